This is an optimization exercise on Yosys and OpenROAD, whose aim is small area and a short achievable clock period, not a production implementation. At most, simulation tests tie the RTL to the original design; equivalence was not proved. Order is by start time. A run may have started before the one above it ended, and the first run may already hold edits. Some runs may be left out. An edit can pass the tests and still lose a function that they never use. Only the layout flow was run in runs 2 and 3; the RTL was not checked for function there. Power and IR drop assume default switching activity.

===== flow/config.mk =====
export PLATFORM = sky130hd
export DESIGN_NAME = mem_responder
export DESIGN_NICKNAME = mem_responder
export VERILOG_FILES = /design/flow/design.v
export SDC_FILE = /design/flow/constraint.sdc
export NUM_CORES = 4
export LEC_CHECK = 0
export CAP_MARGIN = 20
export CORE_MARGIN = 2
export CORE_UTILIZATION = 40
export SLEW_MARGIN = 20

===== flow/constraint.sdc =====
create_clock -name core_clock -period 5.0 [get_ports {clk}]
set_input_delay 1.0000 -clock core_clock [delete_from_list [all_inputs] [get_ports {clk}]]
set_output_delay 1.0000 -clock core_clock [all_outputs]
set_load 0.01 [all_outputs]

===== flow/design.v =====
package mem_pkg;
    typedef enum logic [1:0] {
        MEM_NONE    = 2'b00,
        MEM_WRITE   = 2'b01,
        MEM_READ    = 2'b10,
        MEM_ILLEGAL = 2'b11
    } mem_cmd_t;
    localparam logic [8:0] LED_ADDR = 9'h100;
    localparam logic [8:0] SW_ADDR  = 9'h140;
    typedef enum logic {
        ST_IDLE,
        ST_RESP
    } rsp_state_t;
    typedef enum logic [1:0] {
        RSEL_ZERO,
        RSEL_RAM,
        RSEL_SW
    } rd_sel_t;
endpackage
module ram_sp #(
    parameter int DEPTH = 256,
    parameter int WIDTH = 16,
    parameter int AW    = $clog2(DEPTH)
) (
    input  logic             i_clk,
    input  logic             i_we,
    input  logic             i_re,
    input  logic [AW-1:0]    i_addr,
    input  logic [WIDTH-1:0] i_wdata,
    output logic [WIDTH-1:0] o_rdata
);
    logic [WIDTH-1:0] r_mem [DEPTH];
    logic [WIDTH-1:0] r_rdata;
    always_ff @(posedge i_clk) begin
        if (i_we) begin
            r_mem[i_addr] <= i_wdata;
        end
        if (i_re) begin
            r_rdata <= r_mem[i_addr];
        end
    end
    assign o_rdata = r_rdata;
endmodule
module mem_responder #(
    parameter int                ADDR_W    = 9,
    parameter int                DATA_W    = 16,
    parameter int                RAM_WORDS = 256,
    parameter logic [ADDR_W-1:0] LED_ADDR  = mem_pkg::LED_ADDR,
    parameter logic [ADDR_W-1:0] SW_ADDR   = mem_pkg::SW_ADDR
) (
    input  logic              clk,
    input  logic              reset,
    input  logic [1:0]        mem_cmd,
    input  logic [ADDR_W-1:0] mem_addr,
    input  logic [DATA_W-1:0] write_data,
    output logic [DATA_W-1:0] read_data,
    output logic              rd_valid,
    input  logic [7:0]        sw,
    output logic [7:0]        leds,
    output logic              err,
    output logic [ADDR_W-1:0] err_addr
);
    localparam int              RAM_AW    = $clog2(RAM_WORDS);
    localparam logic [ADDR_W:0] RAM_LIMIT = (ADDR_W+1)'(RAM_WORDS);
    mem_pkg::mem_cmd_t          w_cmd;
    logic              w_in_ram;
    logic              w_is_read;
    logic              w_ram_we;
    logic              w_ram_re;
    logic              w_led_we;
    logic              w_sw_re;
    logic              w_bus_err;
    logic [DATA_W-1:0] w_ram_q;
    mem_pkg::rsp_state_t        r_state;
    logic              r_rd_valid;
    mem_pkg::rd_sel_t           r_rsel;
    logic [7:0]        r_sw_rd;
    logic [7:0]        r_leds;
    logic              r_err;
    logic [ADDR_W-1:0] r_err_addr;
    logic [7:0]        r_sync1;
    logic [7:0]        r_sync2;
    assign w_cmd     = mem_pkg::mem_cmd_t'(mem_cmd);
    assign w_in_ram  = {1'b0, mem_addr} < RAM_LIMIT;
    assign w_is_read = (w_cmd == mem_pkg::MEM_READ);
    always_comb begin
        w_ram_we  = 1'b0;
        w_ram_re  = 1'b0;
        w_led_we  = 1'b0;
        w_sw_re   = 1'b0;
        w_bus_err = 1'b0;
        unique case (w_cmd)
            mem_pkg::MEM_NONE: begin
            end
            mem_pkg::MEM_WRITE: begin
                if (w_in_ram)
                    w_ram_we = 1'b1;
                else if (mem_addr == LED_ADDR)
                    w_led_we = 1'b1;
                else
                    w_bus_err = 1'b1;
            end
            mem_pkg::MEM_READ: begin
                if (w_in_ram)
                    w_ram_re = 1'b1;
                else if (mem_addr == SW_ADDR)
                    w_sw_re = 1'b1;
                else
                    w_bus_err = 1'b1;
            end
            mem_pkg::MEM_ILLEGAL: begin
                w_bus_err = 1'b1;
            end
        endcase
    end
    ram_sp #(
        .DEPTH (RAM_WORDS),
        .WIDTH (DATA_W),
        .AW    (RAM_AW)
    ) u_ram (
        .i_clk   (clk),
        .i_we    (w_ram_we),
        .i_re    (w_ram_re),
        .i_addr  (mem_addr[RAM_AW-1:0]),
        .i_wdata (write_data),
        .o_rdata (w_ram_q)
    );
    always_ff @(posedge clk or posedge reset) begin
        if (reset) begin
            r_rsel     <= mem_pkg::RSEL_ZERO;
            r_sw_rd    <= '0;
            r_leds     <= '0;
            r_err      <= 1'b0;
            r_err_addr <= '0;
            r_sync1    <= '0;
            r_sync2    <= '0;
        end else begin
            r_sync1 <= sw;
            r_sync2 <= r_sync1;
            if (w_led_we)
                r_leds <= write_data[7:0];
            if (w_ram_re)
                r_rsel <= mem_pkg::RSEL_RAM;
            if (w_sw_re) begin
                r_rsel  <= mem_pkg::RSEL_SW;
                r_sw_rd <= r_sync2;
            end
            if (w_bus_err && !r_err) begin
                r_err      <= 1'b1;
                r_err_addr <= mem_addr;
            end
        end
    end
    always_ff @(posedge clk or posedge reset) begin
        if (reset) begin
            r_state    <= mem_pkg::ST_IDLE;
            r_rd_valid <= 1'b0;
        end else begin
            unique case (r_state)
                mem_pkg::ST_IDLE: begin
                    if (w_is_read) begin
                        r_state    <= mem_pkg::ST_RESP;
                        r_rd_valid <= 1'b1;
                    end
                end
                mem_pkg::ST_RESP: begin
                    if (w_is_read) begin
                        r_rd_valid <= 1'b1;
                    end else begin
                        r_state    <= mem_pkg::ST_IDLE;
                        r_rd_valid <= 1'b0;
                    end
                end
            endcase
        end
    end
    always_comb begin
        read_data = '0;
        unique case (r_rsel)
            mem_pkg::RSEL_RAM: read_data = w_ram_q;
            mem_pkg::RSEL_SW:  read_data = {{(DATA_W-8){1'b0}}, r_sw_rd};
            default:  read_data = '0;
        endcase
    end
    assign rd_valid = r_rd_valid;
    assign leds     = r_leds;
    assign err      = r_err;
    assign err_addr = r_err_addr;
endmodule

===== flow/run.sh =====
#!/bin/bash
# synth_recipe.tcl (not shown) runs the flow's synth.tcl, then flattens the netlist and writes it again
# the make line also repeats each setting of config.mk as NAME=value (left out here)
make -C /OpenROAD-flow-scripts/flow DESIGN_CONFIG=/design/flow/config.mk WORK_HOME=/design/flow/orfs CLKGATE_MAP_FILE= SYNTH_SCRIPT=/design/flow/synth_recipe.tcl finish

==> results of run 1 <==
## flip-flops by register name (all words and copies together), names as in the netlist
name / count
r_err: 1
r_err_addr: 9
r_leds: 8
r_rd_valid: 1
r_rsel: 2
r_state: 1
r_sw_rd: 8
r_sync1: 8
r_sync2: 8
u_ram.r_mem: 4096
u_ram.r_rdata: 16
## where the power goes
group	total (mW)	internal (mW)	switching, mW
Sequential	38.4	38.4	0.0340
Clock	32.0	18.7	13.3
Combinational	3.50	1.24	2.26
Total	73.9	58.3	15.6
## critical path, cell delays in order, from the launching register on
cell and delay (ns):
dfrtp_1 0.39, inv_1 0.08, ha_1 0.51, a22oi_1 0.20, nor2_1 0.50, clkdlybuf4s50_1 0.65
## metrics by stage
step / std cells / setup WS (ns) / util [%]
floorplan: 6835 / 1.44 / -
finish: 13200 / 0.666 / 46.7
global placement: 12400 / 0.00799 / 43.1
global route: 13200 / 0.643 / 46.7
CTS: 13200 / 0.648 / 46.7
detailed placement: 12400 / 0.226 / 43.1
## worst paths after layout
| kind | depth (start not counted) | end | from | slack [ns] |
|---|---|---|---|---|
| worst max-delay path | 5 | read_data[0] | r_rsel[1]$_DFFE_PP0P_ | 0.67 |
| worst min-delay path | 0 | r_sync2[5]$_DFF_PP0_ | r_sync1[5]$_DFF_PP0_ | 0.35 |
| worst max register to register | 6 | u_ram.r_rdata[14]$_DFFE_PP_ | u_ram.r_mem[248][14]$_DFFE_PP_ | 1.80 |
| worst min register to register | 0 | r_sync2[5]$_DFF_PP0_ | r_sync1[5]$_DFF_PP0_ | 0.35 |
| max in group asynchronous | 3 | r_sync1[7]$_DFF_PP0_ | reset | 3.96 |
| min in group asynchronous | 3 | r_sync1[2]$_DFF_PP0_ | reset | 0.53 |
## logic make-up (layout without fill, tap and decap cells)
logic type / after synthesis / after routing / share of synthesized area, %
AOI/OAI and AO/OA: 845 / 845 / 3.67
xor gates and xnor gates: 1 / 1 / 0.00557
adders and majority gates: 7 / 7 / 0.0557
buffers and inverters: 426 / 1529 / 1.27
DFF: 4158 / 4158 / 79.2
muxes: 1049 / 1049 / 14.8
other: 0 / 17 / 0
and+or+nand+nor: 349 / 349 / 0.911
## layer usage
metal	GRT usage, %	wire length (µm)	vias up
li1	-	-	31000
met1	29.6	169000	41900
met2	34.6	210000	3948
met3	2.98	34400	605
met4	6.58	13900	10
met5	0	74	-
## area by class of cell
cell class / count / area (µm²) / share of cell area [%]
Clock inverter: 269 / 3110 / 1.70
Sequential cell: 4158 / 125000 / 68.0
Multi-Input combinational cell: 2251 / 30900 / 16.9
Timing Repair Buffer: 751 / 6960 / 3.80
Antenna cell: 17 / 42.5 / 0.0232
Tap cell: 5220 / 6530 / 3.57
Inverter: 8 / 30.0 / 0.0164
Clock buffer: 501 / 10900 / 5.96
## cells in the final DEF, fill, tap and decap left out, drive strengths merged, types with 25 or more instances in the layout
cell and n:
nand2 31, o41ai 64, clkdlybuf4s50 53, dfrtp 46, mux2 25, a22oi 520, edfxtp 4112, bufinv 61
clkbuf 501, buf 698, nor2 268, clkinv 183, a21oi 256, mux4 1024
==> metrics.md, run 1 <==
| Metric | Value |
|---|---|
| Area of placed instances | `169000 µm²` |
| Die footprint | `398000 µm²` |
| Die X-Extent | `631 µm` |
| CTS buffer count | `417` |
| Postcts setup bufs | `0` |
| Clock tree sinks | `4158` |
| First-pass GRT wire length | `601000 µm` |
| IO Count | `72` |
| Post-synth top cells | `edfxtp_1 (4112), mux4_2 (1024), a22oi_1 (520)` |
| Setup_tns | `0 ns` |
| Fillers | `31900` |
| Routed len/inst | `32.4 µm` |
| # hold bufs at CTS | `0` |
| GR Overflow Total | `0` |
| Clock latency (worst-skew pair) | `0.99 ns` |
| Nets | `7631` |
| Worst ir drop on vdd | `0.318 mV` |
| CP arrival | `3.33 ns` |
| Sequential-to-total area share from yosys stat | `79.2%` |
| Slew Limit Fails | `0` |
| Drc violations | `0` |
| Port bufs | `71` |
| Worst hold margin | `0.352 ns` |
| Total Routing Usage GR | `21.2%` |
| #FFs+latches synth | `4158` |
| Routability Congestion | `0.854` |
| Post-synth cell types | `33` |
| Clock Skew | `0.0643 ns` |
| Max Cap Viol | `0` |
| Post-synth EDFFs | `4112` |
| Most common cell in the netlist | `edfxtp_1` |
| Worst Path Max Fanout | `16` |
| Synth top area share | `78.5%` |
| WS Path Type | `reg -> out` |
| Cell taking the most area after synthesis | `edfxtp_1` |
| Cell row count | `230` |
| CP Launch Type | `flip-flop` |
| Layout area overhead | `16.5%` |
| Top cells by area, synth | `edfxtp_1 (79%), mux4_2 (15%), a22oi_1 (2.5%), a21oi_1 (0.81%), dfrtp_1 (0.73%)` |
| Share of cells above drive strength 1 | `30.4%` |
| WL final | `427000 µm` |
| Syn. warnings | `2` |
| # setup viols final | `0` |
| TritonCTS clock tree | `done` |
| Root Driver | `clkbuf_16` |
| Final worst-path cycle share | `86.7%` |
| CP endpoint kind | `primary output` |
| Hold Vio Cnt, Final | `0` |
| Initial DRC count | `10300` |
| Worst rel slew slack | `21.3%` |
| Via count | `77500` |
| Status | `finished clean` |
| Fmax | `231 MHz` |
| Core ar. | `392000 µm²` |
| Total Power | `73.9 mW` |
| Drt pass-1 iters | `5` |
| DP Wirelength | `260000 µm` |
| Mean post-synth cell area | `23.0 µm²` |
| Design Area, Final | `183000 µm²` |
| Initial core utilization | `40.1%` |
| Synth Cell Area | `157000 µm²` |
| RSZ-0062 raised after global routing | `no` |
| Static Leakage | `57.1 nW` |
| Prevailing post-synth register cell | `edfxtp_1` |
| Critical Path RT | `4.00 ns` |
| Pin count of the biggest net entering global routing | `133` |
| Tmin final | `4.33 ns` |
| Synth async-reset ratio | `1.11%` |
| Vias/cell | `5.88` |
| Syn Nets | `6879` |
| Initial antenna violation count | `21` |
| Power per cell area | `404 nW/µm²` |
| Worst Tran Pin Value | `1.17 ns` |
| Post-route antenna net violation count | `0` |
| Maximum root-to-sink buffer count | `4` |
| Post-CTS sizing | `0` |
| Clock Pin Slew Worst Setup and Hold Paths | `0.06 ns` |
| H-tree lvl count | `5` |
| Vias in the first global route | `77200` |
| Cell count after synthesis | `6835` |
| Die Y | `631 µm` |
| Worst min path class | `reg -> reg` |
==> run 2, diff against run 1 <==
==> flow/design.v (replaced) <==
package mem_pkg;
    typedef enum logic [1:0] {
        MEM_NONE    = 2'b00,
        MEM_WRITE   = 2'b01,
        MEM_READ    = 2'b10,
        MEM_ILLEGAL = 2'b11
    } mem_cmd_t;
    localparam logic [8:0] LED_ADDR = 9'h100;
    localparam logic [8:0] SW_ADDR  = 9'h140;
    typedef enum logic {
        ST_IDLE,
        ST_RESP
    } rsp_state_t;
    typedef enum logic [1:0] {
        RSEL_ZERO,
        RSEL_RAM,
        RSEL_SW
    } rd_sel_t;
endpackage
module ram_aoi22 (
    input  logic a1, a2, b1, b2,
    output logic y
);
    assign y = !((a1 && a2) || (b1 && b2));
endmodule
module ram_nand4 (
    input  logic a, b, c, d,
    output logic y
);
    assign y = !(a && b && c && d);
endmodule
module ram_oai21 (
    input  logic a1, a2, b1,
    output logic y
);
    assign y = !((a1 || a2) && b1);
endmodule
module ram_nor4 (
    input  logic a, b, c, d,
    output logic y
);
    assign y = !(a || b || c || d);
endmodule
module ram_dec4 (
    input  logic [3:0]  a,
    output logic [15:0] y
);
    for (genvar i = 0; i < 16; i++) begin : g_y
        assign y[i] = (a == 4'(i));
    end
endmodule
module ram_rd_bit (
    input  logic [255:0] d,
    input  logic [15:0]  lo,
    input  logic [15:0]  hi,
    output logic         q_n
);
    logic [15:0] w_gn;
    logic [3:0]  w_p;
    for (genvar j = 0; j < 16; j++) begin : g_grp
        logic [7:0] w_y;
        logic [1:0] w_h;
        for (genvar k = 0; k < 8; k++) begin : g_pair
            ram_aoi22 u_aoi (
                .a1 (lo[2*k]),   .a2 (d[16*j + 2*k]),
                .b1 (lo[2*k+1]), .b2 (d[16*j + 2*k + 1]),
                .y  (w_y[k])
            );
        end
        ram_nand4 u_h0 (.a(w_y[0]), .b(w_y[1]), .c(w_y[2]), .d(w_y[3]), .y(w_h[0]));
        ram_nand4 u_h1 (.a(w_y[4]), .b(w_y[5]), .c(w_y[6]), .d(w_y[7]), .y(w_h[1]));
        ram_oai21 u_g (.a1(w_h[0]), .a2(w_h[1]), .b1(hi[j]), .y(w_gn[j]));
    end
    for (genvar q = 0; q < 4; q++) begin : g_quad
        ram_nand4 u_p (.a(w_gn[4*q]), .b(w_gn[4*q+1]), .c(w_gn[4*q+2]), .d(w_gn[4*q+3]),
                       .y(w_p[q]));
    end
    ram_nor4 u_q (.a(w_p[0]), .b(w_p[1]), .c(w_p[2]), .d(w_p[3]), .y(q_n));
endmodule
module ram_sp #(
    parameter int DEPTH = 256,
    parameter int WIDTH = 16,
    parameter int AW    = $clog2(DEPTH)
) (
    input  logic               i_we,
    input  logic [AW-1:0]      i_addr,
    input  logic [DEPTH*WIDTH-1:0] i_mem,
    output logic [DEPTH-1:0]   o_wsel,
    output logic [WIDTH-1:0]   o_rdata
);
    logic [15:0] w_lo;
    logic [15:0] w_hi;
    logic [WIDTH-1:0] w_q_n;
    ram_dec4 u_dlo (.a(i_addr[3:0]), .y(w_lo));
    ram_dec4 u_dhi (.a(i_addr[7:4]), .y(w_hi));
    for (genvar w = 0; w < DEPTH; w++) begin : g_wsel
        assign o_wsel[w] = i_we && w_hi[w/16] && w_lo[w%16];
    end
    for (genvar b = 0; b < WIDTH; b++) begin : g_bit
        logic [255:0] w_d;
        for (genvar w = 0; w < DEPTH; w++) begin : g_w
            assign w_d[w] = i_mem[w*WIDTH + b];
        end
        ram_rd_bit u_rd (.d(w_d), .lo(w_lo), .hi(w_hi), .q_n(w_q_n[b]));
    end
    assign o_rdata = ~w_q_n;
endmodule
module mem_responder #(
    parameter int                ADDR_W    = 9,
    parameter int                DATA_W    = 16,
    parameter int                RAM_WORDS = 256,
    parameter logic [ADDR_W-1:0] LED_ADDR  = mem_pkg::LED_ADDR,
    parameter logic [ADDR_W-1:0] SW_ADDR   = mem_pkg::SW_ADDR
) (
    input  logic              clk,
    input  logic              reset,
    input  logic [1:0]        mem_cmd,
    input  logic [ADDR_W-1:0] mem_addr,
    input  logic [DATA_W-1:0] write_data,
    output logic [DATA_W-1:0] read_data,
    output logic              rd_valid,
    input  logic [7:0]        sw,
    output logic [7:0]        leds,
    output logic              err,
    output logic [ADDR_W-1:0] err_addr
);
    localparam int RAM_AW = $clog2(RAM_WORDS);
    logic              w_in_ram;
    logic              w_is_read;
    logic              w_is_write;
    logic              w_ram_we;
    logic              w_ram_re;
    logic              w_led_we;
    logic              w_sw_re;
    logic              w_bus_err;
    logic [DATA_W-1:0] w_ram_q;
    logic [RAM_WORDS-1:0] w_wsel;
    logic [RAM_WORDS*DATA_W-1:0] w_mem;
    logic [DATA_W-1:0] r_mem [RAM_WORDS];
    logic [DATA_W-1:0] r_rdata;
    logic              r_rd_valid;
    logic [7:0]        r_leds;
    logic              r_err;
    logic [ADDR_W-1:0] r_err_addr;
    logic [7:0]        r_sync1;
    logic [7:0]        r_sync2;
    assign w_in_ram   = !mem_addr[ADDR_W-1];
    assign w_is_read  = (mem_cmd == mem_pkg::MEM_READ);
    assign w_is_write = (mem_cmd == mem_pkg::MEM_WRITE);
    assign w_ram_we   = w_is_write && w_in_ram;
    assign w_ram_re   = w_is_read && w_in_ram;
    assign w_led_we   = w_is_write && (mem_addr == LED_ADDR);
    assign w_sw_re    = w_is_read && (mem_addr == SW_ADDR);
    assign w_bus_err  = (mem_cmd == mem_pkg::MEM_ILLEGAL)
                     || (w_is_write && !w_in_ram && !(mem_addr == LED_ADDR))
                     || (w_is_read && !w_in_ram && !(mem_addr == SW_ADDR));
    ram_sp #(
        .DEPTH (RAM_WORDS),
        .WIDTH (DATA_W),
        .AW    (RAM_AW)
    ) u_ram (
        .i_we    (w_ram_we),
        .i_addr  (mem_addr[RAM_AW-1:0]),
        .i_mem   (w_mem),
        .o_wsel  (w_wsel),
        .o_rdata (w_ram_q)
    );
    for (genvar w = 0; w < RAM_WORDS; w++) begin : g_word
        always_ff @(posedge clk) begin
            if (w_wsel[w])
                r_mem[w] <= write_data;
        end
        assign w_mem[w*DATA_W +: DATA_W] = r_mem[w];
    end
    always_ff @(posedge clk or posedge reset) begin
        if (reset) begin
            r_rdata    <= '0;
            r_rd_valid <= 1'b0;
            r_leds     <= '0;
            r_err      <= 1'b0;
            r_err_addr <= '0;
            r_sync1    <= '0;
            r_sync2    <= '0;
        end else begin
            r_sync1    <= sw;
            r_sync2    <= r_sync1;
            r_rd_valid <= w_is_read;
            if (w_led_we)
                r_leds <= write_data[7:0];
            if (w_ram_re)
                r_rdata <= w_ram_q;
            if (w_sw_re)
                r_rdata <= {{(DATA_W-8){1'b0}}, r_sync2};
            if (w_bus_err && !r_err) begin
                r_err      <= 1'b1;
                r_err_addr <= mem_addr;
            end
        end
    end
    assign read_data = r_rdata;
    assign rd_valid  = r_rd_valid;
    assign leds      = r_leds;
    assign err       = r_err;
    assign err_addr  = r_err_addr;
endmodule
--- a/flow/config.mk
+++ b/flow/config.mk
@@ -8,4 +8,10 @@
 export CAP_MARGIN = 20
 export CORE_MARGIN = 2
-export CORE_UTILIZATION = 40
+export CORE_UTILIZATION = 45
+export CTS_BUF_LIST = sky130_fd_sc_hd__clkbuf_8
+export CTS_CLUSTER_DIAMETER = 200
+export CTS_CLUSTER_SIZE = 16
+export SETUP_SLACK_MARGIN = 2.4
 export SLEW_MARGIN = 20
+export SYNTH_HIERARCHICAL = 1
+export SYNTH_MINIMUM_KEEP_SIZE = 0
==> metrics.md, run 2 <==
| Metric | Value |
|---|---|
| Status | `finished clean` |
| Mean post-synth cell area | `21.1 µm² (-8.3%)` |
| R2R cell count | `9 (+3)` |
| Seq. cell area | `124000 µm² (-0.28%)` |
| Worst hold margin | `0.268 ns (-0.0840 ns)` |
| TritonCTS clock tree | `done` |
| Logic pwr share | `5.7% (+1.0 points)` |
| Sequential-to-total area share from yosys stat | `78.6% (-0.60 points)` |
| Synth Cell Area | `158000 µm² (+0.47%)` |
| Clock Pin Slew Worst Setup and Hold Paths | `0.10 ns (+0.04 ns)` |
| Regs by FF count | `r_mem (4096), r_rdata (16), r_err_addr (9)` |
| Dpl cells | `12900 (+4.1%)` |
| GR Overflow Total | `0 (unchanged)` |
| Routability Congestion | `0.863 (+1.1%)` |
| Clk network pwr share | `28.1% (-15 points)` |
| Vias/cell | `6.25 (+6.2%)` |
| CP arrival | `4.36 ns (+1.03 ns)` |
| Slew Limit Fails | `0 (unchanged)` |
| Die Y | `597 µm (-5.5%)` |
| First-pass GRT wire length | `629000 µm (+4.5%)` |
| Power per cell area | `319 nW/µm² (-21%)` |
| Final Core Density | `51.7% (+5.0 points)` |
| Drt pass-1 iters | `5 (unchanged)` |
| # setup viols final | `0 (unchanged)` |
| Worst Hold Depth | `1 (+1)` |
| Commonest non-fill, non-tap cells in the layout | `edfxtp_1 (4096), a22oi_2 (2048), buf_4 (765)` |
| Layout area overhead | `14.3%` |
| Worst ir drop on vdd | `0.236 mV (-26%)` |
| Initial core utilization | `45.2% (+5.1 points)` |
| Layout Cells excl Fill | `13500 (+2.5%)` |
| Worst Tran Pin Value | `1.22 ns (+0.0548 ns)` |
| Internal | `44.8 mW (-23%)` |
| Setup_tns | `0 ns (unchanged)` |
| Initial DRC count | `9473 (-8.4%)` |
| CTS buffer count | `297 (-29%)` |
| Max reg flops | `4096 (unchanged)` |
| Port bufs | `71 (unchanged)` |
| Final worst-path cycle share | `67.5% (-19 points)` |
| Die X-Extent | `597 µm (-5.5%)` |
| Max Cap Viol | `0 (unchanged)` |
| Post-synth cell types | `33 (unchanged)` |
| Synth top area share | `77.8% (-0.68 points)` |
| Worst rel slew slack | `18.6% (-2.6 points)` |
| Drc violations | `0 (unchanged)` |
| Critical Path RT | `5.99 ns (+1.99 ns)` |
| Top reg by flops | `r_mem` |
| Worst min path class | `in -> reg` |
| Switch Pwr | `12.9 mW (-17%)` |
| Clock Skew | `0.0670 ns (+0.00273 ns)` |
| Pre-CTS setup slack | `-0.424 ns (-0.651 ns)` |
| Cell row count | `217 (-5.7%)` |
| Syn. warnings | `8 (+6)` |
| Routed len/inst | `33.3 µm (+2.6%)` |
| Total Power | `57.7 mW (-22%)` |
| Nets | `8863 (+16%)` |
| IO Count | `72 (unchanged)` |
| DP Wirelength | `271000 µm (+4.0%)` |
| Cell count after synthesis | `7487 (+9.5%)` |
| H-tree lvl count | `5 (unchanged)` |
| CP Launch Type | `input port` |
| Total Routing Usage GR | `24.5% (+3.4 points)` |
| Final worst setup slack | `1.63 ns (+0.961 ns)` |
| Maximum root-to-sink buffer count | `4 (unchanged)` |
| Slowest Stage Delay on Critical Path | `0.52 ns (-0.13 ns)` |
| Share of cells above drive strength 1 | `41.3% (+11 points)` |
| Worst Path Max Fanout | `41 (+25)` |
| Design Area, Final | `181000 µm² (-1.4%)` |
| Fillers | `27400 (-14%)` |
| Fmax | `296 MHz (+28%)` |
| Leading cell type in the layout, fill and taps excluded | `edfxtp_1` |
| Prevailing post-synth register cell | `edfxtp_1` |
| Static Leakage | `54.2 nW (-5.1%)` |
| Tmin final | `3.37 ns (-0.961 ns)` |
| Sw Ratio | `22.3% (+1.2 points)` |
| Vias in the first global route | `83500 (+8.1%)` |
| Die footprint | `356000 µm² (-11%)` |
| Area of placed instances | `172000 µm² (+1.8%)` |
| CP endpoint kind | `flip-flop` |
| Pin count of the biggest net entering global routing | `167 (+26%)` |
| Hold Vio Cnt, Final | `0 (unchanged)` |
| #FFs+latches synth | `4147 (-0.26%)` |
| Clock tree sinks | `4147 (-0.26%)` |
| Synth async-reset ratio | `1.23% (+0.12 points)` |
| Initial antenna violation count | `15 (-29%)` |
| Most common cell in the netlist | `edfxtp_1` |
| Multi-input logic area | `34000 µm² (+10%)` |
| Syn Nets | `7524 (+9.4%)` |
| Root Driver | `clkbuf_8` |
| WS Path Type | `in -> reg` |
| WL final | `449000 µm (+5.1%)` |
| Cell taking the most area after synthesis | `edfxtp_1` |
| Core ar. | `349000 µm² (-11%)` |
| Post-route antenna net violation count | `0 (unchanged)` |
| Via count | `84300 (+8.9%)` |
| Crit path cell chain | `buf_12, buf_12, buf_12, nor4b_4, buf_4, buf_4, buf_12, buf_4, a22oi_2, nand4_1, o21ai_1, buf_4, nand4_1, nor4_4, inv_1, a22o_1` |
| Top cells by area, synth | `edfxtp_1 (78%), a22oi_2 (16%), nand4_1 (2.3%), and3_1 (1.0%), o21ai_1 (0.81%)` |
| Seq pwr share | `66.3% (+14 points)` |
| Post-synth EDFFs | `4096 (-0.39%)` |
| Slowest stage cell, crit path | `nand4_1` |
| RSZ-0062 raised after global routing | `yes` |
| Clock latency (worst-skew pair) | `1.10 ns (+0.11 ns)` |
| Post-synth top cells | `edfxtp_1 (4096), a22oi_2 (2048), nand4_1 (577)` |
-- run 2: what timing repair did --
action                                  4_1_cts  5_1_grt
pin swaps                                   104      134
cloned                                       25        8
setup buffers                               148       53
hold buffers                                  1        0
hold endpoints to repair                      2        0
endpoints found under the setup margin     2894      516
resized for setup                           392      122
-- run 2: area by class of cell --
type	count	area share [%]
sequential	4147	68.8
multi-input combinational	3249	18.8
timing repair buffer	1111	6.59
tap	4599	3.19
clock buffer	306	2.33
clock inverter	63	0.188
inverter	20	0.0471
antenna	10	0.0139
-- run 2: power groups by stage --
| stage | combinational (mW) | clock, mW | sequential (mW) |
|---|---|---|---|
| after global placement | 2.91 | 0 | 39.0 |
| after global routing | 3.38 | 17.7 | 38.3 |
| after CTS | 3.17 | 16.5 | 38.3 |
| final | 3.26 | 16.2 | 38.3 |
| after detailed placement | 2.95 | 0 | 39.0 |
| after floorplan | 1.45 | 0 | 39.0 |
-- run 2: worst paths after layout --
| path | slack, ns | end | from |
|---|---|---|---|
| max in group asynchronous | 3.32 | r_rdata[15]$_DFFE_PP0P_ | reset |
| max | 1.63 | r_rdata[10]$_DFFE_PP0P_ | mem_addr[1] |
| max reg2reg | 2.16 | r_rdata[10]$_DFFE_PP0P_ | r_mem[84][10]$_DFFE_PP_ |
| min in group asynchronous | 0.64 | r_leds[3]$_DFFE_PP0P_ | reset |
| min reg2reg | 0.36 | r_sync2[3]$_DFF_PP0_ | r_sync1[3]$_DFF_PP0_ |
| min | 0.27 | r_mem[155][4]$_DFFE_PP_ | write_data[4] |
-- run 2: logic make-up after synthesis --
kind of cell	synth area share, %
flip-flops	78.6
multiplexers	0.121
AO/OA/AOI/OAI	17.2
AND/OR/NAND/NOR	3.78
buffers and inverters	0.278
-- run 2: per-module statistics from Yosys, one instance, submodules excluded, a selection --
module         times used  flops+latches  cells inside  cell area, µm²
ram_nand4             576              0             1            6.26
mem_responder           1           4147          4219          125000
ram_nor4               16              0             1            12.5
ram_oai21             256              0             1            5.00
ram_dec4                2              0            20             277
ram_aoi22            2048              0             1            12.5
-- run 2: routing by layer --
| layer | track usage [%] | vias up | part of all wire [%] |
|---|---|---|---|
| met2 | 40.4 | 3222 | 48 |
| met4 | 7.66 | 10 | 3.6 |
| met1 | 34.0 | 45200 | 41 |
| li1 | - | 35300 | - |
| met3 | 3.37 | 619 | 7.0 |
| met5 | 0 | - | 0.013 |
-- run 2: worst max-delay path, delay by kind of cell --
kind,cells,cell delay (ns)
buffers and inverters,9,1.39
and+or+nand+nor,4,1.25
AOI/OAI and AO/OA,3,0.60
==> run 3, diff against run 2 <==
--- a/flow/config.mk
+++ b/flow/config.mk
@@ -8,5 +8,5 @@
 export CAP_MARGIN = 20
 export CORE_MARGIN = 2
-export CORE_UTILIZATION = 45
+export CORE_UTILIZATION = 55
 export CTS_BUF_LIST = sky130_fd_sc_hd__clkbuf_8
 export CTS_CLUSTER_DIAMETER = 200
==> metrics.md, run 3 <==
| Metric | Value |
|---|---|
| First-pass GRT wire length | `657000 µm (+4.6%)` |
| Clock Skew | `0.0550 ns (-0.0120 ns)` |
| WS Path Type | `in -> reg` |
| Final Core Density | `63.3% (+12 points)` |
| Mean post-synth cell area | `21.1 µm² (unchanged)` |
| Clock Pin Slew Worst Setup and Hold Paths | `0.10 ns (about the same)` |
| Top reg by flops | `r_mem` |
| Pin count of the biggest net entering global routing | `115 (-31%)` |
| Clock tree sinks | `4147 (unchanged)` |
| Most frequent CP cell | `buf_12` |
| DP Wirelength | `278000 µm (+2.6%)` |
| Post-synth cell types | `33 (unchanged)` |
| Area of placed instances | `170000 µm² (-1.2%)` |
| RSZ-0062 raised after global routing | `yes` |
| Most common cell in the netlist | `edfxtp_1` |
| Worst rel slew slack | `20.4% (+1.7 points)` |
| Worst Path Max Fanout | `7 (-83%)` |
| Multi-input logic area | `34200 µm² (+0.51%)` |
| Total Routing Usage GR | `31.9% (+7.4 points)` |
| Pre-CTS setup slack | `-0.0255 ns (+0.399 ns)` |
| Layout area overhead | `14.4% (about the same)` |
| Syn. warnings | `8 (unchanged)` |
| Power per cell area | `321 nW/µm² (+0.36%)` |
| Post-synth EDFFs | `4096 (unchanged)` |
| Post-route antenna net violation count | `0 (unchanged)` |
| Cell count after synthesis | `7487 (unchanged)` |
| Regs by FF count | `r_mem (4096), r_rdata (16), r_err_addr (9)` |
| Prevailing post-synth register cell | `edfxtp_1` |
| WL final | `472000 µm (+5.2%)` |
| Die X-Extent | `540 µm (-9.5%)` |
| Drc violations | `0 (unchanged)` |
| Syn Nets | `7524 (unchanged)` |
| Status | `finished clean` |
| Vias in the first global route | `83500 (+0.083%)` |
| Max reg flops | `4096 (unchanged)` |
| Nets | `8823 (-0.45%)` |
| H-tree lvl count | `5 (unchanged)` |
| Core ar. | `285000 µm² (-18%)` |
| Routed len/inst | `37.3 µm (+12%)` |
| #FFs+latches synth | `4147 (unchanged)` |
| Die footprint | `292000 µm² (-18%)` |
| Crit path cell chain | `buf_12, buf_12, buf_12, and4bb_4, buf_6, buf_12, buf_16, buf_12, a22oi_2, nand4_1, o21ai_4, nand4_1, nor4_2, inv_1, a22o_1` |
| Initial DRC count | `11300 (+19%)` |
| Tmin final | `3.09 ns (-0.282 ns)` |
| Initial core utilization | `55.4% (+10 points)` |
| Static Leakage | `54.4 nW (+0.41%)` |
| TritonCTS clock tree | `done` |
| Design Area, Final | `181000 µm² (about the same)` |
| GR Overflow Total | `0 (unchanged)` |
| Final worst-path cycle share | `61.8% (-5.6 points)` |
| Via count | `86600 (+2.7%)` |
| Final worst setup slack | `1.91 ns (+0.282 ns)` |
| Cell taking the most area after synthesis | `edfxtp_1` |
| # setup viols final | `0 (unchanged)` |
| # hold bufs at CTS | `0 (-1)` |
| Fillers | `19700 (-28%)` |
| Sequential-to-total area share from yosys stat | `78.6% (unchanged)` |
| Vias/cell | `6.84 (+9.6%)` |
| Routability Congestion | `0.878 (+1.7%)` |
| Maximum root-to-sink buffer count | `4 (unchanged)` |
| Synth Cell Area | `158000 µm² (unchanged)` |
| IO Count | `72 (unchanged)` |
| Drt pass-1 iters | `6 (+1)` |
| CP Launch Type | `input port` |
| CP endpoint kind | `flip-flop` |
| Commonest non-fill, non-tap cells in the layout | `edfxtp_1 (4096), a22oi_2 (2048), buf_4 (653)` |
| Root Driver | `clkbuf_8` |
| Hold Vio Cnt, Final | `0 (unchanged)` |
| Slowest stage cell, crit path | `nand4_1` |
| Synth top area share | `77.8% (unchanged)` |
| CTS buffer count | `297 (unchanged)` |
| Worst ir drop on vdd | `0.337 mV (+43%)` |
| Fmax | `324 MHz (+9.1%)` |
| Seq. cell area | `124000 µm² (about the same)` |
| Slew Limit Fails | `0 (unchanged)` |
| Synth async-reset ratio | `1.23% (unchanged)` |
| Critical Path RT | `6.00 ns (about the same)` |
| Port bufs | `71 (unchanged)` |
| Share of cells above drive strength 1 | `42.0% (+0.62 points)` |
| Cell row count | `196 (-9.7%)` |
| Max Cap Viol | `0 (unchanged)` |
| Worst min path class | `in -> reg` |
| Worst Tran Pin Value | `1.19 ns (-0.0304 ns)` |
| Top cells by area, synth | `edfxtp_1 (78%), a22oi_2 (16%), nand4_1 (2.3%), and3_1 (1.0%), o21ai_1 (0.81%)` |
| Die Y | `540 µm (-9.5%)` |
| Clock latency (worst-skew pair) | `1.12 ns (+0.02 ns)` |
| Initial antenna violation count | `31 (+16)` |
| Leading cell type in the layout, fill and taps excluded | `edfxtp_1` |
| CP arrival | `4.09 ns (-0.27 ns)` |
| R2R setup slack | `2.28 ns (+0.12 ns)` |
| Slowest Stage Delay on Critical Path | `0.45 ns (-0.07 ns)` |
| Post-synth top cells | `edfxtp_1 (4096), a22oi_2 (2048), nand4_1 (577)` |
## run 3: changes by cell type in the layout (fill, tap and decap cells not counted), sizes merged
cell	delta
dlygate4sd2	+2
and4bb	+1
clkbuf	-3
bufbuf	+21
buf	-54
diode	+23
dlygate4sd3	-1
clkdlybuf4s50	-2
inv	+2
## run 3: worst max-delay path, delay by kind of cell
family	cells	cell delay (ns)
AOI/OAI and AO/OA	3	0.72
and+or+nand+nor	4	1.31
buffers and inverters	8	1.03
## run 3: final timing paths
check | from | end | cells after the start
setup / recovery | mem_addr[2] | r_rdata[10]$_DFFE_PP0P_ | 15
hold / removal | write_data[6] | r_mem[116][6]$_DFFE_PP_ | 1
setup reg to reg | r_mem[174][7]$_DFFE_PP_ | r_rdata[7]$_DFFE_PP0P_ | 9
hold reg to reg | r_sync1[0]$_DFF_PP0_ | r_sync2[0]$_DFF_PP0_ | 0
max in group asynchronous | reset | r_rdata[9]$_DFFE_PP0P_ | 3
min in group asynchronous | reset | r_leds[3]$_DFFE_PP0P_ | 2
## run 3: logic make-up (layout without fill, tap and decap cells)
kind of cell | after synthesis | count (layout) | synth area share, %
DFF | 4147 | 4147 | 78.6
AOI/OAI and AO/OA | 2339 | 2339 | 17.2
and+or+nand+nor | 893 | 894 | 3.78
buffers and inverters | 91 | 1465 | 0.278
muxes | 17 | 17 | 0.121
other | 0 | 33 | 0
## run 3: area by class of cell
type | instances | area share, %
antenna | 33 | 0.0457
clock buffer | 310 | 2.36
clock inverter | 65 | 0.173
inverter | 20 | 0.0415
multi-input combinational | 3250 | 18.9
sequential | 4147 | 68.8
tap | 3762 | 2.60
timing repair buffer | 1070 | 7.08
## run 3: report_power, final
part | internal [mW] | switching, mW | leakage (nW) | total [mW]
Combinational | 1.11 | 2.28 | 14.5 | 3.39
Clock | 5.66 | 10.6 | 2.52 | 16.2
Sequential | 38.2 | 0.134 | 37.4 | 38.3
## run 3: per-module statistics from Yosys, one instance, submodules excluded, excerpt
module | times used | cells | flops+latches | area (µm²)
mem_responder | 1 | 4219 | 4147 | 125000
ram_dec4 | 2 | 20 | 0 | 277
ram_aoi22 | 2048 | 1 | 0 | 12.5
ram_nor4 | 16 | 1 | 0 | 12.5
ram_nand4 | 576 | 1 | 0 | 6.26
ram_oai21 | 256 | 1 | 0 | 5.00
## run 3: what timing repair did
| action | in CTS | in global routing |
|---|---|---|
| endpoints found under the setup margin | 2803 | 91 |
| pin swaps | 185 | 103 |
| gates cloned | 61 | 1 |
| setup buffers | 192 | 48 |
| gates resized for setup | 633 | 70 |
## run 3: routing by layer
metal	global-route usage (%)	up-vias	share of wire, %
li1	-	35300	-
met1	47.0	46400	41
met2	50.6	4308	47
met3	4.34	580	8.7
met4	8.70	8	3.2
met5	0	-	0.012
## run 3: metrics by stage
stage	instances	TNS, ns	total power [mW]	hold slack (ns)
after global placement	11900	-0.0841	42.0	0.339
after floorplan	7487	-	40.5	0.331
after CTS	12600	0	58.2	0.256
final	12700	0	58.0	0.349
after global routing	12700	0	59.5	0.269
after detailed placement	11900	-0.0255	42.0	0.337
==> run 4, diff against run 3 <==
--- a/flow/design.v
+++ b/flow/design.v
@@ -42,4 +42,33 @@
     assign y = !(a || b || c || d);
 endmodule
+module ram_nor2 (
+    input  logic a, b,
+    output logic y
+);
+    assign y = !(a || b);
+endmodule
+module ram_nor3 (
+    input  logic a, b, c,
+    output logic y
+);
+    assign y = !(a || b || c);
+endmodule
+module ram_nand2 (
+    input  logic a, b,
+    output logic y
+);
+    assign y = !(a && b);
+endmodule
+module ram_or8 (
+    input  logic [7:0] s,
+    input  logic [7:0] d,
+    output logic       y
+);
+    logic [3:0] w_y;
+    for (genvar k = 0; k < 4; k++) begin : g_pair
+        assign w_y[k] = !((s[2*k] && d[2*k]) || (s[2*k+1] && d[2*k+1]));
+    end
+    assign y = !(&w_y);
+endmodule
 module ram_dec4 (
     input  logic [3:0]  a,
@@ -54,20 +83,14 @@
     input  logic [15:0]  lo,
     input  logic [15:0]  hi,
-    output logic         q_n
+    input  logic         e,
+    output logic         y
 );
     logic [15:0] w_gn;
     logic [3:0]  w_p;
+    logic [1:0]  w_n;
     for (genvar j = 0; j < 16; j++) begin : g_grp
-        logic [7:0] w_y;
         logic [1:0] w_h;
-        for (genvar k = 0; k < 8; k++) begin : g_pair
-            ram_aoi22 u_aoi (
-                .a1 (lo[2*k]),   .a2 (d[16*j + 2*k]),
-                .b1 (lo[2*k+1]), .b2 (d[16*j + 2*k + 1]),
-                .y  (w_y[k])
-            );
-        end
-        ram_nand4 u_h0 (.a(w_y[0]), .b(w_y[1]), .c(w_y[2]), .d(w_y[3]), .y(w_h[0]));
-        ram_nand4 u_h1 (.a(w_y[4]), .b(w_y[5]), .c(w_y[6]), .d(w_y[7]), .y(w_h[1]));
+        ram_or8 u_h0 (.s(lo[7:0]),  .d(d[16*j +: 8]),     .y(w_h[0]));
+        ram_or8 u_h1 (.s(lo[15:8]), .d(d[16*j + 8 +: 8]), .y(w_h[1]));
         ram_oai21 u_g (.a1(w_h[0]), .a2(w_h[1]), .b1(hi[j]), .y(w_gn[j]));
     end
@@ -76,5 +99,7 @@
                        .y(w_p[q]));
     end
-    ram_nor4 u_q (.a(w_p[0]), .b(w_p[1]), .c(w_p[2]), .d(w_p[3]), .y(q_n));
+    ram_nor2  u_n0 (.a(w_p[0]), .b(w_p[1]), .y(w_n[0]));
+    ram_nor3  u_n1 (.a(w_p[2]), .b(w_p[3]), .c(e), .y(w_n[1]));
+    ram_nand2 u_y  (.a(w_n[0]), .b(w_n[1]), .y(y));
 endmodule
 module ram_sp #(
@@ -84,14 +109,17 @@
 ) (
     input  logic               i_we,
+    input  logic               i_re,
     input  logic [AW-1:0]      i_addr,
     input  logic [DEPTH*WIDTH-1:0] i_mem,
+    input  logic [WIDTH-1:0]   i_e,
     output logic [DEPTH-1:0]   o_wsel,
-    output logic [WIDTH-1:0]   o_rdata
+    output logic [WIDTH-1:0]   o_d
 );
     logic [15:0] w_lo;
     logic [15:0] w_hi;
-    logic [WIDTH-1:0] w_q_n;
+    logic [15:0] w_hi_re;
     ram_dec4 u_dlo (.a(i_addr[3:0]), .y(w_lo));
     ram_dec4 u_dhi (.a(i_addr[7:4]), .y(w_hi));
+    assign w_hi_re = w_hi & {16{i_re}};
     for (genvar w = 0; w < DEPTH; w++) begin : g_wsel
         assign o_wsel[w] = i_we && w_hi[w/16] && w_lo[w%16];
@@ -102,7 +130,6 @@
             assign w_d[w] = i_mem[w*WIDTH + b];
         end
-        ram_rd_bit u_rd (.d(w_d), .lo(w_lo), .hi(w_hi), .q_n(w_q_n[b]));
-    end
-    assign o_rdata = ~w_q_n;
+        ram_rd_bit u_rd (.d(w_d), .lo(w_lo), .hi(w_hi_re), .e(i_e[b]), .y(o_d[b]));
+    end
 endmodule
 module mem_responder #(
@@ -134,5 +161,6 @@
     logic              w_sw_re;
     logic              w_bus_err;
-    logic [DATA_W-1:0] w_ram_q;
+    logic [DATA_W-1:0] w_keep;
+    logic [DATA_W-1:0] w_rdata_d;
     logic [RAM_WORDS-1:0] w_wsel;
     logic [RAM_WORDS*DATA_W-1:0] w_mem;
@@ -161,9 +189,13 @@
     ) u_ram (
         .i_we    (w_ram_we),
+        .i_re    (w_ram_re),
         .i_addr  (mem_addr[RAM_AW-1:0]),
         .i_mem   (w_mem),
+        .i_e     (w_keep),
         .o_wsel  (w_wsel),
-        .o_rdata (w_ram_q)
+        .o_d     (w_rdata_d)
     );
+    assign w_keep = w_ram_re ? '0 :
+                    w_sw_re  ? {{(DATA_W-8){1'b0}}, r_sync2} : r_rdata;
     for (genvar w = 0; w < RAM_WORDS; w++) begin : g_word
         always_ff @(posedge clk) begin
@@ -188,8 +220,5 @@
             if (w_led_we)
                 r_leds <= write_data[7:0];
-            if (w_ram_re)
-                r_rdata <= w_ram_q;
-            if (w_sw_re)
-                r_rdata <= {{(DATA_W-8){1'b0}}, r_sync2};
+            r_rdata    <= w_rdata_d;
             if (w_bus_err && !r_err) begin
                 r_err      <= 1'b1;
==> metrics.md, run 4 <==
| Metric | Value |
|---|---|
| Clock Pin Slew Worst Setup and Hold Paths | `0.10 ns (about the same)` |
| Post-synth cell types | `36 (+9.1%)` |
| Die footprint | `273000 µm² (-6.4%)` |
| GR Overflow Total | `0 (unchanged)` |
| Synth Cell Area | `148000 µm² (-6.4%)` |
| Setup_tns | `0 ns (unchanged)` |
| Pre-CTS setup slack | `-0.0960 ns (-0.0705 ns)` |
| Clock latency (worst-skew pair) | `1.09 ns (-0.03 ns)` |
| Worst hold margin | `0.209 ns (-0.140 ns)` |
| Worst ir drop on vdd | `0.227 mV (-33%)` |
| # setup viols final | `0 (unchanged)` |
| Status | `finished clean` |
| Layout area overhead | `14.1%` |
| Final worst setup slack | `1.88 ns (-0.0275 ns)` |
| Synth top area share | `83.2% (+5.4 points)` |
| H-tree lvl count | `5 (unchanged)` |
| Cell count after synthesis | `7516 (+0.39%)` |
| Routability Congestion | `0.850 (-3.2%)` |
| CP Launch Type | `input port` |
| IO Count | `72 (unchanged)` |
| Prevailing post-synth register cell | `edfxtp_1` |
| Syn Nets | `7553 (+0.39%)` |
| Total Routing Usage GR | `32.0% (+0.050 points)` |
| TritonCTS clock tree | `done` |
| Worst hold path startpoint | `mem_addr[3]` |
| CP arrival | `4.07 ns (-0.02 ns)` |
| Share of cells above drive strength 1 | `18.9% (-23 points)` |
| Nets | `8724 (-1.1%)` |
| Leading cell type in the layout, fill and taps excluded | `edfxtp_1` |
| Initial core utilization | `55.2% (-0.12 points)` |
| Tmin final | `3.12 ns (+0.0275 ns)` |
| CP endpoint kind | `flip-flop` |
| Routed len/inst | `36.4 µm (-2.4%)` |
| Post-synth top cells | `edfxtp_1 (4096), a22oi_1 (2048), nand4_1 (578)` |
| Drt pass-1 iters | `8 (+2)` |
| Worst setup path start | `mem_addr[2]` |
| Power per cell area | `340 nW/µm² (+5.9%)` |
| Post-synth EDFFs | `4096 (unchanged)` |
| Cell taking the most area after synthesis | `edfxtp_1` |
| First-pass GRT wire length | `617000 µm (-6.1%)` |
| Critical Path RT | `5.95 ns (-0.05 ns)` |
| Final worst-path cycle share | `62.4% (+0.55 points)` |
| Total Power | `57.3 mW (-1.1%)` |
| Worst flop-to-flop path startpoint | `r_mem[176][3]$_DFFE_PP_` |
| Port bufs | `71 (unchanged)` |
| Worst Tran Pin Value | `1.20 ns (+0.0137 ns)` |
| Core ar. | `268000 µm² (-6.2%)` |
| Pin count of the biggest net entering global routing | `145 (+26%)` |
| Hold Vio Cnt, Final | `0 (unchanged)` |
| Worst rel slew slack | `19.8% (-0.62 points)` |
| Die Y | `522 µm (-3.2%)` |
| Worst Path Max Fanout | `30 (+23)` |
| Initial antenna violation count | `18 (-42%)` |
| Sequential-to-total area share from yosys stat | `84.1% (+5.4 points)` |
| Top cells by area, synth | `edfxtp_1 (83%), a22oi_1 (10%), nand4_1 (2.4%), and3_1 (1.1%), o21ai_1 (0.87%)` |
| Mean post-synth cell area | `19.7 µm² (-6.8%)` |
| Max Cap Viol | `0 (unchanged)` |
| WL final | `450000 µm (-4.8%)` |
| Commonest non-fill, non-tap cells in the layout | `edfxtp_1 (4096), a22oi_1 (1954), buf_4 (608)` |
| Top reg by flops | `r_mem` |
| #FFs+latches synth | `4147 (unchanged)` |
| Post-route antenna net violation count | `0 (unchanged)` |
| Die X-Extent | `522 µm (-3.2%)` |
| Via count | `86000 (-0.75%)` |
| Vias in the first global route | `80700 (-3.4%)` |
| Maximum root-to-sink buffer count | `4 (unchanged)` |
| CTS buffer count | `297 (unchanged)` |
| Max reg flops | `4096 (unchanged)` |
| Fillers | `18800 (-4.6%)` |
| # hold bufs at CTS | `0 (unchanged)` |
| Fmax | `321 MHz (-0.88%)` |
| DP Wirelength | `255000 µm (-8.1%)` |
| WS Path Type | `in -> reg` |
| Worst min path class | `in -> reg` |
| Clock tree sinks | `4147 (unchanged)` |
| RSZ-0062 raised after global routing | `yes` |
| Vias/cell | `6.96 (+1.7%)` |
| Initial DRC count | `12800 (+13%)` |
| Slew Limit Fails | `0 (unchanged)` |
| Regs by FF count | `r_mem (4096), r_rdata (16), r_err_addr (9)` |
| Synth async-reset ratio | `1.23% (unchanged)` |
| Drc violations | `0 (unchanged)` |
| Static Leakage | `52.8 nW (-3.0%)` |
| Clock Skew | `0.0633 ns (+0.00831 ns)` |
| Most common cell in the netlist | `edfxtp_1` |
| Root Driver | `clkbuf_8` |
| Cell row count | `190 (-3.1%)` |
| Syn. warnings | `8 (unchanged)` |
## run 4: cell types whose count changed after synthesis, moves of 14 or more
cell | previous run | this run
nor2_1 | 1 | 26
nor3_2 | 0 | 16
buf_2 | 30 | 2
inv_1 | 20 | 2
a22oi_1 | 0 | 2048
a22oi_2 | 2048 | 0
nand2_1 | 2 | 20
clkbuf_2 | 0 | 23
nor4_2 | 18 | 3
and2_1 | 1 | 24
o21ai_0 | 16 | 2
## run 4: final timing paths
path                       cells after the start                         to  slack [ns]
max                                           11       r_rdata[3]$_DFF_PP0_        1.88
min                                            2  r_err_addr[3]$_DFFE_PP0P_        0.21
max reg2reg                                    6       r_rdata[3]$_DFF_PP0_        2.26
min reg2reg                                    0       r_sync2[3]$_DFF_PP0_        0.36
max in group asynchronous                      4       r_sync2[3]$_DFF_PP0_        3.94
min in group asynchronous                      2  r_err_addr[7]$_DFFE_PP0P_        0.29
## run 4: timing repair
item | 4_1_cts | 5_1_grt
endpoints found under the setup margin | 3297 | 991
pin swaps | 161 | 151
setup buffers | 153 | 56
gates cloned | 42 | 13
resized for setup | 499 | 205
## run 4: Yosys stat by module (local to each module, per instance), a selection
module | area (µm²) | cells inside
ram_or8 | 36.3 | 5
ram_nand4 | 6.26 | 1
mem_responder | 125000 | 4215
ram_nor3 | 10.0 | 1
ram_oai21 | 5.00 | 1
ram_nand2 | 3.75 | 1
ram_dec4 | 277 | 20
ram_nor2 | 3.75 | 1
## run 4: logic make-up (layout without fill, tap and decap cells)
group | after synthesis | in the layout | share of synthesized area [%]
other | 0 | 11 | 0
AO/OA/AOI/OAI | 2312 | 2312 | 11.3
multiplexers | 24 | 24 | 0.176
flip-flops | 4147 | 4147 | 84.1
buffers and inverters | 72 | 1335 | 0.250
AND/OR/NAND/NOR | 961 | 967 | 4.21
## run 4: per-layer routing
layer  wire [µm]  up-vias  GRT usage (%)  share of wire [%]
li1            -    35100              -                  -
met2      211000     5012           49.9                 47
met4       18600        4           11.5                4.1
met1      175000    45200           46.0                 39
met5          27        -              0             0.0060
met3       45100      651           5.41                 10
## run 4: power by group
group | internal, mW | leakage [nW] | switching, mW | total (mW)
Combinational | 0.834 | 12.7 | 1.97 | 2.81
Clock | 5.65 | 2.66 | 10.5 | 16.1
Sequential | 38.2 | 37.4 | 0.171 | 38.4
Total | 44.7 | 52.8 | 12.6 | 57.3
## run 4: layout make-up
class / count / area [µm²] / area share (%)
sequential: 4147 / 124000 / 73.7
multi-input combinational: 3303 / 24600 / 14.6
timing repair buffer: 936 / 10700 / 6.32
tap: 3552 / 4440 / 2.63
clock buffer: 307 / 4230 / 2.51
clock inverter: 90 / 410 / 0.243
antenna: 11 / 27.5 / 0.0163
inverter: 2 / 10.0 / 0.00593
## run 4: stage by stage
stage | utilization [%] | std cells | instance area, µm²
global placement | 59.4 | 11700 | 159000
finish | 63.0 | 12300 | 169000
floorplan | - | 7516 | 148000
global route | 63.0 | 12300 | 169000
CTS | 62.5 | 12300 | 167000
detailed placement | 59.4 | 11700 | 159000
## run 4: critical path, stage by stage
cell,delay (ns)
buf_12,0.12
buf_12,0.13
and4bb_4,0.31
buf_8,0.20
buf_12,0.17
a22oi_1,0.20
nand4_1,0.24
o21ai_2,0.33
nand4_1,0.79
nor3_2,0.43
nand2_1,0.08
==> run 5, diff against run 4 <==
--- a/flow/config.mk
+++ b/flow/config.mk
@@ -8,8 +8,9 @@
 export CAP_MARGIN = 20
 export CORE_MARGIN = 2
-export CORE_UTILIZATION = 55
+export CORE_UTILIZATION = 65
 export CTS_BUF_LIST = sky130_fd_sc_hd__clkbuf_8
 export CTS_CLUSTER_DIAMETER = 200
 export CTS_CLUSTER_SIZE = 16
+export PLACE_DENSITY = 0.72
 export SETUP_SLACK_MARGIN = 2.4
 export SLEW_MARGIN = 20
==> metrics.md, run 5 <==
| Metric | Value |
|---|---|
| Status | `finished clean` |
| Final Core Density | `74.7% (+12 points)` |
| # setup viols final | `0 (unchanged)` |
| Synth Cell Area | `148000 µm² (unchanged)` |
| Clock latency (worst-skew pair) | `1.13 ns (+0.04 ns)` |
| Power per cell area | `338 nW/µm² (-0.35%)` |
| First-pass GRT wire length | `601000 µm (-2.6%)` |
| Layout area overhead | `14.5%` |
| Post-synth cell types | `36 (unchanged)` |
| Worst setup path start | `mem_addr[0]` |
| Worst ir drop on vdd | `0.314 mV (+38%)` |
| Worst hold margin | `0.289 ns (+0.0794 ns)` |
| Drt pass-1 iters | `8 (unchanged)` |
| Regs by FF count | `r_mem (4096), r_rdata (16), r_err_addr (9)` |
| WL final | `438000 µm (-2.5%)` |
| Area of placed instances | `158000 µm² (-0.80%)` |
| Final worst-path cycle share | `60.8% (-1.5 points)` |
| Syn Nets | `7553 (unchanged)` |
| Dpl cells | `11100 (-5.0%)` |
| Die footprint | `231000 µm² (-15%)` |
| # hold bufs at CTS | `0 (unchanged)` |
| Share of cells above drive strength 1 | `19.4% (+0.57 points)` |
| Slowest Stage Delay on Critical Path | `0.55 ns (-0.24 ns)` |
| Syn. warnings | `8 (unchanged)` |
| Via count | `88600 (+3.1%)` |
| Mean post-synth cell area | `19.7 µm² (unchanged)` |
| Routability Congestion | `0.880 (+3.5%)` |
| Sequential-to-total area share from yosys stat | `84.1% (unchanged)` |
| WP buf/inv | `7 (+3)` |
| Design Area, Final | `169000 µm² (+0.40%)` |
| Worst Tran Pin Value | `1.12 ns (-0.0802 ns)` |
| Pin count of the biggest net entering global routing | `149 (+2.8%)` |
| Initial antenna violation count | `13 (-5)` |
| Commonest non-fill, non-tap cells in the layout | `edfxtp_1 (4096), a22oi_1 (1872), nand4_1 (578)` |
| Cell taking the most area after synthesis | `edfxtp_1` |
| Die Y | `481 µm (-8.0%)` |
| GR Overflow Total | `0 (unchanged)` |
| Vias/cell | `7.48 (+7.5%)` |
| Root Driver | `clkbuf_8` |
| H-tree lvl count | `5 (unchanged)` |
| Slowest stage cell, crit path | `nor2_4` |
| Static Leakage | `53.4 nW (+1.1%)` |
| Max Cap Viol | `0 (unchanged)` |
| Leading cell type in the layout, fill and taps excluded | `edfxtp_1` |
| Post-route antenna net violation count | `0 (unchanged)` |
| Maximum root-to-sink buffer count | `4 (unchanged)` |
| Die X-Extent | `481 µm (-8.0%)` |
| Most frequent CP cell | `buf_12` |
| Core ar. | `227000 µm² (-15%)` |
| Max reg flops | `4096 (unchanged)` |
| Post-synth EDFFs | `4096 (unchanged)` |
| TritonCTS clock tree | `done` |
| CTS buffer count | `309 (+4.0%)` |
| CP arrival | `4.05 ns (-0.02 ns)` |
| Tmin final | `3.04 ns (-0.0774 ns)` |
| Critical Path RT | `6.01 ns (+0.06 ns)` |
| Initial DRC count | `16100 (+26%)` |
| Cell count after synthesis | `7516 (unchanged)` |
| Cell row count | `175 (-7.9%)` |
| Worst rel slew slack | `25.1% (+5.4 points)` |
| Routed len/inst | `37.0 µm (+1.7%)` |
| Prevailing post-synth register cell | `edfxtp_1` |
| #FFs+latches synth | `4147 (unchanged)` |
| Total Routing Usage GR | `36.8% (+4.8 points)` |
| CP endpoint kind | `flip-flop` |
| IO Count | `72 (unchanged)` |
| RSZ-0062 raised after global routing | `yes` |
| Worst Path Max Fanout | `5 (-83%)` |
| Crit path cell chain | `buf_12, buf_12, buf_6, and4b_4, buf_12, buf_6, buf_16, buf_4, a22oi_1, nand4_1, o21ai_2, nand4_1, nor2_4, nand2_1` |
| CP Launch Type | `input port` |
| Initial core utilization | `65.2% (+9.9 points)` |
| Total Power | `57.3 mW (about the same)` |
| Synth top area share | `83.2% (unchanged)` |
| DP Wirelength | `239000 µm (-6.3%)` |
| Synth async-reset ratio | `1.23% (unchanged)` |
| Post-synth top cells | `edfxtp_1 (4096), a22oi_1 (2048), nand4_1 (578)` |
| WS Path Type | `in -> reg` |
| Fmax | `329 MHz (+2.5%)` |
| Top Family by Delay on Critical Path | `simple AND/OR/NAND/NOR gates` |
| Most common cell in the netlist | `edfxtp_1` |
| Vias in the first global route | `82400 (+2.1%)` |
| Clock tree sinks | `4147 (unchanged)` |
| Nets | `8760 (+0.41%)` |
| Port bufs | `71 (unchanged)` |
| Layout Cells excl Fill | `11800 (-4.1%)` |
| Clock Pin Slew Worst Setup and Hold Paths | `0.10 ns (about the same)` |
| Worst flop-to-flop path startpoint | `r_mem[248][13]$_DFFE_PP_` |
| Top reg by flops | `r_mem` |
| Top cells by area, synth | `edfxtp_1 (83%), a22oi_1 (10%), nand4_1 (2.4%), and3_1 (1.1%), o21ai_1 (0.87%)` |
| Fillers | `12600 (-33%)` |
| Worst min path class | `in -> async` |
| Hold Vio Cnt, Final | `0 (unchanged)` |
| Slew Limit Fails | `0 (unchanged)` |
| Clock Skew | `0.0653 ns (+0.00199 ns)` |
| Drc violations | `0 (unchanged)` |
run 5: cell counts after synthesis:
No cell type changed its count.
run 5: worst paths after layout:
kind | endpoint | slack, ns | cells past startpoint
max reg2reg | r_rdata[13]$_DFF_PP0_ | 2.50 | 6
min | r_rdata[5]$_DFF_PP0_ | 0.29 | 2
max in group asynchronous | r_sync2[7]$_DFF_PP0_ | 3.74 | 3
min in group core_clock | r_err_addr[0]$_DFFE_PP0P_ | 0.30 | 3
max | r_rdata[5]$_DFF_PP0_ | 1.96 | 14
min reg2reg | r_sync2[7]$_DFF_PP0_ | 0.36 | 0
run 5: metal layers:
| metal | track usage, % | part of all wire, % |
|---|---|---|
| met1 | 52.2 | 35 |
| met2 | 55.8 | 46 |
| met3 | 8.07 | 14 |
| met4 | 16.3 | 5.3 |
| met5 | 0 | 0.017 |
run 5: cell type report:
class,count,area [µm²],area share (%)
sequential,4147,124000,73.4
multi-input combinational,3303,25100,14.8
timing repair buffer,960,11500,6.77
clock buffer,314,4320,2.55
tap,3009,3760,2.22
clock inverter,98,397,0.234
antenna,6,15.0,0.00887
inverter,2,7.51,0.00443
run 5: power breakdown:
group	internal, mW	total [mW]	switching (mW)	leakage (nW)
Combinational	0.934	2.97	2.04	13.2
Clock	5.77	16.0	10.2	2.76
Sequential	38.2	38.3	0.127	37.4
run 5: timing repair:
action	in CTS	in global routing
endpoints found under the setup margin	1715	847
pin swaps	179	254
resized for setup	586	253
gates cloned	56	16
setup buffers	173	78
run 5: per-module statistics from Yosys (local to each module, per instance), a selection:
module	cells	copies in the design	flops+latches	area, µm²
mem_responder	4215	1	4147	125000
ram_dec4	20	2	0	277
ram_or8	5	512	0	36.3
ram_nor3	1	16	0	10.0
ram_nand4	1	64	0	6.26
ram_oai21	1	256	0	5.00
ram_nand2	1	16	0	3.75
ram_nor2	1	16	0	3.75
run 5: cell families (layout without fill, tap and decap cells):
family,count (synthesis),count (layout),share of synthesized area [%]
AO/OA/AOI/OAI,2312,2312,11.3
flip-flops,4147,4147,84.1
multiplexers,24,24,0.176
AND/OR/NAND/NOR,961,967,4.21
other,0,6,0
buffers and inverters,72,1374,0.250
run 5: through the flow:
stage | setup slack [ns] | TNS [ns]
3_3_place_gp | 0.0240 | 0
4_1_cts | 2.08 | 0
5_1_grt | 2.09 | 0
3_5_place_dp | 0.0123 | 0
2_1_floorplan | -3.45 | -9106.71
6_report | 1.96 | 0
run 5: worst reg2reg max path, cell delays in order, from the launching register on:
cell      delay, ns
edfxtp_1       0.41
a22oi_2        0.20
nand4_1        0.29
o21ai_2        0.28
nand4_1        0.43
nor3_4         0.60
nand2_1        0.15
==> run 6, diff against run 5 <==
--- a/flow/design.v
+++ b/flow/design.v
@@ -18,9 +18,27 @@
     } rd_sel_t;
 endpackage
-module ram_aoi22 (
-    input  logic a1, a2, b1, b2,
-    output logic y
-);
-    assign y = !((a1 && a2) || (b1 && b2));
+module ram_and2 (
+    input  logic a, b,
+    output logic y
+);
+    assign y = a && b;
+endmodule
+module ram_nand2 (
+    input  logic a, b,
+    output logic y
+);
+    assign y = !(a && b);
+endmodule
+module ram_nor2 (
+    input  logic a, b,
+    output logic y
+);
+    assign y = !(a || b);
+endmodule
+module ram_nor3 (
+    input  logic a, b, c,
+    output logic y
+);
+    assign y = !(a || b || c);
 endmodule
 module ram_nand4 (
@@ -29,34 +47,4 @@
 );
     assign y = !(a && b && c && d);
-endmodule
-module ram_oai21 (
-    input  logic a1, a2, b1,
-    output logic y
-);
-    assign y = !((a1 || a2) && b1);
-endmodule
-module ram_nor4 (
-    input  logic a, b, c, d,
-    output logic y
-);
-    assign y = !(a || b || c || d);
-endmodule
-module ram_nor2 (
-    input  logic a, b,
-    output logic y
-);
-    assign y = !(a || b);
-endmodule
-module ram_nor3 (
-    input  logic a, b, c,
-    output logic y
-);
-    assign y = !(a || b || c);
-endmodule
-module ram_nand2 (
-    input  logic a, b,
-    output logic y
-);
-    assign y = !(a && b);
 endmodule
 module ram_or8 (
@@ -81,24 +69,24 @@
 module ram_rd_bit (
     input  logic [255:0] d,
-    input  logic [15:0]  lo,
-    input  logic [15:0]  hi,
+    input  logic [255:0] wl,
     input  logic         e,
     output logic         y
 );
-    logic [15:0] w_gn;
-    logic [3:0]  w_p;
+    logic [31:0] w_o8;
+    logic [15:0] w_n16;
+    logic [3:0]  w_p64;
     logic [1:0]  w_n;
-    for (genvar j = 0; j < 16; j++) begin : g_grp
-        logic [1:0] w_h;
-        ram_or8 u_h0 (.s(lo[7:0]),  .d(d[16*j +: 8]),     .y(w_h[0]));
-        ram_or8 u_h1 (.s(lo[15:8]), .d(d[16*j + 8 +: 8]), .y(w_h[1]));
-        ram_oai21 u_g (.a1(w_h[0]), .a2(w_h[1]), .b1(hi[j]), .y(w_gn[j]));
-    end
-    for (genvar q = 0; q < 4; q++) begin : g_quad
-        ram_nand4 u_p (.a(w_gn[4*q]), .b(w_gn[4*q+1]), .c(w_gn[4*q+2]), .d(w_gn[4*q+3]),
-                       .y(w_p[q]));
-    end
-    ram_nor2  u_n0 (.a(w_p[0]), .b(w_p[1]), .y(w_n[0]));
-    ram_nor3  u_n1 (.a(w_p[2]), .b(w_p[3]), .c(e), .y(w_n[1]));
+    for (genvar i = 0; i < 32; i++) begin : g_o8
+        ram_or8 u_o8 (.s(wl[8*i +: 8]), .d(d[8*i +: 8]), .y(w_o8[i]));
+    end
+    for (genvar i = 0; i < 16; i++) begin : g_n16
+        ram_nor2 u_n16 (.a(w_o8[2*i]), .b(w_o8[2*i+1]), .y(w_n16[i]));
+    end
+    for (genvar i = 0; i < 4; i++) begin : g_p64
+        ram_nand4 u_p64 (.a(w_n16[4*i]), .b(w_n16[4*i+1]), .c(w_n16[4*i+2]),
+                         .d(w_n16[4*i+3]), .y(w_p64[i]));
+    end
+    ram_nor2  u_n0 (.a(w_p64[0]), .b(w_p64[1]), .y(w_n[0]));
+    ram_nor3  u_n1 (.a(w_p64[2]), .b(w_p64[3]), .c(e), .y(w_n[1]));
     ram_nand2 u_y  (.a(w_n[0]), .b(w_n[1]), .y(y));
 endmodule
@@ -119,9 +107,11 @@
     logic [15:0] w_hi;
     logic [15:0] w_hi_re;
+    logic [DEPTH-1:0] w_wl;
     ram_dec4 u_dlo (.a(i_addr[3:0]), .y(w_lo));
     ram_dec4 u_dhi (.a(i_addr[7:4]), .y(w_hi));
     assign w_hi_re = w_hi & {16{i_re}};
-    for (genvar w = 0; w < DEPTH; w++) begin : g_wsel
+    for (genvar w = 0; w < DEPTH; w++) begin : g_word
         assign o_wsel[w] = i_we && w_hi[w/16] && w_lo[w%16];
+        ram_and2 u_wl (.a(w_lo[w%16]), .b(w_hi_re[w/16]), .y(w_wl[w]));
     end
     for (genvar b = 0; b < WIDTH; b++) begin : g_bit
@@ -130,5 +120,5 @@
             assign w_d[w] = i_mem[w*WIDTH + b];
         end
-        ram_rd_bit u_rd (.d(w_d), .lo(w_lo), .hi(w_hi_re), .e(i_e[b]), .y(o_d[b]));
+        ram_rd_bit u_rd (.d(w_d), .wl(w_wl), .e(i_e[b]), .y(o_d[b]));
     end
 endmodule
==> metrics.md, run 6 <==
| Metric | Value |
|---|---|
| GR Layer Usage met1 | `50.9% (-1.3 points)` |
| Worst Path Max Fanout | `6 (+1)` |
| Share of cells above drive strength 1 | `20.6% (+1.2 points)` |
| Fmax | `327 MHz (-0.54%)` |
| Max reg flops | `4096 (unchanged)` |
| Vias in the first global route | `81700 (-0.79%)` |
| Static Leakage | `52.2 nW (-2.1%)` |
| Routed len/inst | `35.6 µm (-3.9%)` |
| Port bufs | `71 (unchanged)` |
| Worst ir drop on vdd | `0.379 mV (+21%)` |
| IO Count | `72 (unchanged)` |
| GR Overflow Total | `0 (unchanged)` |
| Worst rel slew slack | `23.2% (-1.9 points)` |
| Regs by FF count | `r_mem (4096), r_rdata (16), r_err_addr (9)` |
| Mean post-synth cell area | `19.2 µm² (-2.5%)` |
| CTS buffer count | `309 (unchanged)` |
| Area of placed instances | `156000 µm² (-0.91%)` |
| Clock Skew | `0.0502 ns (-0.0152 ns)` |
| Post-synth top cells | `edfxtp_1 (4096), a22oi_1 (2048), nand4_1 (578)` |
| Setup_tns | `0 ns (unchanged)` |
| First-pass GRT wire length | `590000 µm (-1.8%)` |
| CP arrival | `4.00 ns (-0.05 ns)` |
| Commonest non-fill, non-tap cells in the layout | `edfxtp_1 (4096), a22oi_1 (1896), nand4_1 (578)` |
| WS Path Type | `in -> reg` |
| Slew Limit Fails | `0 (unchanged)` |
| # setup viols final | `0 (unchanged)` |
| Top reg by flops | `r_mem` |
| Worst min path class | `in -> reg` |
| Initial DRC count | `14200 (-12%)` |
| Syn. warnings | `8 (unchanged)` |
| Final worst-path cycle share | `61.2% (+0.33 points)` |
| Cell count after synthesis | `7772 (+3.4%)` |
| Fillers | `13200 (+4.3%)` |
| Total Routing Usage GR | `35.4% (-1.4 points)` |
| Initial core utilization | `65.5% (+0.31 points)` |
| Tmin final | `3.06 ns (+0.0164 ns)` |
| Worst flop-to-flop path startpoint | `r_mem[253][5]$_DFFE_PP_` |
| CP Launch Type | `input port` |
| RSZ-0062 raised after global routing | `yes` |
| Cell row count | `175 (unchanged)` |
| Met2 Usage GRT | `53.8% (-2.0 points)` |
| Nets | `8751 (-0.10%)` |
| Hold Vio Cnt, Final | `0 (unchanged)` |
| Drc violations | `0 (unchanged)` |
| R2R setup slack | `2.48 ns (-0.02 ns)` |
| Synth async-reset ratio | `1.23% (unchanged)` |
| Synth Cell Area | `149000 µm² (+0.87%)` |
| DP Wirelength | `242000 µm (+1.1%)` |
| Initial antenna violation count | `26 (+13)` |
| Max Cap Viol | `0 (unchanged)` |
| Die X-Extent | `483 µm (+0.43%)` |
| Status | `finished clean` |
| CP endpoint kind | `flip-flop` |
| Met3 usage | `7.45% (-0.62 points)` |
| Worst Tran Pin Value | `1.15 ns (+0.0283 ns)` |
| Slowest Stage Delay on Critical Path | `0.53 ns (-0.02 ns)` |
| Syn Nets | `7809 (+3.4%)` |
| Most common cell in the netlist | `edfxtp_1` |
| Post-synth EDFFs | `4096 (unchanged)` |
| WL final | `420000 µm (-4.1%)` |
| Prevailing post-synth register cell | `edfxtp_1` |
| WP buf/inv | `5 (-2)` |
| H-tree lvl count | `5 (unchanged)` |
| Power per cell area | `334 nW/µm² (-1.2%)` |
| Top cells by area, synth | `edfxtp_1 (82%), a22oi_1 (10%), nand4_1 (2.4%), and2_1 (1.2%), and3_1 (1.1%)` |
| Top Family by Delay on Critical Path | `simple AND/OR/NAND/NOR gates` |
| Design Area, Final | `167000 µm² (-1.5%)` |
| Vias/cell | `7.30 (-2.4%)` |
| Crit path cell chain | `buf_8, nand2b_4, nor2_4, buf_12, and2_4, buf_12, and2_4, a22oi_2, nand4_1, nor2_2, buf_6, nand4_1, nor2_2, buf_4, nand2_1` |
| Die Y | `483 µm (+0.43%)` |
| Gr busiest metal | `met2` |
| Routability Congestion | `0.901 (+2.4%)` |
| Final Core Density | `73.2% (-1.4 points)` |
| Post-route antenna net violation count | `0 (unchanged)` |
| Die footprint | `233000 µm² (+0.86%)` |
| Post-synth cell types | `35 (-2.8%)` |
| Sequential-to-total area share from yosys stat | `83.3% (-0.72 points)` |
| Slowest stage cell, crit path | `nand4_1` |
| Worst Setup EP | `r_rdata[0]$_DFF_PP0_` |
| Root Driver | `clkbuf_8` |
| Critical Path RT | `5.94 ns (-0.07 ns)` |
| R2R cell count | `6 (unchanged)` |
| Worst setup path start | `mem_cmd[0]` |
| Clock Pin Slew Worst Setup and Hold Paths | `0.11 ns (about the same)` |
| Synth top area share | `82.5% (-0.71 points)` |
| #FFs+latches synth | `4147 (unchanged)` |
| Worst hold margin | `0.216 ns (-0.0726 ns)` |
| Maximum root-to-sink buffer count | `4 (unchanged)` |
| Leading cell type in the layout, fill and taps excluded | `edfxtp_1` |
| Clock tree sinks | `4147 (unchanged)` |
| Cell taking the most area after synthesis | `edfxtp_1` |
| CP Depth | `15 (+1)` |
| Pin count of the biggest net entering global routing | `122 (-18%)` |
| TritonCTS clock tree | `done` |
| Drt pass-1 iters | `6 (-2)` |
| Core ar. | `228000 µm² (+0.39%)` |
| Via count | `86200 (-2.7%)` |
| Layout area overhead | `11.8%` |
| Worst R2R End | `r_rdata[5]$_DFF_PP0_` |
| Clock latency (worst-skew pair) | `1.08 ns (-0.05 ns)` |
| # hold bufs at CTS | `0 (unchanged)` |
[run 6: changes by cell type after synthesis, sizes merged]
cell,delta
nor2,+256
o21ai,-256
and2,+256
[run 6: worst min path at each step]
stage,from,to,cells after the start
finish,mem_cmd[1],r_err_addr[8]$_DFFE_PP0P_,3
global route,mem_cmd[1],r_err_addr[8]$_DFFE_PP0P_,3
CTS,mem_cmd[1],r_err_addr[8]$_DFFE_PP0P_,3
detailed placement,r_sync1[5]$_DFF_PP0_,r_sync2[5]$_DFF_PP0_,0
global placement,r_sync1[0]$_DFF_PP0_,r_sync2[0]$_DFF_PP0_,0
floorplan,r_sync1[0]$_DFF_PP0_,r_sync2[0]$_DFF_PP0_,0
[run 6: worst reg2reg max path: cells and delay by family, from the launching register on]
| kind | cells | cell delay, ns |
|---|---|---|
| simple gates | 5 | 1.76 |
| flops | 1 | 0.43 |
| compound gates | 1 | 0.19 |
[run 6: stage by stage]
stage / worst slack, ns / power, mW / std cells
after global routing: 2.11 / 57.1 / 11800
after floorplan: 2.23 / 39.3 / 7772
final: 1.94 / 55.8 / 11800
after global placement: -0.233 / 40.4 / 11000
after detailed placement: -0.159 / 40.4 / 11000
after CTS: 2.15 / 55.7 / 11700
[run 6: what timing repair did]
action | in CTS | in global routing
gates resized for setup | 643 | 175
setup buffers | 291 | 76
hold endpoints to repair | 0 | 0
gates cloned | 27 | 9
pin swaps | 206 | 222
setup endpoints to repair | 1812 | 51
[run 6: cells by family (layout without fill, tap and decap cells)]
| logic type | count (synthesis) | after routing | synth area share, % |
|---|---|---|---|
| flops | 4147 | 4147 | 83.3 |
| buf+inv | 72 | 1068 | 0.247 |
| mux | 24 | 24 | 0.175 |
| compound gates | 2056 | 2056 | 10.4 |
| other cells | 0 | 10 | 0 |
| simple gates | 1473 | 1495 | 5.90 |
[run 6: modules after synthesis (local to each module, per instance), a selection]
module,flip-flops and latches,cells inside,copies in the design
ram_nor2,0,1,272
ram_nand4,0,1,64
ram_dec4,0,20,2
ram_and2,0,1,256
mem_responder,4147,4215,1
ram_or8,0,5,512
ram_nor3,0,1,16
ram_nand2,0,1,16
[run 6: power by group]
group / switching [mW] / total (mW) / internal [mW] / leakage, nW
registers: 0.132 / 38.3 / 38.2 / 37.4
logic: 1.10 / 1.51 / 0.409 / 12.2
clock network: 10.1 / 15.9 / 5.79 / 2.64
total: 11.3 / 55.8 / 44.4 / 52.2
[run 6: final cells by class]
type	count	area, µm²	area share, %
Timing Repair Buffer	679	6940	4.16
Clock inverter	70	293	0.176
Tap cell	3009	3760	2.26
Clock buffer	317	4360	2.62
Multi-Input combinational cell	3575	27100	16.2
Antenna cell	10	25.0	0.0150
Inverter	2	7.51	0.00450
Sequential cell	4147	124000	74.5
[run 6: per-layer routing]
metal  up-vias  share of wire, %
li1      35100                 -
met1     43800                36
met2      6402                46
met3       874                13
met4        12               4.9
met5         -             0.019
==> run 7, diff against run 6 <==
==> flow/design.v: back to that of run 4 <==
--- a/flow/config.mk
+++ b/flow/config.mk
@@ -8,9 +8,9 @@
 export CAP_MARGIN = 20
 export CORE_MARGIN = 2
-export CORE_UTILIZATION = 65
+export CORE_UTILIZATION = 72
 export CTS_BUF_LIST = sky130_fd_sc_hd__clkbuf_8
 export CTS_CLUSTER_DIAMETER = 200
 export CTS_CLUSTER_SIZE = 16
-export PLACE_DENSITY = 0.72
+export PLACE_DENSITY = 0.78
 export SETUP_SLACK_MARGIN = 2.4
 export SLEW_MARGIN = 20
==> metrics.md, run 7 <==
| Metric | Value |
|---|---|
| Share of cells above drive strength 1 | `17.4% (-3.3 points)` |
| Cell count after synthesis | `7516 (-3.3%)` |
| Core ar. | `204000 µm² (-10%)` |
| Synth async-reset ratio | `1.23% (unchanged)` |
| WS Path Type | `in -> reg` |
| Clk network pwr share | `27.7% (-0.8 points)` |
| Hold Vio Cnt, Final | `0 (unchanged)` |
| Multi-input logic area | `24300 µm² (-10%)` |
| Top cells by area, synth | `edfxtp_1 (83%), a22oi_1 (10%), nand4_1 (2.4%), and3_1 (1.1%), o21ai_1 (0.87%)` |
| Fmax | `340 MHz (+3.9%)` |
| Logic pwr share | `4.9% (+2.2 points)` |
| Die Y | `457 µm (-5.3%)` |
| Post-route antenna net violation count | `0 (unchanged)` |
| Worst hold margin | `0.252 ns (+0.0362 ns)` |
| Layout area overhead | `12.7%` |
| Max Cap Viol | `0 (unchanged)` |
| Total Power | `56.9 mW (+2.1%)` |
| CTS buffer count | `309 (unchanged)` |
| First-pass GRT wire length | `588000 µm (-0.33%)` |
| Worst Path Max Fanout | `51 (+45)` |
| Dpl cells | `10900 (-1.2%)` |
| Final worst setup slack | `2.06 ns (+0.114 ns)` |
| # setup viols final | `0 (unchanged)` |
| Vias/cell | `7.85 (+7.5%)` |
| DP Wirelength | `245000 µm (+1.4%)` |
| Tmin final | `2.94 ns (-0.114 ns)` |
| Fillers | `9327 (-29%)` |
| Clock latency (worst-skew pair) | `1.13 ns (+0.05 ns)` |
| Slew Limit Fails | `0 (unchanged)` |
| Area of placed instances | `158000 µm² (+1.2%)` |
| GR Overflow Total | `0 (unchanged)` |
| Maximum root-to-sink buffer count | `4 (unchanged)` |
| Clock Skew | `0.0764 ns (+0.0262 ns)` |
| Cell row count | `166 (-5.1%)` |
| TritonCTS clock tree | `done` |
| Commonest non-fill, non-tap cells in the layout | `edfxtp_1 (4096), a22oi_1 (1975), buf_4 (660)` |
| Initial core utilization | `72.3% (+6.9 points)` |
| Internal | `44.8 mW (+0.77%)` |
| Routed len/inst | `37.7 µm (+6.0%)` |
| Static Leakage | `52.6 nW (+0.68%)` |
| Synth top area share | `83.2% (+0.71 points)` |
| Nets | `8744 (-0.080%)` |
| CP endpoint kind | `flip-flop` |
| H-tree lvl count | `5 (unchanged)` |
| Syn Nets | `7553 (-3.3%)` |
| Final Core Density | `81.6% (+8.3 points)` |
| Sequential-to-total area share from yosys stat | `84.1% (+0.72 points)` |
| Initial DRC count | `18000 (+27%)` |
| Via count | `90000 (+4.4%)` |
| Sw Ratio | `21.4% (+1.0 points)` |
| Pin count of the biggest net entering global routing | `130 (+6.6%)` |
| Seq pwr share | `67.4% (-1.4 points)` |
| Worst ir drop on vdd | `0.310 mV (-18%)` |
| Initial antenna violation count | `20 (-23%)` |
| IO Count | `72 (unchanged)` |
| Design Area, Final | `167000 µm² (about the same)` |
| Critical Path RT | `5.97 ns (+0.03 ns)` |
| WL final | `433000 µm (+2.9%)` |
| Synth Cell Area | `148000 µm² (-0.86%)` |
| Pre-CTS setup slack | `-0.0732 ns (+0.0858 ns)` |
| Post-synth cell types | `36 (+2.9%)` |
| Worst rel slew slack | `21.2% (-2.1 points)` |
| Vias in the first global route | `83900 (+2.6%)` |
| Cell taking the most area after synthesis | `edfxtp_1` |
| Die X-Extent | `457 µm (-5.3%)` |
| Die footprint | `209000 µm² (-10%)` |
| Worst Tran Pin Value | `1.18 ns (+0.0310 ns)` |
| Syn. warnings | `8 (unchanged)` |
| Total Routing Usage GR | `39.4% (+4.0 points)` |
| Regs by FF count | `r_mem (4096), r_rdata (16), r_err_addr (9)` |
| Worst min path class | `in -> reg` |
| CP Launch Type | `input port` |
| Routability Congestion | `0.926 (+2.7%)` |
| Clock Pin Slew Worst Setup and Hold Paths | `0.10 ns (about the same)` |
| #FFs+latches synth | `4147 (unchanged)` |
| Power per cell area | `342 nW/µm² (+2.1%)` |
| Seq. cell area | `124000 µm² (about the same)` |
| Final worst-path cycle share | `58.9% (-2.3 points)` |
| Most common cell in the netlist | `edfxtp_1` |
| Mean post-synth cell area | `19.7 µm² (+2.5%)` |
| Switch Pwr | `12.2 mW (+7.3%)` |
| CP arrival | `3.92 ns (-0.08 ns)` |
| RSZ-0062 raised after global routing | `yes` |
| Root Driver | `clkbuf_8` |
| Clock tree sinks | `4147 (unchanged)` |
| Top reg by flops | `r_mem` |
| Layout Cells excl Fill | `11500 (-2.9%)` |
| Port bufs | `71 (unchanged)` |
| Drt pass-1 iters | `9 (+3)` |
| Prevailing post-synth register cell | `edfxtp_1` |
| Leading cell type in the layout, fill and taps excluded | `edfxtp_1` |
| Setup_tns | `0 ns (unchanged)` |
| # hold bufs at CTS | `0 (unchanged)` |
| Post-synth EDFFs | `4096 (unchanged)` |
| Drc violations | `0 (unchanged)` |
| Post-synth top cells | `edfxtp_1 (4096), a22oi_1 (2048), nand4_1 (578)` |
| Status | `finished clean` |
| Max reg flops | `4096 (unchanged)` |
==> run 7: changes by cell type after synthesis <==
cell,previous run,this run
nor2_1,282,26
o21ai_1,0,256
and2_1,280,24
==> run 7: per-module statistics from Yosys (local to each module, per instance), a selection <==
module / flip-flops and latches / times used / cells inside
mem_responder: 4147 / 1 / 4215
ram_nor2: 0 / 16 / 1
ram_oai21: 0 / 256 / 1
ram_dec4: 0 / 2 / 20
ram_nor3: 0 / 16 / 1
ram_nand4: 0 / 64 / 1
ram_nand2: 0 / 16 / 1
==> run 7: cell families (layout without fill, tap and decap cells) <==
logic type | after synthesis | after routing | share of synthesized area (%)
muxes | 24 | 24 | 0.176
and+or+nand+nor | 961 | 970 | 4.21
other | 0 | 14 | 0
AOI/OAI and AO/OA | 2312 | 2312 | 11.3
DFF | 4147 | 4147 | 84.1
buffers and inverters | 72 | 1314 | 0.250
==> run 7: worst paths after layout <==
check | from | to | slack, ns | cells past startpoint
worst min register to register | r_sync1[3]$_DFF_PP0_ | r_sync2[3]$_DFF_PP0_ | 0.36 | 0
min in group asynchronous | reset | r_err_addr[0]$_DFFE_PP0P_ | 0.45 | 2
max in group asynchronous | reset | r_rdata[14]$_DFF_PP0_ | 3.46 | 3
worst max-delay path | mem_addr[3] | r_rdata[14]$_DFF_PP0_ | 2.06 | 12
worst min-delay path | mem_addr[0] | r_err_addr[0]$_DFFE_PP0P_ | 0.25 | 2
worst max register to register | r_mem[248][14]$_DFFE_PP_ | r_rdata[14]$_DFF_PP0_ | 2.56 | 6
==> run 7: timing repair <==
action	CTS	global route
pin swaps	79	139
gates resized for setup	358	169
cloned	20	26
setup buffers	97	66
endpoints found under the setup margin	3679	662
==> run 7: routing by layer <==
metal	vias up	GRT usage (%)	routed length (µm)
met5	-	0	244
met4	14	19.6	28800
met3	1335	7.88	65500
met2	8964	60.5	199000
met1	44700	55.4	139000
li1	35100	-	-
==> run 7: final cells by class <==
class	count	share of cell area [%]
well taps	2688	2.02
clock buffers	313	2.58
inverters	2	0.00450
flip-flops and latches	4147	74.6
clock inverters	58	0.145
multi-input cells	3306	14.6
repair buffers	941	6.06
diodes	14	0.0210
==> run 7: critical path, stage by stage <==
cell and delay, ns:
buf_12 0.13, buf_16 0.14, and4bb_4 0.23, buf_12 0.15
buf_4 0.14, buf_12 0.17, a22oi_1 0.29, nand4_1 0.28
o21ai_2 0.25, nand4_1 0.40, nor3_4 0.52, nand2_1 0.12
==> run 7: power by group through the flow <==
stage	Clock [mW]	Sequential [mW]	Combinational, mW
5_1_grt	16.8	38.4	2.85
3_5_place_dp	0	39.1	2.41
4_1_cts	15.7	38.3	2.56
2_1_floorplan	0	39.1	0.871
3_3_place_gp	0	39.1	2.34
6_report	15.8	38.4	2.80
==> run 8, diff against run 7 <==
==> flow/design.v: back to that of run 6 <==
==> metrics.md, run 8 <==
| Metric | Value |
|---|---|
| WS Path Type | `in -> reg` |
| Initial DRC count | `16800 (-7.1%)` |
| Status | `finished clean` |
| Static Leakage | `52.3 nW (-0.46%)` |
| Die footprint | `211000 µm² (+0.86%)` |
| Met3 usage | `10.6% (+2.7 points)` |
| Syn Nets | `7809 (+3.4%)` |
| Area of placed instances | `155000 µm² (-1.8%)` |
| Layout area overhead | `11.6%` |
| GR Layer Usage met1 | `55.3% (-0.069 points)` |
| Synth async-reset ratio | `1.23% (unchanged)` |
| Core ar. | `206000 µm² (+1.0%)` |
| Hold Crit Endpoint | `r_err_addr[0]$_DFFE_PP0P_` |
| WP buf/inv | `6 (+1)` |
| Leading cell type in the layout, fill and taps excluded | `edfxtp_1` |
| Slew Limit Fails | `0 (unchanged)` |
| Clock latency (worst-skew pair) | `1.09 ns (-0.04 ns)` |
| Main combinational cell family by area after synthesis | `compound AO/OA/AOI/OAI gates` |
| Final Core Density | `80.6% (-0.90 points)` |
| GR Overflow Total | `0 (unchanged)` |
| Design Area, Final | `166000 µm² (-0.11%)` |
| Post-synth cell types | `35 (-2.8%)` |
| WL final | `428000 µm (-1.2%)` |
| Sequential-to-total area share from yosys stat | `83.3% (-0.72 points)` |
| Final worst-path cycle share | `60.8% (+1.9 points)` |
| RSZ-0062 raised after global routing | `yes` |
| Clock Skew | `0.0616 ns (-0.0148 ns)` |
| Port bufs | `71 (unchanged)` |
| Total Routing Usage GR | `40.0% (+0.55 points)` |
| Critical Path RT | `5.95 ns (-0.02 ns)` |
| Synthesized-area fraction occupied by xor and xnor cells | `0% (unchanged)` |
| Worst Tran Pin Value | `1.29 ns (+0.108 ns)` |
| TritonCTS clock tree | `done` |
| Mean post-synth cell area | `19.2 µm² (-2.5%)` |
| Post-route antenna net violation count | `0 (unchanged)` |
| Clock tree sinks | `4147 (unchanged)` |
| #FFs+latches synth | `4147 (unchanged)` |
| CP arrival | `3.99 ns (+0.07 ns)` |
| Worst ir drop on vdd | `0.366 mV (+18%)` |
| Seq. cell area | `124000 µm² (about the same)` |
| CP endpoint kind | `flip-flop` |
| Syn. warnings | `8 (unchanged)` |
| Routed len/inst | `37.0 µm (-1.9%)` |
| Clock Pin Slew Worst Setup and Hold Paths | `0.10 ns (about the same)` |
| Top cells by area, synth | `edfxtp_1 (82%), a22oi_1 (10%), nand4_1 (2.4%), and2_1 (1.2%), and3_1 (1.1%)` |
| H-tree lvl count | `5 (unchanged)` |
| Worst flop-to-flop path startpoint | `r_mem[181][6]$_DFFE_PP_` |
| R2R cell count | `6 (unchanged)` |
| Drc violations | `0 (unchanged)` |
| Vias/cell | `7.67 (-2.3%)` |
| Initial core utilization | `72.2% (-0.10 points)` |
| Post-synth top cells | `edfxtp_1 (4096), a22oi_1 (2048), nand4_1 (578)` |
| Hold Vio Cnt, Final | `0 (unchanged)` |
| Root Driver | `clkbuf_8` |
| Max Cap Viol | `0 (unchanged)` |
| Top Family by Delay on Critical Path | `simple AND/OR/NAND/NOR gates` |
| Most common cell in the netlist | `edfxtp_1` |
| Cell taking the most area after synthesis | `edfxtp_1` |
| Synth Cell Area | `149000 µm² (+0.87%)` |
| Prevailing post-synth register cell | `edfxtp_1` |
| Fmax | `329 MHz (-3.2%)` |
| Pin count of the biggest net entering global routing | `133 (+2.3%)` |
| Die X-Extent | `459 µm (+0.43%)` |
| CTS buffer count | `309 (unchanged)` |
| Worst Path Max Fanout | `15 (-71%)` |
| # setup viols final | `0 (unchanged)` |
| Slowest stage cell, crit path | `nand4_1` |
| Worst R2R End | `r_rdata[6]$_DFF_PP0_` |
| IO Count | `72 (unchanged)` |
| Synth top area share | `82.5% (-0.71 points)` |
| Fillers | `9837 (+5.5%)` |
| Gr busiest metal | `met2` |
| Tmin final | `3.04 ns (+0.0960 ns)` |
| CP Launch Type | `input port` |
| Simple-gate area share of the yosys netlist | `5.90% (+1.7 points)` |
| R2R setup slack | `2.48 ns (-0.08 ns)` |
| Drt pass-1 iters | `7 (-2)` |
| Post-synth EDFFs | `4096 (unchanged)` |
| Initial antenna violation count | `26 (+30%)` |
| Worst min path class | `in -> reg` |
| Routability Congestion | `0.907 (-2.0%)` |
| Cell count after synthesis | `7772 (+3.4%)` |
| Max reg flops | `4096 (unchanged)` |
| Top reg by flops | `r_mem` |
| First-pass GRT wire length | `595000 µm (+1.1%)` |
| Commonest non-fill, non-tap cells in the layout | `edfxtp_1 (4096), a22oi_1 (1912), nand4_1 (578)` |
| DP Wirelength | `233000 µm (-5.1%)` |
| Via count | `88600 (-1.6%)` |
| Worst hold path startpoint | `mem_addr[0]` |
| Worst rel slew slack | `13.9% (-7.2 points)` |
| Crit path cell chain | `buf_16, buf_4, nor4_4, buf_6, buf_6, buf_12, buf_4, and2_4, a22oi_1, nand4_1, nor2_2, nand4_1, nor2_2, nand2_1` |
| Multi-input logic area | `27200 µm² (+12%)` |
| Power per cell area | `336 nW/µm² (-1.5%)` |
| Total Power | `56.0 mW (-1.6%)` |
| Share of cells above drive strength 1 | `20.4% (+3.0 points)` |
| Vias in the first global route | `83600 (-0.32%)` |
| Worst Hold Depth | `2 (unchanged)` |
| Mux contribution to synthesized area | `0.175% (-0.0015 points)` |
| Regs by FF count | `r_mem (4096), r_rdata (16), r_err_addr (9)` |
| Compound-Gate Fraction of Synth Area | `10.4% (-0.96 points)` |
| Nets | `8746 (+0.023%)` |
| # hold bufs at CTS | `0 (unchanged)` |
| Met2 Usage GRT | `60.1% (-0.41 points)` |
| Maximum root-to-sink buffer count | `4 (unchanged)` |
| Cell row count | `167 (+0.60%)` |
| Die Y | `459 µm (+0.43%)` |
| Post-synthesis adder-cell area fraction | `0% (unchanged)` |
| Slowest Stage Delay on Critical Path | `0.62 ns (+0.10 ns)` |
-- run 8: how the worst max path moves through the flow --
stage	start	to	slack, ns	cells past startpoint
finish	mem_addr[0]	r_rdata[10]$_DFF_PP0_	1.96	14
floorplan	mem_addr[2]	r_mem[120][0]$_DFFE_PP_	2.23	4
global placement	mem_addr[3]	r_rdata[10]$_DFF_PP0_	-0.17	10
detailed placement	mem_addr[3]	r_rdata[10]$_DFF_PP0_	-0.24	10
global route	mem_cmd[0]	r_rdata[13]$_DFF_PP0_	2.03	16
CTS	r_rdata[10]$_DFF_PP0_	read_data[10]	2.04	1
-- run 8: Yosys stat by module, one instance, submodules excluded, a selection --
module	cells inside	cell area (µm²)	flops+latches
ram_and2	1	6.26	0
ram_nand4	1	6.26	0
ram_nand2	1	3.75	0
mem_responder	4215	125000	4147
ram_nor2	1	3.75	0
ram_or8	5	36.3	0
ram_nor3	1	10.0	0
ram_dec4	20	277	0
-- run 8: where the power goes --
part / internal [mW] / total (mW) / switching (mW)
clock network: 5.81 / 15.9 / 10.1
registers: 38.2 / 38.4 / 0.211
logic: 0.412 / 1.61 / 1.20
-- run 8: cells by family (layout without fill, tap and decap cells) --
group | after synthesis | count (layout)
other | 0 | 35
and+or+nand+nor | 1473 | 1511
DFF | 4147 | 4147
AOI/OAI and AO/OA | 2056 | 2056
buffers and inverters | 72 | 1071
muxes | 24 | 24
-- run 8: metal layers --
layer,wire (µm),up-vias,part of all wire [%]
met5,243,-,0.057
met4,26300,30,6.1
met3,63200,1303,15
met2,196000,8141,46
met1,142000,44000,33
li1,-,35100,-
-- run 8: cell type report --
type                    count  area share [%]
flip-flops and latches   4147            74.7
multi-input cells        3591            16.3
repair buffers            658            4.08
clock buffers             317            2.62
well taps                2704            2.03
clock inverters            94           0.222
diodes                     35          0.0526
inverters                   2         0.00526
-- run 8: metrics by stage --
| step | instances | TNS [ns] | hold WS [ns] | setup WS (ns) |
|---|---|---|---|---|
| 3_3_place_gp | 10600 | -0.322 | 0.334 | -0.175 |
| 5_1_grt | 11500 | 0 | 0.180 | 2.03 |
| 2_1_floorplan | 7772 | 0 | 0.331 | 2.23 |
| 6_report | 11500 | 0 | 0.224 | 1.96 |
| 4_1_cts | 11400 | 0 | 0.161 | 2.04 |
| 3_5_place_dp | 10600 | -0.699 | 0.337 | -0.242 |
-- run 8: what timing repair did --
action                                  4_1_cts  5_1_grt
gates cloned                                 42        7
endpoints found under the setup margin     1475       51
resized for setup                           647      195
setup buffers                               321      103
endpoints found under the hold margin         0        0
pin swaps                                   193      210

static timing again, ports no longer ideal:
The results above use ideal ports. As a check the final layouts listed here were re-extracted and re-timed, cells and wires unchanged. Step 1 (the two cells are an assumption about what drives the block):
set clk [get_ports {clk}]
set_driving_cell -lib_cell sky130_fd_sc_hd__clkbuf_16 $clk
set_driving_cell -lib_cell sky130_fd_sc_hd__buf_2 [delete_from_list [all_inputs] $clk]
Step 2 times the ports against the registers' clock, not the clock port: input delays grow and output delays shrink by t, the midpoint of the rising clock arrivals with the driver on. a / b / c = no drivers / after step 1 / after step 2; a / b = the first two.
run	t, ns	slack for setup (ns)	worst data-port slew with drivers (ns)	pins driven straight from the clock port
run 1	1.075	0.666 / 0.547 / 0.078	0.10	1
run 2	1.179	1.627 / 1.669 / 0.491	0.09	1
run 3	1.187	1.909 / 1.946 / 0.759	0.08	1
run 4	1.153	1.881 / 1.922 / 0.768	0.09	1
run 5	1.190	1.959 / 1.998 / 0.808	0.07	1
run 6	1.161	1.942 / 1.950 / 0.789	0.09	1
run 7	1.187	2.056 / 1.943 / 0.756	0.23	1
run 8	1.163	1.960 / 1.871 / 0.708	0.24	1
After both steps every run listed still meets setup and hold. For run 7, which loses most, drivers alone change the setup slack by -0.113 ns; drivers and shift together by -1.300 ns.
